This design comes from an exercise in tuning for small area, a short achievable clock period and few clock cycles per item on the open sky130 flow, not from production work. In this exercise RTL edits were held to simulation tests only and were not proved equivalent to the original. Runs are listed by start time; runs that overlapped did not see each other's results, and the first one shown may already differ from the original design. Not every run is shown, and edits may drop behaviour that the tests do not exercise.

$ cat run.sh
#!/bin/bash
# synth_recipe.tcl (not shown) runs the flow's synth.tcl, then flattens the netlist and writes it again
# the make line also repeats each setting of config.mk as NAME=value (left out here)
make -C /OpenROAD-flow-scripts/flow DESIGN_CONFIG=/design/flow/config.mk WORK_HOME=/design/flow/orfs CLKGATE_MAP_FILE= SYNTH_SCRIPT=/design/flow/synth_recipe.tcl finish
$ cat config.mk
export PLATFORM = sky130hd
export DESIGN_NAME = prefix_subtree_hasher
export DESIGN_NICKNAME = prefix_subtree_hasher
export VERILOG_FILES = /design/flow/design.v
export SDC_FILE = /design/flow/constraint.sdc
export NUM_CORES = 4
export LEC_CHECK = 0
export CAP_MARGIN = 20
export CORE_MARGIN = 2
export CORE_UTILIZATION = 40
export SLEW_MARGIN = 20
$ cat constraint.sdc
create_clock -name core_clock -period 10.0 [get_ports {i_clk}]
set_input_delay 2.0000 -clock core_clock [delete_from_list [all_inputs] [get_ports {i_clk}]]
set_output_delay 2.0000 -clock core_clock [all_outputs]
set_load 0.01 [all_outputs]
$ cat design.v
package psh_pkg;
    localparam logic [63:0] FNV_BASIS    = 64'hcbf29ce484222325;
    localparam logic [8:0]  FNV_PRIME_LO = 9'h1b3;
    localparam logic [63:0] GOLDEN       = 64'h9e3779b97f4a7c15;
    localparam logic signed [15:0] UNARY_FROM = 16'sd10;
    localparam logic [6:0]  SIZE_SAT     = 7'd127;
    localparam int QDEPTH = 4;
    localparam int QAW    = 2;
    localparam int JOB_W = 89;
    localparam logic [1:0] S_IDLE  = 2'd0;
    localparam logic [1:0] S_CHILD = 2'd1;
    localparam logic [1:0] S_MIX   = 2'd2;
    localparam logic [1:0] S_DONE  = 2'd3;
endpackage
import psh_pkg::*;
module psh_front
(
    input  logic               i_clk,
    input  logic               i_rst_n,
    input  logic               i_valid,
    output logic               o_ready,
    input  logic signed [15:0] i_token_code,
    input  logic [63:0]        i_value_bits,
    input  logic [5:0]         i_position,
    input  logic [15:0]        i_expr_id,
    input  logic               i_new_expr,
    output logic               o_job_valid,
    input  logic               i_job_ready,
    output logic [JOB_W-1:0]   o_job
);
    function automatic logic [63:0] fnv_mul(input logic [63:0] h);
        logic [63:0] lo;
        lo = h * {55'd0, FNV_PRIME_LO};
        fnv_mul = {h[23:0], 40'd0} + lo;
    endfunction
    logic        r_v1;
    logic [63:0] r_h1;
    logic [63:0] r_vbits1;
    logic [1:0]  r_kids1;
    logic        r_new1;
    logic [15:0] r_eid1;
    logic [5:0]  r_pos1;
    logic        r_v2;
    logic [JOB_W-1:0] r_job;
    logic        take1;
    logic        take2;
    logic [63:0] n_h1;
    logic [1:0]  n_kids;
    assign take2 = !r_v2 || i_job_ready;
    assign take1 = !r_v1 || take2;
    assign o_ready = take1;
    assign o_job_valid = r_v2;
    assign o_job = r_job;
    always_comb begin
        n_h1 = fnv_mul(FNV_BASIS ^ {{48{i_token_code[15]}}, i_token_code});
        if (i_token_code > 16'sd0) begin
            n_kids = (i_token_code < UNARY_FROM) ? 2'd2 : 2'd1;
        end else begin
            n_kids = 2'd0;
        end
    end
    always_ff @(posedge i_clk) begin
        if (!i_rst_n) begin
            r_v1 <= 1'b0;
            r_v2 <= 1'b0;
        end else begin
            if (take1) begin
                r_v1 <= i_valid;
            end
            if (take2) begin
                r_v2 <= r_v1;
            end
        end
    end
    always_ff @(posedge i_clk) begin
        if (take1) begin
            r_h1     <= n_h1;
            r_vbits1 <= i_value_bits;
            r_kids1  <= n_kids;
            r_new1   <= i_new_expr;
            r_eid1   <= i_expr_id;
            r_pos1   <= i_position;
        end
        if (take2) begin
            r_job[88:25] <= fnv_mul(r_h1 ^ r_vbits1);
            r_job[24:23] <= r_kids1;
            r_job[22]    <= r_new1;
            r_job[21:6]  <= r_eid1;
            r_job[5:0]   <= r_pos1;
        end
    end
endmodule
import psh_pkg::*;
module psh_queue
(
    input  logic i_clk,
    input  logic i_rst_n,
    input  logic i_push_valid,
    output logic o_push_ready,
    input  logic [JOB_W-1:0] i_job,
    output logic o_pop_valid,
    input  logic i_pop_ready,
    output logic [JOB_W-1:0] o_job
);
    logic [JOB_W-1:0] r_mem [QDEPTH];
    logic [QAW-1:0] r_wp;
    logic [QAW-1:0] r_rp;
    logic [QAW:0]   r_cnt;
    logic push;
    logic pop;
    assign o_push_ready = (r_cnt != (QAW+1)'(QDEPTH));
    assign o_pop_valid  = (r_cnt != '0);
    assign o_job        = r_mem[r_rp];
    assign push = i_push_valid && o_push_ready;
    assign pop  = o_pop_valid && i_pop_ready;
    always_ff @(posedge i_clk) begin
        if (!i_rst_n) begin
            r_wp  <= '0;
            r_rp  <= '0;
            r_cnt <= '0;
        end else begin
            if (push) begin
                r_wp <= r_wp + 1'b1;
            end
            if (pop) begin
                r_rp <= r_rp + 1'b1;
            end
            if (push && !pop) begin
                r_cnt <= r_cnt + 1'b1;
            end else if (pop && !push) begin
                r_cnt <= r_cnt - 1'b1;
            end
        end
    end
    always_ff @(posedge i_clk) begin
        if (push) begin
            r_mem[r_wp] <= i_job;
        end
    end
endmodule
import psh_pkg::*;
module psh_back
#(
    parameter int MAX_LEN = 64
)
(
    input  logic        i_clk,
    input  logic        i_rst_n,
    input  logic        i_job_valid,
    output logic        o_job_ready,
    input  logic [JOB_W-1:0] i_job,
    input  logic [6:0]  i_min_size,
    output logic        o_valid,
    input  logic        i_ready,
    output logic [15:0] o_out_expr_id,
    output logic [5:0]  o_out_position,
    output logic [6:0]  o_subtree_size,
    output logic [63:0] o_subtree_hash,
    output logic        o_is_candidate,
    output logic        o_overflow
);
    function automatic logic [63:0] mix_child(input logic [63:0] h, input logic [63:0] c);
        mix_child = h ^ (c + GOLDEN + {h[57:0], 6'd0} + {2'd0, h[63:2]});
    endfunction
    localparam int AW = (MAX_LEN > 1) ? $clog2(MAX_LEN) : 1;
    localparam int CW = $clog2(MAX_LEN + 1);
    logic [6:0]  r_size_mem [MAX_LEN];
    logic [63:0] r_hash_mem [MAX_LEN];
    logic [1:0]    r_state;
    logic [1:0]    n_state;
    logic [CW-1:0] r_count;
    logic [1:0]    r_kids;
    logic [63:0]   r_hash;
    logic [7:0]    r_size;
    logic [15:0]   r_eid;
    logic [5:0]    r_pos;
    logic [6:0]    r_rd_size;
    logic [63:0]   r_rd_hash;
    logic          r_ov;
    logic [15:0]   r_o_eid;
    logic [5:0]    r_o_pos;
    logic [6:0]    r_o_size;
    logic [63:0]   r_o_hash;
    logic          r_o_cand;
    logic          r_o_over;
    logic          pop;
    logic          rd_en;
    logic          out_load;
    logic          room;
    logic [6:0]    fin_size;
    logic          fin_over;
    logic [AW-1:0] rd_addr;
    logic [AW-1:0] wr_addr;
    assign room     = (r_count < CW'(MAX_LEN));
    assign fin_size = (r_size > {1'b0, SIZE_SAT}) ? SIZE_SAT : r_size[6:0];
    assign fin_over = (int'(r_size) > MAX_LEN) || !room;
    assign rd_addr  = AW'(r_count - 1'b1);
    assign wr_addr  = AW'(r_count);
    assign o_job_ready = pop;
    always_comb begin
        n_state  = r_state;
        pop      = 1'b0;
        rd_en    = 1'b0;
        out_load = 1'b0;
        unique case (r_state)
            S_IDLE: begin
                if (i_job_valid) begin
                    pop     = 1'b1;
                    n_state = S_CHILD;
                end
            end
            S_CHILD: begin
                if (r_kids != 2'd0 && r_count != '0) begin
                    rd_en   = 1'b1;
                    n_state = S_MIX;
                end else begin
                    n_state = S_DONE;
                end
            end
            S_MIX: begin
                n_state = S_CHILD;
            end
            S_DONE: begin
                if (!r_ov || i_ready) begin
                    out_load = 1'b1;
                    n_state  = S_IDLE;
                end
            end
            default: begin
                n_state = S_IDLE;
            end
        endcase
    end
    always_ff @(posedge i_clk) begin
        if (!i_rst_n) begin
            r_state <= S_IDLE;
            r_count <= '0;
            r_ov    <= 1'b0;
        end else begin
            r_state <= n_state;
            if (pop && i_job[22]) begin
                r_count <= '0;
            end else if (rd_en) begin
                r_count <= r_count - 1'b1;
            end else if (out_load && room) begin
                r_count <= r_count + 1'b1;
            end
            if (out_load) begin
                r_ov <= 1'b1;
            end else if (i_ready) begin
                r_ov <= 1'b0;
            end
        end
    end
    always_ff @(posedge i_clk) begin
        if (pop) begin
            r_hash <= i_job[88:25];
            r_size <= 8'd1;
            r_kids <= i_job[24:23];
            r_eid  <= i_job[21:6];
            r_pos  <= i_job[5:0];
        end else if (rd_en) begin
            r_kids <= r_kids - 1'b1;
        end else if (r_state == S_MIX) begin
            r_hash <= mix_child(r_hash, r_rd_hash);
            r_size <= r_size + {1'b0, r_rd_size};
        end
        if (out_load) begin
            r_o_eid  <= r_eid;
            r_o_pos  <= r_pos;
            r_o_size <= fin_size;
            r_o_hash <= r_hash;
            r_o_cand <= (fin_size >= i_min_size);
            r_o_over <= fin_over;
        end
    end
    always_ff @(posedge i_clk) begin
        if (out_load && room) begin
            r_size_mem[wr_addr] <= fin_size;
            r_hash_mem[wr_addr] <= r_hash;
        end
        r_rd_size <= r_size_mem[rd_addr];
        r_rd_hash <= r_hash_mem[rd_addr];
    end
    assign o_valid        = r_ov;
    assign o_out_expr_id  = r_o_eid;
    assign o_out_position = r_o_pos;
    assign o_subtree_size = r_o_size;
    assign o_subtree_hash = r_o_hash;
    assign o_is_candidate = r_o_cand;
    assign o_overflow     = r_o_over;
endmodule
import psh_pkg::*;
module prefix_subtree_hasher
#(
    parameter int MAX_LEN = 64
)
(
    input  logic               i_clk,
    input  logic               i_rst_n,
    input  logic               psel,
    input  logic               penable,
    input  logic               pwrite,
    input  logic [2:0]         paddr,
    input  logic [31:0]        pwdata,
    output logic [31:0]        prdata,
    output logic               pready,
    input  logic               i_valid,
    output logic               o_ready,
    input  logic signed [15:0] i_token_code,
    input  logic [63:0]        i_value_bits,
    input  logic [5:0]         i_position,
    input  logic [15:0]        i_expr_id,
    input  logic               i_new_expr,
    output logic               o_valid,
    input  logic               i_ready,
    output logic [15:0]        o_out_expr_id,
    output logic [5:0]         o_out_position,
    output logic [6:0]         o_subtree_size,
    output logic [63:0]        o_subtree_hash,
    output logic               o_is_candidate,
    output logic               o_overflow
);
    localparam logic REG_MIN_SIZE = 1'b0;
    logic [6:0] r_min_size;
    logic fq_valid;
    logic fq_ready;
    logic [JOB_W-1:0] fq_job;
    logic qb_valid;
    logic qb_ready;
    logic [JOB_W-1:0] qb_job;
    assign pready = 1'b1;
    assign prdata = (paddr[2] == REG_MIN_SIZE) ? {25'd0, r_min_size} : 32'd0;
    always_ff @(posedge i_clk) begin
        if (!i_rst_n) begin
            r_min_size <= 7'd2;
        end else if (psel && penable && pwrite && paddr[2] == REG_MIN_SIZE) begin
            r_min_size <= pwdata[6:0];
        end
    end
    psh_front u_front (
        .i_clk        (i_clk),
        .i_rst_n      (i_rst_n),
        .i_valid      (i_valid),
        .o_ready      (o_ready),
        .i_token_code (i_token_code),
        .i_value_bits (i_value_bits),
        .i_position   (i_position),
        .i_expr_id    (i_expr_id),
        .i_new_expr   (i_new_expr),
        .o_job_valid  (fq_valid),
        .i_job_ready  (fq_ready),
        .o_job        (fq_job)
    );
    psh_queue u_queue (
        .i_clk        (i_clk),
        .i_rst_n      (i_rst_n),
        .i_push_valid (fq_valid),
        .o_push_ready (fq_ready),
        .i_job        (fq_job),
        .o_pop_valid  (qb_valid),
        .i_pop_ready  (qb_ready),
        .o_job        (qb_job)
    );
    psh_back #(
        .MAX_LEN (MAX_LEN)
    ) u_back (
        .i_clk          (i_clk),
        .i_rst_n        (i_rst_n),
        .i_job_valid    (qb_valid),
        .o_job_ready    (qb_ready),
        .i_job          (qb_job),
        .i_min_size     (r_min_size),
        .o_valid        (o_valid),
        .i_ready        (i_ready),
        .o_out_expr_id  (o_out_expr_id),
        .o_out_position (o_out_position),
        .o_subtree_size (o_subtree_size),
        .o_subtree_hash (o_subtree_hash),
        .o_is_candidate (o_is_candidate),
        .o_overflow     (o_overflow)
    );
endmodule
==> flow_results.org, run 1 <==
** Drt
- Antenna violation net count after detailed routing :: 0
- Vias after detailed routing :: roughly 110k
- Met2 wire length :: 296000 um
- Via-per-instance ratio :: 5.71
- The detailed router put a total of around 240000 um of wire on met1.
- Dividing the detail-routed wire length by the instance count gives between 30 and 40 um.
- Pre-Repair DR Iteration Count :: 6
- Final routed DRC violation total :: 0
- Amount of wire on met3 after detailed routing :: slightly below 50000 um
- Top sig layer :: met5
- The final layout contains routed wiring with a total length of 606000 um.
- Initial DRC Count :: 14100

** CTS
- The clock passes through at most 4 buffers.
- Post-CTS Setup Inserts :: 0
- Post-CTS repair changed the size of 0 cells.
- Number of clock sinks :: roughly 5400
- Worst-path clk slew :: about 60 ps
- Cts bufs inserted :: between 500 and 600
- The clock tree synthesis step divided the H-tree into 6 levels.
- Buffer type at the clock tree root :: sky130_fd_sc_hd__clkbuf_16
- Clock latency on the worst-skew pair :: approximately 1100 ps
- CTS tree :: built
- Hold_buf cts :: 0

** Yosys
- Among all flip-flop cells after synthesis, the most frequent one is sky130_fd_sc_hd__edfxtp_1.
- Yosys printed 4 warnings.
- Number of instances in the synthesized netlist :: around 11000
- Flop and latch count out of synthesis :: roughly 5400
- Summing every instance area after synthesis gives 0.224 sq mm.
- Yosys mapped the design onto 95 distinct sky130hd cell types.
- Counting flops with a built-in enable in the synthesized netlist gives 5309.
- After synthesis, the share of flip-flops with an asynchronous set or reset is 0.
- A synthesized cell averages ~21 sq um.
- Post-synthesis sequential area ratio :: 0.720

** Final layout
- Leaving out fill and tap cells, the most frequent cell in the layout is sky130_fd_sc_hd__edfxtp_1.
- Number of nets in the layout :: 12100
- Share of post-route cells with drive strength above 1 :: 0.238
- Final standard cell utilization of the core :: 0.456
- Number of standard cells in the layout, taps in and fillers out :: between 15000 and 20000
- Commonest cells after routing, fill and taps aside :: 5309 x sky130_fd_sc_hd__edfxtp_1, 1580 x sky130_fd_sc_hd__mux4_2, 712 x sky130_fd_sc_hd__inv_1, 572 x sky130_fd_sc_hd__clkbuf_16, 439 x sky130_fd_sc_hd__ha_1
- From synthesis to final layout, the design area changed by 13.8%.

** Hold path
- In this run the most critical hold path is launched from u_back.r_eid[10]$_DFFE_PP_.
- Worst hold endpoint :: u_back.r_o_eid[10]$_DFFE_PP_
- HP Class :: reg2reg
- Along the worst hold path, the cell count comes to 0.

** Setup path
- Across all register-to-register paths, the minimum setup slack is 3070 ps.
- Type of element launching the critical path :: flip-flop
- Worst-path maximum fanout :: 15
- Worst path max stage delay :: just over 900 ps
- CP top delay family :: adder cells
- Count of buffer and inverter cells on the critical path :: 2
- CP arrival :: slightly below 8000 ps
- Cell with the biggest individual delay on the critical path :: sky130_fd_sc_hd__edfxtp_1
- The signal on the critical path passes through xor2_1, ha_1, inv_1, fa_1, inv_1, fa_1, fa_1, ha_1, ha_1, a21o_1, a21oi_1, o21ai_1, o31ai_1, and2_1, a21boi_1, a211o_1, a41o_1, a221oi_2, xnor2_1.
- At the worst endpoint, the required time is about 11000 ps.
- The worst register-to-register path has a depth of 19.
- FF-to-FF Start :: u_front.r_h1[62]$_DFFE_PP_
- Crit Path Category :: reg2reg
- Destination of the worst register-to-register timing path :: u_front.r_job[87]$_DFFE_PP_
- Category of the worst setup path capture point :: flip-flop

** Global routing
- Maximum number of pins on one net before global-route repair :: around 130
- The initial antenna violation count was 31.
- Overall global routing resource usage :: 0.210
- Global routing finished with a remaining overflow of 0.
- Number of global-route vias before repair :: about 110k
- The first global-routing pass estimated ~850000 um of wire.

** Placement
- At the end of routability-driven placement, the weighted congestion stood at 0.867.
- The number of placed instances, taps included, is 18100.
- Half-perimeter wire length after placement :: approximately 340000 um
- Input and output buffers added on the ports amount to 221.

** STA
- Setup repair after global routing left no endpoint under its margin.
- Subtracting the final worst setup slack from the clock period gives roughly 6900 ps.
- Final hold violations :: 0
- Timing would allow up to 144 MHz.
- Dividing the final minimum period by the clock period gives 0.693.
- Final setup violation count :: 0
- Hold timing on the final database bottoms out at a slack of 418 ps.
- Final Max Slew Viols :: 0
- Worst slew margin relative to its limit :: 0.203
- The clock arrives with ~90 ps of skew.
- Final TNS setup :: 0 ps
- Slew of the pin with the lowest slew margin :: 1200 ps

** Floorplan
- Floorplan row count :: around 280
- Die outline height :: 753 um
- Starting density of the core :: 0.401
- Floorplan die area :: around 0.57 sq mm
- Ports :: roughly 280
- The die is around 750 um wide.
- The core region is between 0.5 and 0.6 sq mm.

** Run
- Max-cap violations in this run came to 0.

** Status
- Status :: timing/DRC/antenna clean
-- how the worst max path moves through the flow --
stage                     cells after the start                       start                           endpoint
after floorplan                               5                     i_ready  u_back.r_hash_mem[0][0]$_DFFE_PP_
after global placement                       21            i_token_code[15]         u_front.r_h1[27]$_DFFE_PP_
after detailed placement                     21            i_token_code[15]         u_front.r_h1[27]$_DFFE_PP_
after CTS                                    19  u_front.r_h1[62]$_DFFE_PP_        u_front.r_job[87]$_DFFE_PP_
after global routing                         19  u_front.r_h1[62]$_DFFE_PP_        u_front.r_job[87]$_DFFE_PP_
final                                        19  u_front.r_h1[62]$_DFFE_PP_        u_front.r_job[87]$_DFFE_PP_
-- flip-flops by register name, summed over array words and instances, names as in the netlist, 16 cells and up, named ones only --
name	cells
u_back.r_size_mem	448
u_queue.r_mem	356
u_front.r_job	89
u_back.r_o_eid	16
u_back.r_rd_hash	64
u_front.r_h1	48
u_back.r_o_hash	64
u_front.r_vbits1	64
u_back.r_eid	16
u_front.r_eid1	16
u_back.r_hash_mem	4096
u_back.r_hash	64
-- per-layer routing --
| layer | vias to the layer above | GRT usage |
|---|---|---|
| met3 | 928 | 0.0344 |
| met1 | 59200 | 0.290 |
| li1 | 44000 | - |
| met5 | - | 0 |
| met2 | 5113 | 0.347 |
| met4 | 4 | 0.0574 |
-- cell families after synthesis --
logic type      after synthesis  share of synthesized area
flops                      5416                      0.720
mux                        1591                      0.159
buf+inv                    1169                     0.0205
fa+ha+maj                   778                     0.0547
compound gates              608                     0.0179
simple gates                589                     0.0125
xor+xnor                    375                     0.0147
other cells                   2                  0.0000335
-- through the flow --
| step | area (sq um) | setup WS, ps |
|---|---|---|
| after floorplan | 224000 | -167 |
| after global placement | 237000 | 2270 |
| after detailed placement | 237000 | 2430 |
| after CTS | 255000 | 3180 |
| after global routing | 255000 | 2940 |
| final | 255000 | 3070 |
-- final cells by class --
| class | count | area (sq um) |
|---|---|---|
| fillers | 46400 | 305000 |
| flip-flops and latches | 5416 | 162000 |
| multi-input cells | 3967 | 58800 |
| clock buffers | 751 | 15200 |
| well taps | 7479 | 9360 |
| repair buffers | 519 | 4860 |
| inverters | 716 | 2700 |
| clock inverters | 271 | 2700 |
| diodes | 6 | 15.0 |
-- synthesized netlist by cell type (79+ instances only) --
| cell type | instances | area, sq um |
|---|---|---|
| sky130_fd_sc_hd__clkbuf_1 | 288 | 1080 |
| sky130_fd_sc_hd__o21ai_0 | 87 | 435 |
| sky130_fd_sc_hd__nand2_1 | 123 | 462 |
| sky130_fd_sc_hd__dfxtp_1 | 107 | 2140 |
| sky130_fd_sc_hd__ha_1 | 440 | 5510 |
| sky130_fd_sc_hd__inv_1 | 716 | 2690 |
| sky130_fd_sc_hd__a21o_1 | 91 | 683 |
| sky130_fd_sc_hd__edfxtp_1 | 5309 | 159000 |
| sky130_fd_sc_hd__fa_1 | 338 | 6770 |
| sky130_fd_sc_hd__mux4_2 | 1580 | 35600 |
| sky130_fd_sc_hd__nor2_1 | 224 | 841 |
| sky130_fd_sc_hd__xnor2_1 | 197 | 1730 |
| sky130_fd_sc_hd__buf_2 | 79 | 395 |
| sky130_fd_sc_hd__a21oi_1 | 215 | 1080 |
| sky130_fd_sc_hd__xor2_1 | 177 | 1550 |
Testbench counts, summed over its fixed seeds: cycles 59,114, items 12,000.
Power of run 1 is left out: the tool's default activity adds up to more than one toggle a clock period on the data nets, which glitch-free logic cannot reach.
==> inputs of run 2 (changes only) <==
==> design.v (replaced) <==
package psh_pkg;
    localparam logic [63:0] FNV_BASIS = 64'hcbf29ce484222325;
    localparam logic [63:0] GOLDEN    = 64'h9e3779b97f4a7c15;
    localparam logic [63:0] H1_POS    = 64'haf40984c85c60000;
    localparam logic [63:0] H1_NEG    = 64'h4fbf67b378870000;
    localparam logic signed [15:0] UNARY_FROM = 16'sd10;
    localparam int          MEM_N     = 62;    
endpackage
import psh_pkg::*;
module psh_front
(
    input  logic               i_clk,
    input  logic               i_rst_n,
    input  logic               i_adv,
    input  logic               i_valid,
    input  logic signed [15:0] i_token_code,
    input  logic [63:0]        i_value_bits,
    input  logic [5:0]         i_position,
    input  logic [15:0]        i_expr_id,
    input  logic               i_new_expr,
    output logic               o_valid,
    output logic [63:0]        o_h,
    output logic [63:0]        o_kh,
    output logic [1:0]         o_kids,
    output logic               o_new,
    output logic [15:0]        o_eid,
    output logic [5:0]         o_pos
);
    function automatic logic [63:0] fnv_mul(input logic [63:0] x);
        fnv_mul = x + {x[62:0], 1'b0} + {x[59:0], 4'd0} + {x[58:0], 5'd0}
                + {x[56:0], 7'd0} + {x[55:0], 8'd0} + {x[23:0], 40'd0};
    endfunction
    logic [15:0] lo;
    logic [24:0] lo_mul;
    logic [63:0] h1;
    logic [1:0]  n_kids;
    logic        r1_v;
    logic [63:0] r1_x;
    logic [1:0]  r1_kids;
    logic        r1_new;
    logic [15:0] r1_eid;
    logic [5:0]  r1_pos;
    logic        r2_v;
    logic [63:0] r2_h;
    logic [1:0]  r2_kids;
    logic        r2_new;
    logic [15:0] r2_eid;
    logic [5:0]  r2_pos;
    logic        r3_v;
    logic [63:0] r3_h;
    logic [63:0] r3_kh;
    logic [1:0]  r3_kids;
    logic        r3_new;
    logic [15:0] r3_eid;
    logic [5:0]  r3_pos;
    always_comb begin
        lo     = FNV_BASIS[15:0] ^ i_token_code;
        lo_mul = {9'd0, lo} + {8'd0, lo, 1'b0} + {5'd0, lo, 4'd0} + {4'd0, lo, 5'd0}
               + {2'd0, lo, 7'd0} + {1'd0, lo, 8'd0};
        h1     = (i_token_code[15] ? H1_NEG : H1_POS) + {8'd0, lo, 15'd0, lo_mul};
        if (i_token_code > 16'sd0) begin
            n_kids = (i_token_code < UNARY_FROM) ? 2'd2 : 2'd1;
        end else begin
            n_kids = 2'd0;
        end
    end
    always_ff @(posedge i_clk) begin
        if (!i_rst_n) begin
            r1_v <= 1'b0;
            r2_v <= 1'b0;
            r3_v <= 1'b0;
        end else if (i_adv) begin
            r1_v <= i_valid;
            r2_v <= r1_v;
            r3_v <= r2_v;
        end
    end
    always_ff @(posedge i_clk) begin
        if (i_adv) begin
            r1_x    <= h1 ^ i_value_bits;
            r1_kids <= n_kids;
            r1_new  <= i_new_expr;
            r1_eid  <= i_expr_id;
            r1_pos  <= i_position;
            r2_h    <= fnv_mul(r1_x);
            r2_kids <= r1_kids;
            r2_new  <= r1_new;
            r2_eid  <= r1_eid;
            r2_pos  <= r1_pos;
            r3_h    <= r2_h;
            r3_kh   <= GOLDEN + {r2_h[57:0], 6'd0} + {2'd0, r2_h[63:2]};
            r3_kids <= r2_kids;
            r3_new  <= r2_new;
            r3_eid  <= r2_eid;
            r3_pos  <= r2_pos;
        end
    end
    assign o_valid = r3_v;
    assign o_h     = r3_h;
    assign o_kh    = r3_kh;
    assign o_kids  = r3_kids;
    assign o_new   = r3_new;
    assign o_eid   = r3_eid;
    assign o_pos   = r3_pos;
endmodule
import psh_pkg::*;
module psh_queue
#(
    parameter int W = 95
)
(
    input  logic         i_clk,
    input  logic         i_rst_n,
    input  logic         i_push,
    input  logic [W-1:0] i_data,
    input  logic         i_ready,
    output logic         o_valid,
    output logic [W-1:0] o_data,
    output logic         o_rdy
);
    logic         r_v0;
    logic         r_v1;
    logic         r_rdy;
    logic [W-1:0] r_d0;
    logic [W-1:0] r_d1;
    logic         take;
    assign take = r_v0 && i_ready;
    always_ff @(posedge i_clk) begin
        if (!i_rst_n) begin
            r_v0  <= 1'b0;
            r_v1  <= 1'b0;
            r_rdy <= 1'b1;
        end else if (r_v1) begin
            if (take) begin
                r_v1  <= 1'b0;
                r_rdy <= 1'b1;
            end
        end else if (i_push) begin
            if (r_v0 && !take) begin
                r_v1  <= 1'b1;
                r_rdy <= 1'b0;
            end else begin
                r_v0  <= 1'b1;
            end
        end else if (take) begin
            r_v0 <= 1'b0;
        end
    end
    always_ff @(posedge i_clk) begin
        if (r_v1) begin
            if (take) begin
                r_d0 <= r_d1;
            end
        end else if (i_push) begin
            if (r_v0 && !take) begin
                r_d1 <= i_data;
            end else begin
                r_d0 <= i_data;
            end
        end
    end
    assign o_valid = r_v0;
    assign o_data  = r_d0;
    assign o_rdy   = r_rdy;
endmodule
import psh_pkg::*;
module psh_back
(
    input  logic        i_clk,
    input  logic        i_rst_n,
    input  logic        i_adv,
    input  logic        i_valid,
    input  logic [63:0] i_h,
    input  logic [63:0] i_kh,
    input  logic [1:0]  i_kids,
    input  logic        i_new,
    input  logic [6:0]  i_min_size,
    output logic        o_commit,
    output logic [6:0]  o_size,
    output logic [63:0] o_hash,
    output logic        o_cand,
    output logic        o_over
);
    logic [6:0]  r_count;
    logic [6:0]  r_tos_s;
    logic [63:0] r_tos_h;
    logic [6:0]  r_nos_s;
    logic [63:0] r_nos_g;
    logic [6:0]  r_mem_s [MEM_N];
    logic [63:0] r_mem_g [MEM_N];
    logic [6:0]  n0;
    logic [1:0]  pops;
    logic [6:0]  n1;
    logic        push;
    logic [63:0] m1;
    logic [63:0] m2;
    logic [63:0] res_h;
    logic [7:0]  size8;
    logic [6:0]  fin_size;
    logic [5:0]  rd_idx;
    logic [5:0]  wr_idx;
    logic        commit;
    always_comb begin
        n0 = i_new ? 7'd0 : r_count;
        if (i_kids == 2'd0 || n0 == 7'd0) begin
            pops = 2'd0;
        end else if (i_kids == 2'd1 || n0 == 7'd1) begin
            pops = 2'd1;
        end else begin
            pops = 2'd2;
        end
        n1   = n0 - {5'd0, pops};
        push = (n1 != 7'd64);
        m1 = i_h ^ (r_tos_h + i_kh);
        m2 = m1 ^ (r_nos_g + {m1[57:0], 6'd0} + {2'd0, m1[63:2]});
        case (pops)
            2'd0:    res_h = i_h;
            2'd1:    res_h = m1;
            default: res_h = m2;
        endcase
        size8 = 8'd1 + ((pops != 2'd0) ? {1'b0, r_tos_s} : 8'd0)
                     + ((pops == 2'd2) ? {1'b0, r_nos_s} : 8'd0);
        fin_size = size8[7] ? 7'd127 : size8[6:0];
        rd_idx = 6'(r_count - 7'd3);
        wr_idx = 6'(n0 - 7'd2);
    end
    assign commit   = i_adv && i_valid;
    assign o_commit = commit;
    assign o_size   = fin_size;
    assign o_hash   = res_h;
    assign o_cand   = (fin_size >= i_min_size);
    assign o_over   = (size8 > 8'd64) || !push;
    always_ff @(posedge i_clk) begin
        if (!i_rst_n) begin
            r_count <= 7'd0;
        end else if (commit) begin
            r_count <= n1 + {6'd0, push};
        end
    end
    always_ff @(posedge i_clk) begin
        if (commit && push) begin
            r_tos_s <= fin_size;
            r_tos_h <= res_h;
        end
        if (commit && pops == 2'd0 && push) begin
            r_nos_s <= r_tos_s;
            r_nos_g <= r_tos_h + GOLDEN;
        end else if (commit && pops == 2'd2) begin
            r_nos_s <= r_mem_s[rd_idx];
            r_nos_g <= r_mem_g[rd_idx];
        end
    end
    always_ff @(posedge i_clk) begin
        if (commit && pops == 2'd0 && push && n0 >= 7'd2) begin
            r_mem_s[wr_idx] <= r_nos_s;
            r_mem_g[wr_idx] <= r_nos_g;
        end
    end
endmodule
import psh_pkg::*;
module prefix_subtree_hasher
(
    input  logic               i_clk,
    input  logic               i_rst_n,
    input  logic               psel,
    input  logic               penable,
    input  logic               pwrite,
    input  logic [2:0]         paddr,
    input  logic [31:0]        pwdata,
    output logic [31:0]        prdata,
    output logic               pready,
    input  logic               i_valid,
    output logic               o_ready,
    input  logic signed [15:0] i_token_code,
    input  logic [63:0]        i_value_bits,
    input  logic [5:0]         i_position,
    input  logic [15:0]        i_expr_id,
    input  logic               i_new_expr,
    output logic               o_valid,
    input  logic               i_ready,
    output logic [15:0]        o_out_expr_id,
    output logic [5:0]         o_out_position,
    output logic [6:0]         o_subtree_size,
    output logic [63:0]        o_subtree_hash,
    output logic               o_is_candidate,
    output logic               o_overflow
);
    localparam logic REG_MIN_SIZE = 1'b0;
    logic [6:0]  r_min_size;
    logic        adv;
    logic        bk_valid;
    logic [63:0] bk_h;
    logic [63:0] bk_kh;
    logic [1:0]  bk_kids;
    logic        bk_new;
    logic [15:0] bk_eid;
    logic [5:0]  bk_pos;
    logic        commit;
    logic [6:0]  res_size;
    logic [63:0] res_hash;
    logic        res_cand;
    logic        res_over;
    assign pready = 1'b1;
    assign prdata = (paddr[2] == REG_MIN_SIZE) ? {25'd0, r_min_size} : 32'd0;
    always_ff @(posedge i_clk) begin
        if (!i_rst_n) begin
            r_min_size <= 7'd2;
        end else if (psel && penable && pwrite && paddr[2] == REG_MIN_SIZE) begin
            r_min_size <= pwdata[6:0];
        end
    end
    assign o_ready = adv;
    psh_front u_front (
        .i_clk        (i_clk),
        .i_rst_n      (i_rst_n),
        .i_adv        (adv),
        .i_valid      (i_valid),
        .i_token_code (i_token_code),
        .i_value_bits (i_value_bits),
        .i_position   (i_position),
        .i_expr_id    (i_expr_id),
        .i_new_expr   (i_new_expr),
        .o_valid      (bk_valid),
        .o_h          (bk_h),
        .o_kh         (bk_kh),
        .o_kids       (bk_kids),
        .o_new        (bk_new),
        .o_eid        (bk_eid),
        .o_pos        (bk_pos)
    );
    psh_back u_back (
        .i_clk      (i_clk),
        .i_rst_n    (i_rst_n),
        .i_adv      (adv),
        .i_valid    (bk_valid),
        .i_h        (bk_h),
        .i_kh       (bk_kh),
        .i_kids     (bk_kids),
        .i_new      (bk_new),
        .i_min_size (r_min_size),
        .o_commit   (commit),
        .o_size     (res_size),
        .o_hash     (res_hash),
        .o_cand     (res_cand),
        .o_over     (res_over)
    );
    psh_queue #(
        .W (95)
    ) u_queue (
        .i_clk   (i_clk),
        .i_rst_n (i_rst_n),
        .i_push  (commit),
        .i_data  ({bk_eid, bk_pos, res_size, res_hash, res_cand, res_over}),
        .i_ready (i_ready),
        .o_valid (o_valid),
        .o_data  ({o_out_expr_id, o_out_position, o_subtree_size, o_subtree_hash,
                   o_is_candidate, o_overflow}),
        .o_rdy   (adv)
    );
endmodule
==> flow_results.org, run 2 <==
** Setup path
- By startpoint and endpoint, the worst setup path is classified as in2reg.
- For the worst setup path, the data arrival time is between 9000 and 10000 ps.
- The worst setup path is launched from an input port.
- Cell seen most often among critical-path stages :: sky130_fd_sc_hd__a21oi_1
- The largest single stage delay on the critical path is approximately 510 ps.
- The worst register-to-register path ends at u_back.r_mem_g[33][63]$_DFFE_PP_.
- Cell with the biggest individual delay on the critical path :: sky130_fd_sc_hd__fa_1
- In this run the critical register-to-register path is launched from u_back.r_count[2]$_SDFFE_PN0P_.
- Endpoint required time on the critical path :: 10810 ps
- The worst register-to-register path has a depth of 18.
- Category of the worst setup path capture point :: flip-flop
- In this run the register-to-register setup slack is approximately 1800 ps.
- Of all nets on the critical path, the largest fanout is 3.

** Floorplan
- During I/O placement, the number of pins put on the boundary was roughly 280.
- Floorplan row count :: approximately 270
- Width of the die :: roughly 750 um
- The total area inside the core boundary comes to around 0.56 sq mm.
- From bottom edge to top edge, the die measures around 750 um.
- For this configuration, the core starts out at a cell density of 0.401.
- Floorplan die area :: approximately 0.56 sq mm

** STA
- In the post-route analysis, the smallest setup slack over all paths is 1400 ps.
- Slew of the pin with the lowest slew margin :: roughly 1200 ps
- Final setup violation count :: 0
- Period Utilization, post-route :: 0.860
- The smallest clock period supported by the final layout is computed as between 8000 and 9000 ps.
- Worst slew margin relative to its limit :: 0.177
- After routing, the total negative slack on setup checks comes to 0 ps.
- The number of hold-slack violations in the final timing report was 0.
- Worst hold slack across all endpoints :: around 410 ps
- Final Max Slew Viols :: 0
- Across the routed clock network, the largest skew measured is slightly below 40 ps.
- Unrepaired setup endpoints after global routing :: false
- Timing would allow up to ~120 MHz.

** CTS
- TritonCTS built the clock tree.
- After clock tree synthesis, the clock-pin slew on the worst setup and hold paths is 60 ps.
- Number of clock sinks :: between 5000 and 6000
- Clock latency on the worst-skew pair, taken at its later pin, is roughly 1100 ps.
- In this run, post-CTS repair resized a total of 0 instances.
- The H-tree was split into 6 levels.
- Buffer depth of the longest clock path :: 4
- Cts bufs inserted :: 528
- Post-CTS Setup Inserts :: 0
- Buffer type at the clock tree root :: sky130_fd_sc_hd__clkbuf_16
- Hold_buf cts :: 0

** Global routing
- The number of global-route vias before repair was approximately 120k.
- The initial antenna violation count was 14.
- The first global-routing pass estimated roughly 900000 um of wire.
- Overall global routing resource usage :: 0.221
- The total overflow left after global routing is 0.
- Entering global routing, the biggest net connects approximately 140 pins.

** Placement
- Final weighted congestion in routability-driven placement :: slightly below 0.9
- Worst slack after detailed placement :: 341 ps
- In this run the tool buffered the top-level ports with between 200 and 250 buffer cells.
- Summed over all nets, the half-perimeter wirelength after detailed placement is around 370000 um.

** Drt
- For this block, the routed nets add up to between 600000 and 700000 um of wire.
- Using the TritonRoute via totals, the vias-per-cell ratio works out to 5.77.
- Wirelength per Cell :: between 30 and 40 um
- Before antenna repair, the detailed router went through 6 iterations.
- Initial DRC Count :: between 15000 and 20000
- Vias after detailed routing :: around 120k
- The detail route stage leaves a number of antenna-violating nets equal to 0.
- After detailed routing, the number of remaining DRC violations is 0.

** Yosys
- Post-synthesis sequential area ratio :: 0.685
- By area the synthesized netlist is led by sky130_fd_sc_hd__edfxtp_1 68%, sky130_fd_sc_hd__mux4_2 11%, sky130_fd_sc_hd__fa_1 3.2%.
- Of the post-synthesis cell area, the dominant cell type holds 0.683.
- Proportion of synthesized flip-flops having asynchronous set or reset :: 0
- Yosys printed 4 warnings.
- By count the netlist is led by 5065 x sky130_fd_sc_hd__edfxtp_1, 1136 x sky130_fd_sc_hd__mux4_2, 853 x sky130_fd_sc_hd__nand2_1.
- Summed over all instances, the cell type with the most area after synthesis is sky130_fd_sc_hd__edfxtp_1.
- Dominant register cell in the synthesized netlist :: sky130_fd_sc_hd__edfxtp_1
- Number of instances in the synthesized netlist :: approximately 13000
- The synthesized netlist contains 99 unique library cells.
- Average instance area after synthesis :: approximately 18 sq um
- Mapped Area :: approximately 0.22 sq mm
- Counting flops with a built-in enable in the synthesized netlist gives roughly 5100.
- Counting flops and latches in the post-synthesis netlist gives 5085.
- In the post-synthesis netlist, the cell with the most instances is sky130_fd_sc_hd__edfxtp_1.

** Hold path
- Counting instances, the worst hold path has a depth of 0.
- The min-delay analysis places its worst path in the category reg2reg.
- The startpoint identified for the worst hold timing path is u_front.r1_eid[5]$_DFFE_PP_.
- For hold timing, the worst endpoint is u_front.r2_eid[5]$_DFFE_PP_.

** Final layout
- Fill cell instance count of the final layout :: 47400
- The largest registers in the layout are u_back.r_mem_g: 3968 flops, u_back.r_mem_s: 434 flops.
- For this run, the post-layout net count is 14100.
- Most common library cell in the layout ignoring fill and taps :: sky130_fd_sc_hd__edfxtp_1
- Largest register FFs :: 3968
- Counting flops per register, the top entry is u_back.r_mem_g.
- In the layout the commonest cells are 5065 x sky130_fd_sc_hd__edfxtp_1, 1136 x sky130_fd_sc_hd__mux4_2, 852 x sky130_fd_sc_hd__nand2_1, 689 x sky130_fd_sc_hd__inv_1, 538 x sky130_fd_sc_hd__clkbuf_16.
- Final standard cell utilization of the core :: 0.454
- Of the cells placed in the final design, the portion with a size suffix greater than 1 is 0.184.
- Area growth from synthesis to layout :: 13.3%

** Status
- The flow ran to the end and the layout has no timing, DRC or antenna violations.

** Run
- The tool flagged a number of max-cap violations equal to 0.
run 2: layout make-up:
cell class / instances / area (sq um) / area share
tap: 7452 / 9320 / 0.0370
sequential: 5085 / 153000 / 0.605
clock inverter: 256 / 2440 / 0.00967
antenna: 7 / 17.5 / 0.0000694
multi-input combinational: 6231 / 65800 / 0.261
clock buffer: 667 / 14000 / 0.0554
inverter: 690 / 2590 / 0.0103
timing repair buffer: 584 / 5600 / 0.0222
run 2: worst max path at each step:
stage | end | slack [ps] | depth (start not counted) | startpoint
after floorplan | u_back.r_mem_g[49][0]$_DFFE_PP_ | 20 | 21 | u_back.r_count[4]$_SDFFE_PN0P_
after global placement | u_front.r1_x[23]$_DFFE_PP_ | 240 | 35 | i_token_code[0]
after detailed placement | u_front.r1_x[25]$_DFFE_PP_ | 340 | 34 | i_token_code[0]
after CTS | u_front.r1_x[25]$_DFFE_PP_ | 1440 | 34 | i_token_code[0]
after global routing | u_front.r1_x[23]$_DFFE_PP_ | 730 | 35 | i_token_code[0]
final | u_front.r1_x[23]$_DFFE_PP_ | 1400 | 35 | i_token_code[0]
run 2: critical path: cells and delay by family:
family / cells / cell delay, ps
buffers and inverters: 4 / 760
AO/OA/AOI/OAI: 16 / 3110
adder cells (fa/ha/maj): 7 / 2340
AND/OR/NAND/NOR: 4 / 650
XOR/XNOR: 4 / 540
run 2: metal layers:
layer,GRT usage,vias to the layer above,part of all wire
li1,-,50500,-
met1,0.315,64100,0.41
met2,0.352,5428,0.47
met3,0.0349,915,0.083
met4,0.0667,6,0.033
met5,0,-,0.000052
run 2: logic make-up after synthesis:
group | share of synthesized area
AND/OR/NAND/NOR | 0.0386
other | 0.0000337
XOR/XNOR | 0.0215
buffers and inverters | 0.0229
flip-flops | 0.685
adder cells (fa/ha/maj) | 0.0573
multiplexers | 0.123
AO/OA/AOI/OAI | 0.0515
run 2: metrics by stage:
stage | std cells | cell area (sq um)
finish | 21000 | 252000
global route | 21000 | 252000
CTS | 21000 | 252000
detailed placement | 20000 | 236000
global placement | 20000 | 236000
floorplan | 12600 | 223000
Testbench counts for the RTL of run 2, summed over its fixed seeds: cycles 12,032, items 12,000.
Power of run 2 is not shown: the default activity estimate is doubtful for this run.
==> inputs of run 3 (changes only) <==
--- a/design.v
+++ b/design.v
@@ -28,8 +28,24 @@
 );
+    function automatic logic [127:0] csa(input logic [63:0] a, input logic [63:0] b,
+                                         input logic [63:0] c);
+        csa = {((a & b) | (a & c) | (b & c)) << 1, a ^ b ^ c};
+    endfunction
     function automatic logic [63:0] fnv_mul(input logic [63:0] x);
-        fnv_mul = x + {x[62:0], 1'b0} + {x[59:0], 4'd0} + {x[58:0], 5'd0}
-                + {x[56:0], 7'd0} + {x[55:0], 8'd0} + {x[23:0], 40'd0};
+        logic [127:0] s1;
+        logic [127:0] s2;
+        logic [127:0] s3;
+        logic [127:0] s4;
+        s1 = csa(x, {x[62:0], 1'b0}, {x[59:0], 4'd0});
+        s2 = csa({x[58:0], 5'd0}, {x[56:0], 7'd0}, {x[55:0], 8'd0});
+        s3 = csa(s1[63:0], s1[127:64], s2[63:0]);
+        s4 = csa(s3[63:0], s3[127:64], s2[127:64]);
+        s1 = csa(s4[63:0], s4[127:64], {x[23:0], 40'd0});
+        fnv_mul = s1[63:0] + s1[127:64];
     endfunction
     logic [15:0] lo;
-    logic [24:0] lo_mul;
+    logic [127:0] c1;
+    logic [127:0] c2;
+    logic [127:0] c3;
+    logic [127:0] c4;
+    logic [127:0] c5;
     logic [63:0] h1;
@@ -57,5 +73,8 @@
         lo     = FNV_BASIS[15:0] ^ i_token_code;
-        lo_mul = {9'd0, lo} + {8'd0, lo, 1'b0} + {5'd0, lo, 4'd0} + {4'd0, lo, 5'd0}
-               + {2'd0, lo, 7'd0} + {1'd0, lo, 8'd0};
-        h1     = (i_token_code[15] ? H1_NEG : H1_POS) + {8'd0, lo, 15'd0, lo_mul};
+        c1 = csa({48'd0, lo} | {8'd0, lo, 40'd0}, {47'd0, lo, 1'b0}, {44'd0, lo, 4'd0});
+        c2 = csa({43'd0, lo, 5'd0}, {41'd0, lo, 7'd0}, {40'd0, lo, 8'd0});
+        c3 = csa(c1[63:0], c1[127:64], c2[63:0]);
+        c4 = csa(c3[63:0], c3[127:64], c2[127:64]);
+        c5 = csa(c4[63:0], c4[127:64], i_token_code[15] ? H1_NEG : H1_POS);
+        h1 = c5[63:0] + c5[127:64];
         if (i_token_code > 16'sd0) begin
@@ -66,2 +85,4 @@
     end
+    logic [127:0] kh_cs;
+    assign kh_cs = csa(GOLDEN, {r2_h[57:0], 6'd0}, {2'd0, r2_h[63:2]});
     always_ff @(posedge i_clk) begin
@@ -90,3 +111,3 @@
             r3_h    <= r2_h;
-            r3_kh   <= GOLDEN + {r2_h[57:0], 6'd0} + {2'd0, r2_h[63:2]};
+            r3_kh   <= kh_cs[63:0] + kh_cs[127:64];
             r3_kids <= r2_kids;
@@ -122,2 +143,4 @@
     logic         r_v1;
+    logic         r_wp;
+    logic         r_rp;
     logic         r_rdy;
@@ -126,3 +149,18 @@
     logic         take;
-    assign take = r_v0 && i_ready;
+    logic         n_v0;
+    logic         n_v1;
+    assign o_valid = r_rp ? r_v1 : r_v0;
+    assign take    = o_valid && i_ready;
+    always_comb begin
+        n_v0 = r_v0;
+        n_v1 = r_v1;
+        if (take) begin
+            if (r_rp) n_v1 = 1'b0;
+            else      n_v0 = 1'b0;
+        end
+        if (i_push) begin
+            if (r_wp) n_v1 = 1'b1;
+            else      n_v0 = 1'b1;
+        end
+    end
     always_ff @(posedge i_clk) begin
@@ -131,17 +169,11 @@
             r_v1  <= 1'b0;
+            r_wp  <= 1'b0;
+            r_rp  <= 1'b0;
             r_rdy <= 1'b1;
-        end else if (r_v1) begin
-            if (take) begin
-                r_v1  <= 1'b0;
-                r_rdy <= 1'b1;
-            end
-        end else if (i_push) begin
-            if (r_v0 && !take) begin
-                r_v1  <= 1'b1;
-                r_rdy <= 1'b0;
-            end else begin
-                r_v0  <= 1'b1;
-            end
-        end else if (take) begin
-            r_v0 <= 1'b0;
+        end else begin
+            r_v0  <= n_v0;
+            r_v1  <= n_v1;
+            r_rdy <= !(n_v0 && n_v1);
+            if (i_push) r_wp <= !r_wp;
+            if (take)   r_rp <= !r_rp;
         end
@@ -149,17 +181,7 @@
     always_ff @(posedge i_clk) begin
-        if (r_v1) begin
-            if (take) begin
-                r_d0 <= r_d1;
-            end
-        end else if (i_push) begin
-            if (r_v0 && !take) begin
-                r_d1 <= i_data;
-            end else begin
-                r_d0 <= i_data;
-            end
-        end
+        if (i_push && !r_wp) r_d0 <= i_data;
+        if (i_push && r_wp)  r_d1 <= i_data;
     end
-    assign o_valid = r_v0;
-    assign o_data  = r_d0;
-    assign o_rdy   = r_rdy;
+    assign o_data = r_rp ? r_d1 : r_d0;
+    assign o_rdy  = r_rdy;
 endmodule
@@ -183,2 +205,6 @@
 );
+    function automatic logic [127:0] csa(input logic [63:0] a, input logic [63:0] b,
+                                         input logic [63:0] c);
+        csa = {((a & b) | (a & c) | (b & c)) << 1, a ^ b ^ c};
+    endfunction
     logic [6:0]  r_count;
@@ -195,3 +221,5 @@
     logic [63:0] m1;
-    logic [63:0] m2;
+    logic [127:0] m2_cs;
+    logic [63:0] m2_add;
+    logic [63:0] base_h;
     logic [63:0] res_h;
@@ -214,8 +242,6 @@
         m1 = i_h ^ (r_tos_h + i_kh);
-        m2 = m1 ^ (r_nos_g + {m1[57:0], 6'd0} + {2'd0, m1[63:2]});
-        case (pops)
-            2'd0:    res_h = i_h;
-            2'd1:    res_h = m1;
-            default: res_h = m2;
-        endcase
+        m2_cs  = csa(r_nos_g, {m1[57:0], 6'd0}, {2'd0, m1[63:2]});
+        m2_add = m2_cs[63:0] + m2_cs[127:64];
+        base_h = (pops == 2'd0) ? i_h : m1;
+        res_h  = base_h ^ (m2_add & {64{pops == 2'd2}});
         size8 = 8'd1 + ((pops != 2'd0) ? {1'b0, r_tos_s} : 8'd0)
--- a/config.mk
+++ b/config.mk
@@ -9,3 +9,4 @@
 export CORE_MARGIN = 2
-export CORE_UTILIZATION = 40
+export CORE_UTILIZATION = 55
+export SETUP_SLACK_MARGIN = 4.5
 export SLEW_MARGIN = 20
==> flow_results.org, run 3 <==
** Status
- The flow ran to the end and the layout has no timing, DRC or antenna violations.

** Floorplan
- Width of the die :: 639 um
- Measured along the y axis, the die boundary spans about 640 um.
- The initialized floorplan defines between 200 and 250 standard-cell rows.
- The floorplan step defined a die boundary enclosing 0.409 sq mm.
- The core region is a little over 0.4 sq mm.
- For this configuration, the core starts out at a cell density of 0.552.
- around 280 I/O pins were placed.

** Final layout
- The multi-input combinational cells in the finished layout cover a total of 0.0692 sq mm.
- After the last flow step, the layout net total stands at approximately 14000.
- Area growth from synthesis to layout :: 16.9%
- Fill cell instance count of the final layout :: around 28000
- The register with the most flip-flops in the layout has approximately 4000 of them.
- At the end of the flow the core is filled with cells to 0.645.
- In the final layout, the share of cells above drive strength 1 is 0.266.
- Across the whole layout, storage elements account for around 0.15 sq mm.
- Number of standard cells in the layout, taps in and fillers out :: between 15000 and 20000
- Most common library cell in the layout ignoring fill and taps :: sky130_fd_sc_hd__edfxtp_1
- Top register by number of flip-flops :: u_back.r_mem_g
- In the layout the commonest cells are 5065 x sky130_fd_sc_hd__edfxtp_1, 1278 x sky130_fd_sc_hd__mux4_2, 708 x sky130_fd_sc_hd__inv_1, 603 x sky130_fd_sc_hd__nand2_1, 586 x sky130_fd_sc_hd__buf_4.
- The largest registers in the layout are u_back.r_mem_g: 3968 flops, u_back.r_mem_s: 434 flops.

** Yosys
- Cell taking the most area after synthesis :: sky130_fd_sc_hd__edfxtp_1
- Post-synthesis sequential area ratio :: 0.687
- Top-area cell type share of the netlist area :: 0.685
- The netlist uses 109 different library cells.
- By area the synthesized netlist is led by sky130_fd_sc_hd__edfxtp_1 68%, sky130_fd_sc_hd__mux4_2 13%, sky130_fd_sc_hd__fa_1 3.1%.
- Yosys mapped a number of flops with a built-in enable equal to 5065.
- Mapped Area :: 0.222 sq mm
- Average instance area after synthesis :: approximately 18 sq um
- sky130_fd_sc_hd__edfxtp_1 is the most common cell in the netlist.
- The most used flip-flop cell after synthesis is sky130_fd_sc_hd__edfxtp_1.
- Yosys warns :: 4
- Counting flops with an async set or reset pin after synthesis yields a share of 0.
- In this run, synthesis produced a sequential element count of roughly 5100.
- Number of instances in the synthesized netlist :: 12100
- Ranked by instance count, the synthesized netlist is headed by 5065 x sky130_fd_sc_hd__edfxtp_1, 1278 x sky130_fd_sc_hd__mux4_2, 753 x sky130_fd_sc_hd__inv_1.

** Setup path
- Worst-path maximum fanout :: 3
- STA puts the critical path data required time at approximately 11000 ps.
- The worst setup path is launched from a flip-flop.
- Category of the worst setup path capture point :: flip-flop
- Cells on worst reg2reg path :: 28
- Cell with the biggest individual delay on the critical path :: sky130_fd_sc_hd__fa_1
- CP arrival :: approximately 7300 ps
- Crit Path Category :: reg2reg
- Worst path max stage delay :: 490 ps
- By instance count, the cell type seen most on the critical path is sky130_fd_sc_hd__a21o_1.

** Placement
- Once placement completed, the tool counted placed cells totaling roughly 17000.
- Final weighted congestion in routability-driven placement :: around 0.93
- Detailed placement ended at an HPWL of ~380000 um.
- Number of buffer cells added on primary ports :: ~220
- Before CTS, the worst setup slack after placement is around 1700 ps.

** Drt
- Wires add up to approximately 670000 um.
- Via-per-instance ratio :: about 6.5
- Initial DRC Count :: ~16000
- In the routed design, unresolved DRC markers number 0.
- The first detailed-routing pass ran for 6 iterations.
- Antenna violation net count after detailed routing :: 0
- Wirelength per Cell :: about 35 um
- The routed layout has 123000 vias.

** STA
- Period Utilization, post-route :: 0.655
- Slew of the pin with the lowest slew margin :: approximately 1300 ps
- Final hold violations :: 0
- Minimum setup slack in the final design :: between 3000 and 4000 ps
- For the finished layout, the period the worst path requires is 6550 ps.
- Unrepaired setup endpoints after global routing :: true
- Setup violations remaining at the end of the flow were counted as 0.
- Max frequency :: around 150 MHz
- Worst slew margin relative to its limit :: 0.156
- Final Max Slew Viols :: 0
- Final TNS setup :: 0 ps
- Across the routed clock network, the largest skew measured is approximately 48 ps.

** Global routing
- After global routing the overflow that remains totals 0.
- Overall global routing resource usage :: 0.324
- Global-route wire length before repair :: between 900000 and 1000000 um
- Number of global-route vias before repair :: around 120k
- Entering global routing, the biggest net connects 115 pins.
- The initial antenna violation count came to 22.

** CTS
- CTS saw between 5000 and 6000 sinks.
- Hold_buf cts :: 0
- At the later pin of the worst-skew pair, clock insertion delay measures about 1100 ps.
- CTS tree :: built
- The clock tree synthesis step divided the H-tree into 6 levels.
- Buffer depth of the longest clock path :: 4
- Buffer type at the clock tree root :: sky130_fd_sc_hd__clkbuf_16
- Clock tree synthesis inserted a total of between 500 and 600 buffers.
- Worst-path clk slew :: ~60 ps

** Hold path
- In this run the worst hold path is classified as reg2reg.
- Count of cells along the worst hold path :: 0

** Run
- # Max-Cap Violations :: 0
-- run 3: timing repair --
action,CTS,global route
endpoints found under the setup margin,4849,3502
gates cloned,15,6
pin swaps,271,238
setup buffers,349,142
gates resized for setup,689,288
-- run 3: kinds of logic (layout without fill, tap and decap cells) --
group | Yosys count | after routing | synth area share
multiplexers | 1549 | 1549 | 0.142
AND/OR/NAND/NOR | 1464 | 1465 | 0.0301
XOR/XNOR | 557 | 557 | 0.0223
flip-flops | 5087 | 5087 | 0.687
AO/OA/AOI/OAI | 1322 | 1322 | 0.0371
buffers and inverters | 1276 | 2797 | 0.0222
other | 2 | 38 | 0.0000338
adder cells (fa/ha/maj) | 838 | 838 | 0.0589
-- run 3: final cells by class --
type | count | share of cell area
repair buffers | 1091 | 0.0450
well taps | 5287 | 0.0255
clock buffers | 658 | 0.0536
clock inverters | 294 | 0.0105
diodes | 12 | 0.000116
inverters | 754 | 0.0111
multi-input cells | 5757 | 0.267
flip-flops and latches | 5087 | 0.588
-- run 3: critical path: cells and delay by family, from the launching register on --
family	cells	cell delay [ps]
buffers and inverters	3	460
AO/OA/AOI/OAI	17	3750
XOR/XNOR	3	460
flip-flops	1	410
AND/OR/NAND/NOR	2	190
adder cells (fa/ha/maj)	3	1000
-- run 3: layer usage --
metal | track usage | vias to the layer above | routed length (um)
met5 | 0 | - | 92
met4 | 0.123 | 12 | 30000
met3 | 0.0492 | 1229 | 57500
met2 | 0.513 | 6237 | 317000
met1 | 0.461 | 65400 | 265000
li1 | - | 49900 | -
-- run 3: final timing paths --
check / startpoint / to / slack (ps)
worst max-delay path: u_front.r3_kh[1]$_DFFE_PP_ / u_queue.r_d1[62]$_DFFE_PP_ / 3450
worst min-delay path: u_front.r2_eid[3]$_DFFE_PP_ / u_front.r3_eid[3]$_DFFE_PP_ / 410
worst max register to register: u_front.r3_kh[1]$_DFFE_PP_ / u_queue.r_d1[62]$_DFFE_PP_ / 3450
worst min register to register: u_front.r2_eid[3]$_DFFE_PP_ / u_front.r3_eid[3]$_DFFE_PP_ / 410
-- run 3: per-stage QoR --
| stage | hold WS (ps) | cell area [sq um] |
|---|---|---|
| 2_1_floorplan | 400 | 223000 |
| 3_3_place_gp | 401 | 233000 |
| 3_5_place_dp | 405 | 234000 |
| 4_1_cts | 413 | 257000 |
| 5_1_grt | 419 | 260000 |
| 6_report | 414 | 260000 |
Testbench counts for the RTL of run 3, summed over its fixed seeds: cycles 12,032, items 12,000.
Power of run 3 is not shown: the default activity estimate is doubtful for this run.
==> inputs of run 4 (changes only) <==
--- a/design.v
+++ b/design.v
@@ -3,4 +3,4 @@
     localparam logic [63:0] GOLDEN    = 64'h9e3779b97f4a7c15;
-    localparam logic [63:0] H1_POS    = 64'haf40984c85c60000;
-    localparam logic [63:0] H1_NEG    = 64'h4fbf67b378870000;
+    localparam logic [63:0] H1_POS    = 64'haf40984c85750003;
+    localparam logic [63:0] H1_NEG    = 64'h4fbf67b378360003;
     localparam logic signed [15:0] UNARY_FROM = 16'sd10;
@@ -22,3 +22,2 @@
     output logic [63:0]        o_h,
-    output logic [63:0]        o_kh,
     output logic [1:0]         o_kids,
@@ -37,8 +36,7 @@
         logic [127:0] s4;
-        s1 = csa(x, {x[62:0], 1'b0}, {x[59:0], 4'd0});
-        s2 = csa({x[58:0], 5'd0}, {x[56:0], 7'd0}, {x[55:0], 8'd0});
+        s1 = csa({x[54:0], 9'd3}, ~{x[57:0], 6'd0}, ~{x[59:0], 4'd0});
+        s2 = csa({x[61:0], 2'd0}, ~x, {x[23:0], 40'd0});
         s3 = csa(s1[63:0], s1[127:64], s2[63:0]);
         s4 = csa(s3[63:0], s3[127:64], s2[127:64]);
-        s1 = csa(s4[63:0], s4[127:64], {x[23:0], 40'd0});
-        fnv_mul = s1[63:0] + s1[127:64];
+        fnv_mul = s4[63:0] + s4[127:64];
     endfunction
@@ -49,3 +47,2 @@
     logic [127:0] c4;
-    logic [127:0] c5;
     logic [63:0] h1;
@@ -53,3 +50,4 @@
     logic        r1_v;
-    logic [63:0] r1_x;
+    logic [63:0] r1_h1;
+    logic [63:0] r1_vb;
     logic [1:0]  r1_kids;
@@ -64,17 +62,9 @@
     logic [5:0]  r2_pos;
-    logic        r3_v;
-    logic [63:0] r3_h;
-    logic [63:0] r3_kh;
-    logic [1:0]  r3_kids;
-    logic        r3_new;
-    logic [15:0] r3_eid;
-    logic [5:0]  r3_pos;
     always_comb begin
         lo     = FNV_BASIS[15:0] ^ i_token_code;
-        c1 = csa({48'd0, lo} | {8'd0, lo, 40'd0}, {47'd0, lo, 1'b0}, {44'd0, lo, 4'd0});
-        c2 = csa({43'd0, lo, 5'd0}, {41'd0, lo, 7'd0}, {40'd0, lo, 8'd0});
+        c1 = csa({39'd0, lo, 9'd0}, {8'd0, lo, 22'd0, lo, 2'd0}, {42'd0, ~{lo, 6'd0}});
+        c2 = csa({44'd0, ~{lo, 4'd0}}, {48'd0, ~lo}, i_token_code[15] ? H1_NEG : H1_POS);
         c3 = csa(c1[63:0], c1[127:64], c2[63:0]);
         c4 = csa(c3[63:0], c3[127:64], c2[127:64]);
-        c5 = csa(c4[63:0], c4[127:64], i_token_code[15] ? H1_NEG : H1_POS);
-        h1 = c5[63:0] + c5[127:64];
+        h1 = c4[63:0] + c4[127:64];
         if (i_token_code > 16'sd0) begin
@@ -85,4 +75,2 @@
     end
-    logic [127:0] kh_cs;
-    assign kh_cs = csa(GOLDEN, {r2_h[57:0], 6'd0}, {2'd0, r2_h[63:2]});
     always_ff @(posedge i_clk) begin
@@ -91,3 +79,2 @@
             r2_v <= 1'b0;
-            r3_v <= 1'b0;
         end else if (i_adv) begin
@@ -95,3 +82,2 @@
             r2_v <= r1_v;
-            r3_v <= r2_v;
         end
@@ -100,3 +86,4 @@
         if (i_adv) begin
-            r1_x    <= h1 ^ i_value_bits;
+            r1_h1   <= h1;
+            r1_vb   <= i_value_bits;
             r1_kids <= n_kids;
@@ -105,3 +92,3 @@
             r1_pos  <= i_position;
-            r2_h    <= fnv_mul(r1_x);
+            r2_h    <= fnv_mul(r1_h1 ^ r1_vb);
             r2_kids <= r1_kids;
@@ -110,17 +97,10 @@
             r2_pos  <= r1_pos;
-            r3_h    <= r2_h;
-            r3_kh   <= kh_cs[63:0] + kh_cs[127:64];
-            r3_kids <= r2_kids;
-            r3_new  <= r2_new;
-            r3_eid  <= r2_eid;
-            r3_pos  <= r2_pos;
         end
     end
-    assign o_valid = r3_v;
-    assign o_h     = r3_h;
-    assign o_kh    = r3_kh;
-    assign o_kids  = r3_kids;
-    assign o_new   = r3_new;
-    assign o_eid   = r3_eid;
-    assign o_pos   = r3_pos;
+    assign o_valid = r2_v;
+    assign o_h     = r2_h;
+    assign o_kids  = r2_kids;
+    assign o_new   = r2_new;
+    assign o_eid   = r2_eid;
+    assign o_pos   = r2_pos;
 endmodule
@@ -143,4 +123,2 @@
     logic         r_v1;
-    logic         r_wp;
-    logic         r_rp;
     logic         r_rdy;
@@ -149,18 +127,3 @@
     logic         take;
-    logic         n_v0;
-    logic         n_v1;
-    assign o_valid = r_rp ? r_v1 : r_v0;
-    assign take    = o_valid && i_ready;
-    always_comb begin
-        n_v0 = r_v0;
-        n_v1 = r_v1;
-        if (take) begin
-            if (r_rp) n_v1 = 1'b0;
-            else      n_v0 = 1'b0;
-        end
-        if (i_push) begin
-            if (r_wp) n_v1 = 1'b1;
-            else      n_v0 = 1'b1;
-        end
-    end
+    assign take = r_v0 && i_ready;
     always_ff @(posedge i_clk) begin
@@ -169,11 +132,17 @@
             r_v1  <= 1'b0;
-            r_wp  <= 1'b0;
-            r_rp  <= 1'b0;
             r_rdy <= 1'b1;
-        end else begin
-            r_v0  <= n_v0;
-            r_v1  <= n_v1;
-            r_rdy <= !(n_v0 && n_v1);
-            if (i_push) r_wp <= !r_wp;
-            if (take)   r_rp <= !r_rp;
+        end else if (r_v1) begin
+            if (take) begin
+                r_v1  <= 1'b0;
+                r_rdy <= 1'b1;
+            end
+        end else if (i_push) begin
+            if (r_v0 && !take) begin
+                r_v1  <= 1'b1;
+                r_rdy <= 1'b0;
+            end else begin
+                r_v0  <= 1'b1;
+            end
+        end else if (take) begin
+            r_v0 <= 1'b0;
         end
@@ -181,7 +150,17 @@
     always_ff @(posedge i_clk) begin
-        if (i_push && !r_wp) r_d0 <= i_data;
-        if (i_push && r_wp)  r_d1 <= i_data;
+        if (r_v1) begin
+            if (take) begin
+                r_d0 <= r_d1;
+            end
+        end else if (i_push) begin
+            if (r_v0 && !take) begin
+                r_d1 <= i_data;
+            end else begin
+                r_d0 <= i_data;
+            end
+        end
     end
-    assign o_data = r_rp ? r_d1 : r_d0;
-    assign o_rdy  = r_rdy;
+    assign o_valid = r_v0;
+    assign o_data  = r_d0;
+    assign o_rdy   = r_rdy;
 endmodule
@@ -192,10 +171,14 @@
     input  logic        i_rst_n,
-    input  logic        i_adv,
+    input  logic        i_q_rdy,
+    output logic        o_adv,
     input  logic        i_valid,
     input  logic [63:0] i_h,
-    input  logic [63:0] i_kh,
     input  logic [1:0]  i_kids,
     input  logic        i_new,
+    input  logic [15:0] i_eid,
+    input  logic [5:0]  i_pos,
     input  logic [6:0]  i_min_size,
     output logic        o_commit,
+    output logic [15:0] o_eid,
+    output logic [5:0]  o_pos,
     output logic [6:0]  o_size,
@@ -209,3 +192,18 @@
     endfunction
+    logic        r_v;
+    logic [63:0] r_x;       
+    logic        r_spec;    
+    logic [1:0]  r_kids;
+    logic        r_new;
+    logic [15:0] r_eid;
+    logic [5:0]  r_pos;
+    logic        r_busy;    
+    logic        r_fh;      
     logic [6:0]  r_count;
+    logic        r_c0;      
+    logic        r_c1;      
+    logic        r_ge2;     
+    logic        r_c64;     
+    logic [5:0]  r_wi;      
+    logic [5:0]  r_ri;      
     logic [6:0]  r_tos_s;
@@ -216,21 +214,33 @@
     logic [63:0] r_mem_g [MEM_N];
-    logic [6:0]  n0;
-    logic [1:0]  pops;
-    logic [6:0]  n1;
-    logic        push;
-    logic [63:0] m1;
-    logic [127:0] m2_cs;
-    logic [63:0] m2_add;
-    logic [63:0] base_h;
-    logic [63:0] res_h;
-    logic [7:0]  size8;
-    logic [6:0]  fin_size;
-    logic [5:0]  rd_idx;
-    logic [5:0]  wr_idx;
-    logic        commit;
+    logic          adv;
+    logic          commit;
+    logic [6:0]    n0;
+    logic [1:0]    pops;
+    logic [6:0]    n1;
+    logic          push;
+    logic          use_nos;
+    logic [63:0]   y;
+    logic [127:0]  a_cs;
+    logic [127:0]  b_cs;
+    logic [63:0]   mixo;
+    logic [63:0]   res_h;
+    logic [7:0]    size8;
+    logic [6:0]    fin_size;
+    logic          mem_we;
+    logic          spec;
+    logic [127:0]  p_cs1;
+    logic [127:0]  p_cs2;
+    logic [63:0]   p_mix;
+    logic          n_v;
+    logic          n_spec;
+    logic [1:0]    n_kids;
+    logic          n_new;
+    logic          n_busy;
+    logic [6:0]    n_count;
+    logic          n_fh;
     always_comb begin
-        n0 = i_new ? 7'd0 : r_count;
-        if (i_kids == 2'd0 || n0 == 7'd0) begin
+        n0 = r_new ? 7'd0 : r_count;
+        if (r_kids == 2'd0 || r_new || r_c0) begin
             pops = 2'd0;
-        end else if (i_kids == 2'd1 || n0 == 7'd1) begin
+        end else if (r_kids == 2'd1 || r_c1) begin
             pops = 2'd1;
@@ -240,8 +250,15 @@
         n1   = n0 - {5'd0, pops};
-        push = (n1 != 7'd64);
-        m1 = i_h ^ (r_tos_h + i_kh);
-        m2_cs  = csa(r_nos_g, {m1[57:0], 6'd0}, {2'd0, m1[63:2]});
-        m2_add = m2_cs[63:0] + m2_cs[127:64];
-        base_h = (pops == 2'd0) ? i_h : m1;
-        res_h  = base_h ^ (m2_add & {64{pops == 2'd2}});
+        push = !(pops == 2'd0 && !r_new && r_c64);
+        adv    = i_q_rdy && !r_fh;
+        commit = adv && r_v;
+        use_nos = r_spec || r_busy;
+        y    = use_nos ? r_nos_g : r_tos_h;
+        a_cs = csa({r_x[57:0], 6'd0}, {2'd0, r_x[63:2]}, use_nos ? 64'd0 : GOLDEN);
+        b_cs = csa(a_cs[63:0], a_cs[127:64], y);
+        mixo = r_x ^ (b_cs[63:0] + b_cs[127:64]);
+        if (pops == 2'd0 || (r_spec && pops == 2'd1)) begin
+            res_h = r_x;
+        end else begin
+            res_h = mixo;
+        end
         size8 = 8'd1 + ((pops != 2'd0) ? {1'b0, r_tos_s} : 8'd0)
@@ -249,7 +266,21 @@
         fin_size = size8[7] ? 7'd127 : size8[6:0];
-        rd_idx = 6'(r_count - 7'd3);
-        wr_idx = 6'(n0 - 7'd2);
+        mem_we = commit && r_kids == 2'd0 && !r_new && r_ge2 && !r_c64;
+        spec  = i_valid && i_kids == 2'd2 && !i_new &&
+                r_v && r_kids == 2'd0 && push;
+        p_cs1 = csa({i_h[57:0], 6'd0}, {2'd0, i_h[63:2]}, GOLDEN);
+        p_cs2 = csa(p_cs1[63:0], p_cs1[127:64], r_x);
+        p_mix = i_h ^ (p_cs2[63:0] + p_cs2[127:64]);
+        n_v     = adv ? i_valid : r_v;
+        n_spec  = adv ? spec    : r_spec;
+        n_kids  = adv ? i_kids  : r_kids;
+        n_new   = adv ? i_new   : r_new;
+        n_busy  = r_fh ? 1'b1 : (commit ? 1'b0 : r_busy);
+        n_count = commit ? (n1 + {6'd0, push}) : r_count;
+        n_fh    = n_v && !n_busy && !n_spec && n_kids == 2'd2 && !n_new &&
+                  n_count >= 7'd2;
     end
-    assign commit   = i_adv && i_valid;
+    assign o_adv    = adv;
     assign o_commit = commit;
+    assign o_eid    = r_eid;
+    assign o_pos    = r_pos;
     assign o_size   = fin_size;
@@ -260,5 +291,35 @@
         if (!i_rst_n) begin
+            r_v     <= 1'b0;
+            r_busy  <= 1'b0;
+            r_fh    <= 1'b0;
             r_count <= 7'd0;
-        end else if (commit) begin
-            r_count <= n1 + {6'd0, push};
+            r_c0    <= 1'b1;
+            r_c1    <= 1'b0;
+            r_ge2   <= 1'b0;
+            r_c64   <= 1'b0;
+            r_wi    <= 6'd62;
+            r_ri    <= 6'd61;
+        end else begin
+            r_c0    <= (n_count == 7'd0);
+            r_c1    <= (n_count == 7'd1);
+            r_ge2   <= (n_count >= 7'd2);
+            r_c64   <= (n_count == 7'd64);
+            r_wi    <= 6'(n_count - 7'd2);
+            r_ri    <= 6'(n_count - 7'd3);
+            r_v     <= n_v;
+            r_busy  <= n_busy;
+            r_fh    <= n_fh;
+            r_count <= n_count;
+        end
+    end
+    always_ff @(posedge i_clk) begin
+        if (adv) begin
+            r_x    <= spec ? p_mix : i_h;
+            r_spec <= spec;
+            r_kids <= i_kids;
+            r_new  <= i_new;
+            r_eid  <= i_eid;
+            r_pos  <= i_pos;
+        end else if (r_fh) begin
+            r_x    <= mixo;
         end
@@ -274,4 +335,4 @@
         end else if (commit && pops == 2'd2) begin
-            r_nos_s <= r_mem_s[rd_idx];
-            r_nos_g <= r_mem_g[rd_idx];
+            r_nos_s <= r_mem_s[r_ri];
+            r_nos_g <= r_mem_g[r_ri];
         end
@@ -279,5 +340,5 @@
     always_ff @(posedge i_clk) begin
-        if (commit && pops == 2'd0 && push && n0 >= 7'd2) begin
-            r_mem_s[wr_idx] <= r_nos_s;
-            r_mem_g[wr_idx] <= r_nos_g;
+        if (mem_we) begin
+            r_mem_s[r_wi] <= r_nos_s;
+            r_mem_g[r_wi] <= r_nos_g;
         end
@@ -316,10 +377,12 @@
     logic        adv;
-    logic        bk_valid;
-    logic [63:0] bk_h;
-    logic [63:0] bk_kh;
-    logic [1:0]  bk_kids;
-    logic        bk_new;
-    logic [15:0] bk_eid;
-    logic [5:0]  bk_pos;
+    logic        q_rdy;
+    logic        f_valid;
+    logic [63:0] f_h;
+    logic [1:0]  f_kids;
+    logic        f_new;
+    logic [15:0] f_eid;
+    logic [5:0]  f_pos;
     logic        commit;
+    logic [15:0] res_eid;
+    logic [5:0]  res_pos;
     logic [6:0]  res_size;
@@ -348,9 +411,8 @@
         .i_new_expr   (i_new_expr),
-        .o_valid      (bk_valid),
-        .o_h          (bk_h),
-        .o_kh         (bk_kh),
-        .o_kids       (bk_kids),
-        .o_new        (bk_new),
-        .o_eid        (bk_eid),
-        .o_pos        (bk_pos)
+        .o_valid      (f_valid),
+        .o_h          (f_h),
+        .o_kids       (f_kids),
+        .o_new        (f_new),
+        .o_eid        (f_eid),
+        .o_pos        (f_pos)
     );
@@ -359,10 +421,14 @@
         .i_rst_n    (i_rst_n),
-        .i_adv      (adv),
-        .i_valid    (bk_valid),
-        .i_h        (bk_h),
-        .i_kh       (bk_kh),
-        .i_kids     (bk_kids),
-        .i_new      (bk_new),
+        .i_q_rdy    (q_rdy),
+        .o_adv      (adv),
+        .i_valid    (f_valid),
+        .i_h        (f_h),
+        .i_kids     (f_kids),
+        .i_new      (f_new),
+        .i_eid      (f_eid),
+        .i_pos      (f_pos),
         .i_min_size (r_min_size),
         .o_commit   (commit),
+        .o_eid      (res_eid),
+        .o_pos      (res_pos),
         .o_size     (res_size),
@@ -378,3 +444,3 @@
         .i_push  (commit),
-        .i_data  ({bk_eid, bk_pos, res_size, res_hash, res_cand, res_over}),
+        .i_data  ({res_eid, res_pos, res_size, res_hash, res_cand, res_over}),
         .i_ready (i_ready),
@@ -383,3 +449,3 @@
                    o_is_candidate, o_overflow}),
-        .o_rdy   (adv)
+        .o_rdy   (q_rdy)
     );
--- a/config.mk
+++ b/config.mk
@@ -10,3 +10,3 @@
 export CORE_UTILIZATION = 55
-export SETUP_SLACK_MARGIN = 4.5
+export SETUP_SLACK_MARGIN = 5
 export SLEW_MARGIN = 20
==> flow_results.org, run 4 <==
** Hold path
- The tightest min-delay check is of the reg2reg type.
- The worst hold path passes through 0 cells.

** Setup path
- CP arrival :: between 5000 and 6000 ps
- Crit Path Category :: reg2reg
- Measured in cells, the most critical reg-to-reg path has a length of 20.
- Count of buffer and inverter cells on the critical path :: 5
- The worst setup path is launched from a flip-flop.
- WP depth :: 20
- Endpoint required time on the critical path :: ~11000 ps
- CP Cell Sequence :: xor2_4, clkinv_4, buf_4, ha_1, inv_1, ha_1, inv_2, fa_1, ha_4, o211ai_1, a2111o_1, nand3_2, a31oi_4, a2111oi_4, buf_4, nor4_4, nor3_4, nand3_2, a311o_1, xnor2_1
- Cell with the biggest individual delay on the critical path :: sky130_fd_sc_hd__fa_1
- Worst-path maximum fanout :: 4
- The cell family contributing the most delay on the critical path is compound AO/OA/AOI/OAI gates.
- The worst setup path is captured at a flip-flop.
- Worst path max stage delay :: 500 ps

** Drt
- Initial DRC Count :: between 10000 and 15000
- Summing over every cut layer, the via total after detailed routing is 118000.
- After detailed routing, the average wire length per cell comes to between 30 and 40 um.
- Via-per-instance ratio :: 6.40
- Antenna violation net count after detailed routing :: 0
- Pre-Repair DR Iteration Count :: 5
- Final routed DRC violation total :: 0
- After detailed routing, the total wire length is 635000 um.

** Yosys
- By area the synthesized netlist is led by sky130_fd_sc_hd__edfxtp_1 68%, sky130_fd_sc_hd__mux4_2 14%, sky130_fd_sc_hd__fa_1 3.1%.
- The share of the Yosys chip area taken by registers is 0.685.
- Mapped Area :: roughly 0.22 sq mm
- Counting distinct cell types in the post-synthesis netlist gives around 110.
- Cell taking the most area after synthesis :: sky130_fd_sc_hd__edfxtp_1
- By count the netlist is led by 5047 x sky130_fd_sc_hd__edfxtp_1, 1388 x sky130_fd_sc_hd__mux4_2, 742 x sky130_fd_sc_hd__inv_1.
- The share of synthesized area in the top cell type comes to 0.681.
- Number of instances in the synthesized netlist :: approximately 12000
- EDFF count, synth :: 5047
- Yosys instantiated no cell more often than sky130_fd_sc_hd__edfxtp_1.
- Average instance area after synthesis :: ~19 sq um
- Yosys warns :: 4
- Proportion of synthesized flip-flops having asynchronous set or reset :: 0
- The synthesized design contains around 5100 register bits.
- In the synthesized netlist the dominant register cell turns out to be sky130_fd_sc_hd__edfxtp_1.

** STA
- Setup Skew :: just under 50 ps
- Final critical path time including I/O delays and setup :: just over 5000 ps
- The number of hold-slack violations in the final timing report was 0.
- Setup repair after global routing could not meet its margin everywhere.
- Headroom to the max-slew limit came out at 0.210.
- For the pin with the worst max-slew slack, the measured transition is roughly 1200 ps.
- Dividing the final minimum period by the clock period gives 0.510.
- Minimum setup slack in the final design :: slightly below 5000 ps
- Max frequency :: around 200 MHz
- Final TNS setup :: 0 ps
- The final-report max-slew violation count came to 0.
- Setup violations remaining at the end of the flow were counted as 0.

** Final layout
- Sequential standard cell area :: between 0.15 and 0.2 sq mm
- Final standard cell utilization of the core :: 0.635
- The largest registers in the layout are u_back.r_mem_g: 3968 flops, u_back.r_mem_s: 434 flops.
- Number of nets in the layout :: about 14000
- Of the cells placed in the final design, the portion with a size suffix greater than 1 is 0.267.
- Area growth from synthesis to layout :: 14.9%
- Commonest cells after routing, fill and taps aside :: 5047 x sky130_fd_sc_hd__edfxtp_1, 1388 x sky130_fd_sc_hd__mux4_2, 697 x sky130_fd_sc_hd__inv_1, 541 x sky130_fd_sc_hd__clkbuf_16, 425 x sky130_fd_sc_hd__buf_4
- Leaving out fill and tap cells, the most frequent cell in the layout is sky130_fd_sc_hd__edfxtp_1.
- Fill cell instance count of the final layout :: around 28000
- Top register by number of flip-flops :: u_back.r_mem_g
- Largest register FFs :: 3968
- After routing the design area is between 0.2 and 0.3 sq mm.
- Multi-input gate area :: around 0.069 sq mm

** Placement
- After detailed placement, the total cell area comes to 0.233 sq mm.
- Final weighted congestion in routability-driven placement :: 0.888
- Worst slack after detailed placement :: about 2800 ps
- Number of buffer cells added on primary ports :: 221
- The wire-length estimate of the detail-placed layout is 354000 um.

** Floorplan
- Width of the die :: roughly 640 um
- Area of the core :: 0.403 sq mm
- Floorplan row count :: 233
- The die is between 600 and 700 um tall.
- For this configuration, the core starts out at a cell density of 0.552.
- Floorplan die area :: 0.409 sq mm
- 275 I/O pins were placed.

** CTS
- Max H-tree Level :: 6
- Buffer depth of the longest clock path :: 4
- For this design, the sink count on the clock tree is 5088.
- Counting the buffers created by CTS gives 530.
- Clock latency on the worst-skew pair :: between 1000 and 1500 ps
- Worst-path clk slew :: around 60 ps
- The cell sitting at the root of the clock tree is a sky130_fd_sc_hd__clkbuf_16.
- CTS tree :: built
- Hold_buf cts :: 0

** Global routing
- Summed over all layers, the global routing overflow is 0.
- For this run, the total global-route usage over all layers was measured as 0.309.
- Entering global routing, the biggest net connects ~170 pins.
- The initial antenna violation count was 7.
- The first global-routing pass estimated around 900000 um of wire.
- The number of global-route vias before repair was between 100k and 150k.

** Status
- Status :: timing/DRC/antenna clean

** Run
- The tool flagged a number of max-cap violations equal to 0.
run 4: cell count changes after synthesis, sizes merged, moves of 68 or more:
| cell | delta |
|---|---|
| mux2 | +140 |
| o21ai | -214 |
| nand3 | -68 |
| mux4 | +110 |
| mux2i | -99 |
| nand2 | -226 |
run 4: area by class of cell:
cell class | instances | share of cell area
repair buffers | 762 | 0.0295
flip-flops and latches | 5088 | 0.596
repair inverters | 1 | 0.0000343
clock buffers | 674 | 0.0549
diodes | 6 | 0.0000588
multi-input cells | 5420 | 0.271
well taps | 5405 | 0.0265
clock inverters | 260 | 0.00976
inverters | 752 | 0.0115
run 4: timing repair:
action	4_1_cts	5_1_grt
setup endpoints to repair	246	125
resized for setup	466	248
endpoints found under the hold margin	0	0
pin swaps	119	135
gates cloned	5	0
setup buffers	149	105
run 4: per-stage QoR:
step,instances,hold WS (ps)
after detailed placement,17200,405
final,18400,410
after global routing,18400,410
after global placement,17200,401
after CTS,18300,409
after floorplan,11800,400
run 4: per-layer routing:
metal | vias to the layer above | GRT usage | wire length [um]
li1 | 48200 | - | -
met1 | 63300 | 0.431 | 250000
met2 | 5171 | 0.511 | 313000
met3 | 962 | 0.0413 | 47000
met4 | 0 | 0.100 | 24000
met5 | - | 0 | 0
run 4: cell families (layout without fill, tap and decap cells):
kind of cell             after synthesis  after routing  synth area share
XOR/XNOR                             585            585            0.0231
flip-flops                          5088           5088             0.685
multiplexers                        1700           1700             0.156
adder cells (fa/ha/maj)              824            824            0.0579
other                                  2             32         0.0000338
AND/OR/NAND/NOR                     1211           1211            0.0254
buffers and inverters               1254           2449            0.0219
AO/OA/AOI/OAI                       1074           1074            0.0306
run 4: final timing paths:
check,start,slack [ps],endpoint
setup / recovery,u_front.r1_vb[4]$_DFFE_PP_,4900,u_front.r2_h[52]$_DFFE_PP_
hold / removal,u_front.r2_eid[2]$_DFFE_PP_,410,u_back.r_eid[2]$_DFFE_PP_
setup reg to reg,u_front.r1_vb[4]$_DFFE_PP_,4900,u_front.r2_h[52]$_DFFE_PP_
hold reg to reg,u_front.r2_eid[2]$_DFFE_PP_,410,u_back.r_eid[2]$_DFFE_PP_
Testbench counts for the RTL of run 4, summed over its fixed seeds: cycles 14,807, items 12,000.
Power of run 4 is not shown: the default activity estimate is doubtful for this run.

port drivers added, routing unchanged:
Ports are ideal in the flow. The routed layouts listed here were re-timed in OpenROAD.
Step 1 sets driving cells, clkbuf_16 on the clock port and buf_2 on the other inputs (assumed; they add their load-dependent delay and slew).
Step 2 moves the port delays by t, midway between the first and last clock arrival at a register: inputs arrive t later, outputs are due t later. That takes back most of the time a late clock gives input paths.
Slacks: no drivers / after step 1 / after step 2; pairs: no drivers / after step 1.
run	shift t [ns]	setup slack, ns	worst setup path at the end	worst data-port slew with drivers (ns)
run 1	1.188	3.067 / 3.067 / 2.376	input to register	0.06
run 2	1.190	1.397 / 1.502 / 0.312	input to register	0.06
run 3	1.151	3.449 / 3.449 / 3.299	input to register	0.06
run 4	1.139	4.899 / 4.899 / 3.823	input to register	0.10
After both steps setup and hold are still met in every run listed. The setup slack of run 2, which loses most, moves by +0.105 ns with the drivers and by -1.085 ns with both steps.
